Background: an optimization exercise with open tools, aiming at a short achievable clock period and few clock cycles. Do not read the settings as production practice.
At most, simulation tests tie the RTL to the original design; equivalence was not proved.
Order is by start time. A run may have started before the one above it ended, and the first run may already hold edits.
Some runs may be left out. An edit can pass the tests and still lose a function that they never use.
Function not checked in run 2: the RTL went through the layout flow alone.
Power figures rest on the tool's default switching activity, not on a simulated workload.

**config.mk**
```make
export PLATFORM = sky130hd
export DESIGN_NAME = reconstrutor_caminho
export DESIGN_NICKNAME = reconstrutor_caminho
export VERILOG_FILES = /design/flow/design.v
export SDC_FILE = /design/flow/constraint.sdc
export NUM_CORES = 4
export LEC_CHECK = 0
export CAP_MARGIN = 20
export CORE_MARGIN = 2
export CORE_UTILIZATION = 40
export SLEW_MARGIN = 20
```
**constraint.sdc**
```tcl
create_clock -name core_clock -period 6.0 [get_ports {clk}]
set_input_delay 1.2000 -clock core_clock [delete_from_list [all_inputs] [get_ports {clk}]]
set_output_delay 1.2000 -clock core_clock [all_outputs]
set_load 0.01 [all_outputs]
```
**design.v**
```verilog
package reconstrutor_caminho_pkg;
  localparam int unsigned ADDR_WIDTH_PADRAO = 8;
  localparam int unsigned GRADE_LADO        = 8;
  localparam int unsigned MAX_PASSOS_PADRAO = GRADE_LADO * GRADE_LADO;
  function automatic integer largura_passos(input integer max_passos);
    largura_passos = $clog2(max_passos + 1);
  endfunction
endpackage
module pilha_caminho #(
  parameter int unsigned LARGURA      = 8,
  parameter int unsigned PROFUNDIDADE = 64
) (
  input  logic                                  clk,
  input  logic                                  rst,
  input  logic                                  i_push,
  input  logic                                  i_pop,
  input  logic                                  i_flush,
  input  logic [LARGURA-1:0]                    i_dado,
  output logic [LARGURA-1:0]                    o_topo,
  output logic [$clog2(PROFUNDIDADE+1)-1:0]     o_contagem
);
  localparam int unsigned CONT_W = $clog2(PROFUNDIDADE + 1);
  localparam int unsigned IDX_W  = (PROFUNDIDADE > 1) ? $clog2(PROFUNDIDADE) : 1;
  logic [LARGURA-1:0] r_mem [PROFUNDIDADE];
  logic [CONT_W-1:0]  r_contagem;
  logic [IDX_W-1:0]   w_idx_livre;
  logic [IDX_W-1:0]   w_idx_topo;
  logic               w_cheia;
  logic               w_vazia;
  assign w_cheia     = (r_contagem == CONT_W'(PROFUNDIDADE));
  assign w_vazia     = (r_contagem == '0);
  assign w_idx_livre = IDX_W'(r_contagem);
  assign w_idx_topo  = IDX_W'(r_contagem - CONT_W'(1));
  always_ff @(posedge clk) begin
    if (rst || i_flush) begin
      r_contagem <= '0;
    end else if (i_push && !w_cheia) begin
      r_contagem <= r_contagem + CONT_W'(1);
    end else if (i_pop && !w_vazia) begin
      r_contagem <= r_contagem - CONT_W'(1);
    end
  end
  always_ff @(posedge clk) begin
    if (i_push && !w_cheia && !i_flush) begin
      r_mem[w_idx_livre] <= i_dado;
    end
  end
  assign o_topo     = w_vazia ? '0 : r_mem[w_idx_topo];
  assign o_contagem = r_contagem;
endmodule
module reconstrutor_caminho
#(
  parameter int unsigned ADDR_WIDTH   = reconstrutor_caminho_pkg::ADDR_WIDTH_PADRAO,
  parameter int unsigned MAX_PASSOS   = reconstrutor_caminho_pkg::MAX_PASSOS_PADRAO,
  parameter int unsigned PASSOS_WIDTH = reconstrutor_caminho_pkg::largura_passos(MAX_PASSOS)
) (
  input  logic                    clk,
  input  logic                    rst,
  input  logic                    anterior_wr_en_in,
  input  logic [ADDR_WIDTH-1:0]   anterior_wr_addr_in,
  input  logic [ADDR_WIDTH-1:0]   anterior_wr_data_in,
  input  logic                    iniciar_in,
  input  logic [ADDR_WIDTH-1:0]   fonte_in,
  input  logic [ADDR_WIDTH-1:0]   destino_in,
  input  logic                    ordem_direta_in,
  output logic [ADDR_WIDTH-1:0]   caminho_data_out,
  output logic                    caminho_valid_out,
  input  logic                    caminho_ready_in,
  output logic                    caminho_ultimo_out,
  output logic                    ocupado_out,
  output logic                    pronto_out,
  output logic                    erro_out,
  output logic [PASSOS_WIDTH-1:0] comprimento_out
);
  localparam int unsigned CONT_W = $clog2(MAX_PASSOS + 1);
  localparam logic [2:0] OCIOSO     = 3'd0;
  localparam logic [2:0] LER        = 3'd1;
  localparam logic [2:0] ESPERA     = 3'd2;
  localparam logic [2:0] EMITIR_REV = 3'd3;
  localparam logic [2:0] EMPILHAR   = 3'd4;
  localparam logic [2:0] EMITIR_DIR = 3'd5;
  localparam logic [2:0] FIM        = 3'd6;
  localparam logic [2:0] ERRO       = 3'd7;
  logic [2:0]              r_estado;
  logic [ADDR_WIDTH-1:0]   r_fonte;
  logic [ADDR_WIDTH-1:0]   r_atual;
  logic [ADDR_WIDTH-1:0]   r_pred;
  logic                    r_direta;
  logic [PASSOS_WIDTH-1:0] r_passos;
  logic                    r_erro;
  logic [PASSOS_WIDTH-1:0] r_comprimento;
  logic [ADDR_WIDTH-1:0]   r_tabela [2**ADDR_WIDTH];
  logic [ADDR_WIDTH-1:0]   r_ram_q;
  logic                    w_na_fonte;
  logic                    w_falha;
  logic                    w_push;
  logic                    w_pop;
  logic                    w_flush;
  logic [ADDR_WIDTH-1:0]   w_pilha_topo;
  logic [CONT_W-1:0]       w_pilha_contagem;
  logic                    w_ultimo_dir;
  assign w_na_fonte   = (r_atual == r_fonte);
  assign w_falha      = !w_na_fonte &&
                        ((r_ram_q == r_atual) || (r_passos == PASSOS_WIDTH'(MAX_PASSOS)));
  assign w_push       = (r_estado == EMPILHAR);
  assign w_pop        = (r_estado == EMITIR_DIR) && caminho_ready_in;
  assign w_flush      = (r_estado == ERRO);
  assign w_ultimo_dir = (w_pilha_contagem == CONT_W'(1));
  always_ff @(posedge clk) begin
    if ((r_estado == OCIOSO) && anterior_wr_en_in) begin
      r_tabela[anterior_wr_addr_in] <= anterior_wr_data_in;
    end
    r_ram_q <= r_tabela[r_atual];
  end
  always_ff @(posedge clk) begin
    if (rst) begin
      r_estado      <= OCIOSO;
      r_fonte       <= '0;
      r_atual       <= '0;
      r_pred        <= '0;
      r_direta      <= 1'b0;
      r_passos      <= '0;
      r_erro        <= 1'b0;
      r_comprimento <= '0;
    end else begin
      case (r_estado)
        OCIOSO: begin
          if (iniciar_in) begin
            r_fonte  <= fonte_in;
            r_atual  <= destino_in;
            r_direta <= ordem_direta_in;
            r_passos <= '0;
            r_erro   <= 1'b0;
            r_estado <= LER;
          end
        end
        LER: r_estado <= ESPERA;
        ESPERA: begin
          r_pred <= r_ram_q;
          if (w_falha) begin
            r_erro   <= 1'b1;
            r_estado <= ERRO;
          end else begin
            r_estado <= r_direta ? EMPILHAR : EMITIR_REV;
          end
        end
        EMITIR_REV: begin
          if (caminho_ready_in) begin
            r_passos <= r_passos + PASSOS_WIDTH'(1);
            if (w_na_fonte) begin
              r_estado <= FIM;
            end else begin
              r_atual  <= r_pred;
              r_estado <= LER;
            end
          end
        end
        EMPILHAR: begin
          r_passos <= r_passos + PASSOS_WIDTH'(1);
          if (w_na_fonte) begin
            r_estado <= EMITIR_DIR;
          end else begin
            r_atual  <= r_pred;
            r_estado <= LER;
          end
        end
        EMITIR_DIR: begin
          if (caminho_ready_in && w_ultimo_dir) begin
            r_estado <= FIM;
          end
        end
        FIM: begin
          r_comprimento <= r_passos;
          r_estado      <= OCIOSO;
        end
        ERRO: begin
          r_erro   <= 1'b1;
          r_estado <= OCIOSO;
        end
        default: r_estado <= OCIOSO;
      endcase
    end
  end
  pilha_caminho #(
    .LARGURA      (ADDR_WIDTH),
    .PROFUNDIDADE (MAX_PASSOS + 1)
  ) u_pilha (
    .clk        (clk),
    .rst        (rst),
    .i_push     (w_push),
    .i_pop      (w_pop),
    .i_flush    (w_flush),
    .i_dado     (r_atual),
    .o_topo     (w_pilha_topo),
    .o_contagem (w_pilha_contagem)
  );
  always_comb begin
    caminho_valid_out  = 1'b0;
    caminho_data_out   = '0;
    caminho_ultimo_out = 1'b0;
    if (r_estado == EMITIR_REV) begin
      caminho_valid_out  = 1'b1;
      caminho_data_out   = r_atual;
      caminho_ultimo_out = w_na_fonte;
    end else if (r_estado == EMITIR_DIR) begin
      caminho_valid_out  = 1'b1;
      caminho_data_out   = w_pilha_topo;
      caminho_ultimo_out = w_ultimo_dir;
    end
  end
  assign ocupado_out     = (r_estado != OCIOSO);
  assign pronto_out      = (r_estado == FIM);
  assign erro_out        = r_erro;
  assign comprimento_out = r_comprimento;
endmodule
```
**run.sh**
```bash
#!/bin/bash
# synth_recipe.tcl (not shown) runs the flow's synth.tcl, then flattens the netlist and writes it again
# the make line also repeats each setting of config.mk as NAME=value (left out here)
make -C /OpenROAD-flow-scripts/flow DESIGN_CONFIG=/design/flow/config.mk WORK_HOME=/design/flow/orfs CLKGATE_MAP_FILE= SYNTH_SCRIPT=/design/flow/synth_recipe.tcl finish
```
==> flow_summary.ini, run 1 <==
[global_routing]
grt_max_degree = 141
grt_pass1_wl_um = 367900
use_met2_pct = 30.62
grt_util_met3_pct = 3.247
grt.total_usage_pct = 19.34
met1_usage_pct = 27.70
gr-total-overflow = 0
grt_antenna_before_repair = 11
busiest_layer = met2
grt_pass1_vias = 51800

[cells_and_area]
mostFrequentLayoutCells = edfxtp_1, mux4_2, nor2_1
multiInputGateArea_sq_um = 22640
fillerInstances = 21130
drive_gt1_share_pct = 20.70
final_common_cell = edfxtp_1
syn2layout_area_growth_pct = 13.45
final_nets = 5385
final-seq-area_sq_um = 78310
fin_util_pct = 45.68

[detailed_routing]
routed_wl_um = 254000
drc = 0
wl_per_cell_um = 28.51
ant_nets = 0
vias = 51690
vias_per_cell = 5.801
drtIter0Drc = 6099
drtPass1Iterations = 6

[clock_tree]
clockBufferDepth = 4
numCtsBuffers = 289
cts_hold_buf = 0
h-tree-depth = 5
cts_tree = done
root_buffer = clkbuf_16
clkTransAtPathRegs_ns = 0.06
clock_sinks = 2626
insertion_delay_ns = 0.98

[critical_path]
path_class = flop to output port
end_kind = output port
critPathLaunchType = flop
cp_top_family = compound AO/OA/AOI/OAI gates
slowest_delay_ns = 0.69
slowest_stage = a2111oi_1
worstPathCellList = inv_1, ha_4, buf_4, mux4_2, nand3_1, a21oi_1, a2111oi_1, a31oi_1, a21o_1, clkdlybuf4s50_1
arrival_ns = 4.69
crit_required_ns = 4.80
worst-path-buf-inv = 3
cp_max_fo = 19

[floorplanning]
ios = 58
die_y_um = 510.0
dieWidth_um = 510.0
row_count = 185
fp.coreArea_sq_um = 254400
start_util_pct = 40.26
dieArea_sq_um = 260100

[power]
leakagePower_nw = 35.34
ir_worst_vdd_uv = 355.7
powerDensity_nw_per_um2 = 427.9

[timing]
maxSlewHeadroom_pct = 20.22
slew_violations = 0
hold_viol = 0
rsz0062_at_grt = false
fin_crit_sh_pct = 98.21
period_needed_ns = 5.893
tns_ns = 0
setup_viol = 0
worst_pin_slew_ns = 1.186
skew_ns = 0.1098
max_freq_mhz = 169.7

[yosys]
async_reset_ff_share_pct = 0
ys_ff_latch = 2626
syn-mean-instance-area_sq_um = 19.95
postSynthNetCount = 5176
synth_top_area_cell = edfxtp_1
ys_types = 73
yosysWarnings = 2
synth_area_leaders = edfxtp_1, mux4_2, mux2i_1
syn_inst = 5133
yosysTopAreaCellShare_pct = 75.30
ys.flop_type = edfxtp_1
synth-edff-count = 2568
yosysSeqAreaShare_pct = 76.43
syn_area_sq_um = 102400

[hold_path]
hp-class = flop to flop

[run_status]
status = finished clean

[place]
io_buffers = 57
dpl.hpwl_um = 153000
gp_congestion = 0.8877

[run]
maxCapViolations = 0
Yosys cell counts, drive strengths merged (9+ instances only):
cell type,count
a2111oi,16
a211oi,23
a21o,14
a21oi,143
a221oi,28
a22o,36
a22oi,118
a31oi,19
buf,153
clkbuf,147
dfxtp,58
edfxtp,2568
inv,14
mux2,24
mux2i,217
mux4,544
nand2,176
nand2b,15
nand3,52
nor2,391
nor2b,23
nor3,38
nor4,24
o21ai,60
o221ai,35
o22ai,49
xnor2,9
xor2,20
flip-flops by register name, indices dropped and copies added (netlist names):
signal,cells
r_passos,7
r_erro,1
r_comprimento,7
r_tabela,2048
r_ram_q,8
u_pilha.r_contagem,7
r_direta,1
r_estado,3
r_atual,8
r_fonte,8
r_pred,8
u_pilha.r_mem,520
worst paths after layout:
check	slack (ns)	depth (start not counted)	to	start
worst max-delay path	0.11	10	caminho_data_out[2]	u_pilha.r_contagem[0]
worst min-delay path	0.44	2	r_pred[7]	r_ram_q[7]
worst max register to register	1.57	7	r_ram_q[5]	r_atual[0]
worst min register to register	0.44	2	r_pred[7]	r_ram_q[7]
metal layers:
| metal | routed length (um) | part of all wire [%] |
|---|---|---|
| met1 | 107900 | 42 |
| met2 | 120600 | 47 |
| met3 | 18610 | 7.3 |
| met4 | 6861 | 2.7 |
| met5 | 0 | 0 |
what timing repair did:
action,4_1_cts,5_1_grt
setup endpoints to repair,4,6
setup buffers,5,0
pin swaps,0,0
resized for setup,2,7
final cells by class:
type	count	area share, %
Sequential cell	2626	67.40
Multi-Input combinational cell	2193	19.49
Clock buffer	362	6.597
Tap cell	3366	3.625
Timing Repair Buffer	218	1.819
Clock inverter	127	1.023
Inverter	14	0.04523
Antenna cell	4	0.008615
per-stage QoR:
step	instances	power (mW)	hold WS (ns)	cell area (sq um)	setup WS (ns)
after floorplan	5133	28.90	0.4357	102400	1.302
after global placement	8412	33.19	0.4466	107300	1.014
after detailed placement	8412	33.25	0.4526	107300	0.9893
after CTS	8906	50.04	0.4403	116200	0.006816
after global routing	8908	51.37	0.4626	116200	0.01291
final	8910	49.72	0.4447	116200	0.1073
kinds of logic (layout without fill, tap and decap cells):
group | Yosys count | after routing | share of synthesized area [%]
xor gates and xnor gates | 29 | 29 | 0.2480
other | 0 | 4 | 0
muxes | 785 | 785 | 14.35
AOI/OAI and AO/OA | 606 | 606 | 4.078
adders and majority gates | 5 | 5 | 0.06108
and+or+nand+nor | 768 | 768 | 3.257
DFF | 2626 | 2626 | 76.43
buffers and inverters | 314 | 721 | 1.580
power by group:
group | internal, mW | switching [mW]
clock | 9.95 | 6.92
combinational | 4.60 | 7.01
sequential | 20.8 | 0.483
worst reg2reg max path: stages, from the launching register on:
cell and delay [ns]:
dfxtp_4 0.84, buf_4 0.57, mux4_2 0.60, a22o_1 0.28
a221oi_1 0.55, o32ai_1 0.23, nor3_1 0.77, nor3_1 0.33
Testbench counts, summed over its fixed seeds: cycles 108,355.
==> run 2, diff against run 1 <==
==> design.v (replaced) <==
package reconstrutor_caminho_pkg;
  localparam int unsigned ADDR_WIDTH_PADRAO = 8;
  localparam int unsigned GRADE_LADO        = 8;
  localparam int unsigned MAX_PASSOS_PADRAO = GRADE_LADO * GRADE_LADO;
  function automatic integer largura_passos(input integer max_passos);
    largura_passos = $clog2(max_passos + 1);
  endfunction
endpackage
module reconstrutor_caminho
#(
  parameter int unsigned ADDR_WIDTH   = reconstrutor_caminho_pkg::ADDR_WIDTH_PADRAO,
  parameter int unsigned MAX_PASSOS   = reconstrutor_caminho_pkg::MAX_PASSOS_PADRAO,
  parameter int unsigned PASSOS_WIDTH = reconstrutor_caminho_pkg::largura_passos(MAX_PASSOS)
) (
  input  logic                    clk,
  input  logic                    rst,
  input  logic                    anterior_wr_en_in,
  input  logic [ADDR_WIDTH-1:0]   anterior_wr_addr_in,
  input  logic [ADDR_WIDTH-1:0]   anterior_wr_data_in,
  input  logic                    iniciar_in,
  input  logic [ADDR_WIDTH-1:0]   fonte_in,
  input  logic [ADDR_WIDTH-1:0]   destino_in,
  input  logic                    ordem_direta_in,
  output logic [ADDR_WIDTH-1:0]   caminho_data_out,
  output logic                    caminho_valid_out,
  input  logic                    caminho_ready_in,
  output logic                    caminho_ultimo_out,
  output logic                    ocupado_out,
  output logic                    pronto_out,
  output logic                    erro_out,
  output logic [PASSOS_WIDTH-1:0] comprimento_out
);
  localparam int unsigned AW = ADDR_WIDTH;
  localparam int unsigned NN = 2 ** ADDR_WIDTH;
  localparam int unsigned PW = PASSOS_WIDTH;
  localparam int unsigned HW = AW / 2;
  localparam int unsigned LW = AW - HW;
  logic          r_ocupado;
  logic          r_andando;     
  logic          r_direta;
  logic [AW-1:0] r_fonte;
  logic [AW-1:0] r_atual;
  logic [NN-1:0] r_oh;          
  logic [PW-1:0] r_passos;      
  logic          r_valid;
  logic          r_ultimo;
  logic [AW-1:0] r_dado;
  logic [PW-1:0] r_idx;         
  logic          r_pronto;
  logic          r_erro;
  logic [PW-1:0] r_comprimento;
  logic [AW-1:0] r_caminho [MAX_PASSOS+1];
  logic [NN-1:0][AW-1:0] r_tabela;
  logic [NN-1:0]         w_morto;
  for (genvar y = 0; y < NN; y++) begin : g_ent
    always_ff @(posedge clk) begin
      if (!r_ocupado && anterior_wr_en_in && (anterior_wr_addr_in == AW'(y))) begin
        r_tabela[y] <= anterior_wr_data_in;
      end
    end
    assign w_morto[y] = (r_tabela[y] == AW'(y));
  end
  logic [NN-1:0] w_destino_oh;
  logic [NN-1:0] w_prox_oh;
  logic [AW-1:0] w_prox;
  for (genvar y = 0; y < NN; y++) begin : g_dec
    assign w_destino_oh[y] = (destino_in[AW-1:LW] == HW'(y >> LW)) &&
                             (destino_in[LW-1:0] == LW'(y));
    assign w_prox_oh[y]    = (w_prox[AW-1:LW] == HW'(y >> LW)) &&
                             (w_prox[LW-1:0] == LW'(y));
  end
  logic [AW-1:0] w_pred;        
  logic [AW-1:0] s_pred;        
  for (genvar b = 0; b < AW; b++) begin : g_le
    logic [NN-1:0] w_col;
    for (genvar y = 0; y < NN; y++) begin : g_y
      assign w_col[y] = r_tabela[y][b];
    end
    assign w_pred[b] = |(r_oh & w_col);
    assign s_pred[b] = |(w_destino_oh & w_col);
  end
  logic w_fonte, w_fim_morto;   
  logic s_fonte, s_morto;       
  assign w_fonte     = (r_atual == r_fonte);
  assign w_fim_morto = |(r_oh & w_morto) || (r_passos == PW'(MAX_PASSOS));
  assign s_fonte     = (destino_in == fonte_in);
  assign s_morto     = |(w_destino_oh & w_morto);
  logic w_avanca;               
  assign w_avanca = !r_valid || caminho_ready_in;
  assign w_prox = r_ocupado ? w_pred : s_pred;
  always_ff @(posedge clk) begin
    if (!r_ocupado || (r_andando && (r_direta || w_avanca))) begin
      r_oh    <= w_prox_oh;
      r_atual <= w_prox;
    end
  end
  always_ff @(posedge clk) begin
    r_pronto <= 1'b0;
    if (rst) begin
      r_ocupado     <= 1'b0;
      r_andando     <= 1'b0;
      r_valid       <= 1'b0;
      r_erro        <= 1'b0;
      r_comprimento <= '0;
    end else if (!r_ocupado) begin
      if (iniciar_in) begin
        r_ocupado    <= 1'b1;
        r_direta     <= ordem_direta_in;
        r_fonte      <= fonte_in;
        r_passos     <= PW'(1);
        r_andando    <= !s_fonte && !s_morto;
        r_erro       <= !s_fonte;
        r_ultimo     <= s_fonte;
        r_caminho[0] <= destino_in;
        r_idx        <= '0;
        if (s_fonte) r_comprimento <= PW'(1);
        if (ordem_direta_in) begin
          r_valid <= s_fonte;
          r_dado  <= fonte_in;
        end else begin
          r_valid <= s_fonte || !s_morto;
          r_dado  <= destino_in;
        end
      end
    end else if (r_andando && r_direta) begin
      r_caminho[r_passos] <= r_atual;
      r_passos <= r_passos + PW'(1);
      r_dado   <= r_fonte;
      r_ultimo <= 1'b0;
      r_idx    <= r_passos - PW'(1);
      if (w_fonte) begin
        r_andando     <= 1'b0;
        r_valid       <= 1'b1;
        r_erro        <= 1'b0;
        r_comprimento <= r_passos + PW'(1);
      end else if (w_fim_morto) begin
        r_andando <= 1'b0;
        r_erro    <= 1'b1;
        r_ocupado <= 1'b0;
      end
    end else if (r_andando) begin
      if (w_avanca) begin
        r_dado   <= r_atual;
        r_ultimo <= w_fonte;
        r_passos <= r_passos + PW'(1);
        if (w_fonte) begin
          r_andando     <= 1'b0;
          r_valid       <= 1'b1;
          r_erro        <= 1'b0;
          r_comprimento <= r_passos + PW'(1);
        end else if (w_fim_morto) begin
          r_andando <= 1'b0;
          r_valid   <= 1'b0;
          r_erro    <= 1'b1;
          r_ocupado <= 1'b0;
        end else begin
          r_valid <= 1'b1;
        end
      end
    end else if (!r_valid) begin
      r_ocupado <= 1'b0;
    end else if (caminho_ready_in) begin
      if (r_ultimo) begin
        r_valid   <= 1'b0;
        r_ocupado <= 1'b0;
        r_pronto  <= 1'b1;
      end else begin
        r_dado   <= r_caminho[r_idx];
        r_ultimo <= (r_idx == '0);
        r_idx    <= r_idx - PW'(1);
      end
    end
  end
  assign caminho_data_out   = r_dado;
  assign caminho_valid_out  = r_valid;
  assign caminho_ultimo_out = r_ultimo;
  assign ocupado_out        = r_ocupado;
  assign pronto_out         = r_pronto;
  assign erro_out           = r_erro;
  assign comprimento_out    = r_comprimento;
endmodule
--- a/config.mk
+++ b/config.mk
@@ -7,5 +7,8 @@
 export LEC_CHECK = 0
+export ABC_CLOCK_PERIOD_IN_PS = 2000
 export CAP_MARGIN = 20
 export CORE_MARGIN = 2
-export CORE_UTILIZATION = 40
+export CORE_UTILIZATION = 60
+export PLACE_DENSITY = 0.72
+export SETUP_SLACK_MARGIN = 3.5
 export SLEW_MARGIN = 20
==> run 2 against run 1 <==
Net effect: the flow now stops in global routing; synthesized cell count is 93% higher; area after synthesis up 30%.
==> flow_summary.ini, run 2 <==
[yosys]
ys.flop_type = edfxtp_1
ys_ff_latch = 2883
yosysWarnings = 1
yosysTopAreaCellShare_pct = 64.36
async_reset_ff_share_pct = 0
yosysMostFrequentCell = edfxtp_1
synth_common_cells = edfxtp_1, nand3_1, a22oi_1
yosysSeqAreaShare_pct = 64.65
syn-mean-instance-area_sq_um = 13.48
postSynthNetCount = 9950
ys_types = 88
syn_area_sq_um = 133600
synth_area_leaders = edfxtp_1, a22oi_1, nand3_1
synth_top_area_cell = edfxtp_1
syn_inst = 9909
synth-edff-count = 2864

[floorplanning]
dieWidth_um = 475.9
die_y_um = 475.9
start_util_pct = 60.23
row_count = 173
ios = 58

[clock_tree]
numCtsBuffers = 293
clockBufferDepth = 4
cts_hold_buf = 0
clock_sinks = 2883
h-tree-depth = 5
root_buffer = clkbuf_16

[run_status]
stop_stage = global routing
status = stopped before the end
first-error = [ERROR GRT-0116] Global routing finished with congestion. Check the congestion regions in the DRC Viewer.

[place]
gp_congestion = 3.009
dp.cells = 12810
io_buffers = 57
dpl.hpwl_um = 906700

[global_routing]
grt_pass1_vias = 153100
grt.total_usage_pct = 133.6
grt_pass1_wl_um = 1881000
gr-total-overflow = 65890
grt_max_degree = 135
==> run 2: repair_timing <==
item | CTS
endpoints found under the setup margin | 3653
cloned | 74
setup buffers | 491
pin swaps | 202
gates resized for setup | 1476
==> run 2: through the flow <==
stage               setup slack [ns]  setup TNS, ns  instance area, sq um  hold WS (ns)
CTS                            1.802              0                163000        0.4834
detailed placement          -0.05870        -0.7085                141500        0.4554
global placement             -0.4909         -42.67                141400        0.4489
floorplan                      1.507              0                134200        0.4780
==> run 2: worst max-delay path by stage <==
stage | startpoint | to | slack, ns | cells past startpoint
after CTS | r_oh[41] | r_oh[57] | 1.80 | 16
after detailed placement | destino_in[7] | r_oh[32] | -0.06 | 12
after global placement | destino_in[0] | r_oh[52] | -0.49 | 16
after floorplan | destino_in[2] | r_oh[55] | 1.51 | 18
==> run 2: layer usage <==
layer	global-route usage (%)	GRT overflow
met1	134.6	21590
met2	162.6	30940
met3	107.4	6276
met4	118.0	6145
met5	104.5	939
==> run 2: cells by family after synthesis <==
kind of cell / after synthesis / synth area share (%)
and+or+nand+nor: 3697 / 16.01
DFF: 2883 / 64.65
AOI/OAI and AO/OA: 2095 / 12.22
buffers and inverters: 872 / 2.736
muxes: 335 / 4.199
xor gates and xnor gates: 24 / 0.1573
adders and majority gates: 3 / 0.02809
==> run 3, diff against run 2 <==
--- a/design.v
+++ b/design.v
@@ -42,2 +42,5 @@
   logic [AW-1:0] r_atual;
+  logic          r_morto;       
+  logic          r_morto0;      
+  logic          r_primeiro;    
   logic [NN-1:0] r_oh;          
@@ -54,6 +57,32 @@
   logic [NN-1:0]         w_morto;
+  logic [NN-1:0]         r_morto2;
+  logic                  w_escreve;
+  logic                  w_v_morto;    
+  logic [NN-1:0]         w_wa_oh;
+  logic [NN-1:0]         w_wv_oh;
+  logic                  r_pw;
+  logic [AW-1:0]         r_pa;
+  logic                  r_pm;
+  assign w_escreve = !r_ocupado && anterior_wr_en_in;
+  assign w_v_morto = (anterior_wr_data_in == anterior_wr_addr_in) || |(w_wv_oh & w_morto);
+  always_ff @(posedge clk) begin
+    r_pw <= !rst && w_escreve;
+    r_pa <= anterior_wr_addr_in;
+    r_pm <= w_v_morto;
+  end
   for (genvar y = 0; y < NN; y++) begin : g_ent
+    assign w_wa_oh[y] = (anterior_wr_addr_in[AW-1:LW] == HW'(y >> LW)) &&
+                        (anterior_wr_addr_in[LW-1:0] == LW'(y));
+    assign w_wv_oh[y] = (anterior_wr_data_in[AW-1:LW] == HW'(y >> LW)) &&
+                        (anterior_wr_data_in[LW-1:0] == LW'(y));
     always_ff @(posedge clk) begin
-      if (!r_ocupado && anterior_wr_en_in && (anterior_wr_addr_in == AW'(y))) begin
+      if (w_escreve && w_wa_oh[y]) begin
         r_tabela[y] <= anterior_wr_data_in;
+      end
+    end
+    always_ff @(posedge clk) begin
+      if (w_escreve && !w_wa_oh[y] && (r_tabela[y] == anterior_wr_addr_in)) begin
+        r_morto2[y] <= (anterior_wr_data_in == anterior_wr_addr_in);
+      end else if (r_pw && (r_pa == AW'(y))) begin
+        r_morto2[y] <= r_pm;
       end
@@ -72,3 +101,6 @@
   logic [AW-1:0] w_pred;        
-  logic [AW-1:0] s_pred;        
+  logic          w_pred_morto;  
+  logic          s_morto;       
+  assign w_pred_morto = |(r_oh & r_morto2);
+  assign s_morto      = |(w_destino_oh & w_morto);
   for (genvar b = 0; b < AW; b++) begin : g_le
@@ -79,18 +111,23 @@
     assign w_pred[b] = |(r_oh & w_col);
-    assign s_pred[b] = |(w_destino_oh & w_col);
   end
   logic w_fonte, w_fim_morto;   
-  logic s_fonte, s_morto;       
   assign w_fonte     = (r_atual == r_fonte);
-  assign w_fim_morto = |(r_oh & w_morto) || (r_passos == PW'(MAX_PASSOS));
-  assign s_fonte     = (destino_in == fonte_in);
-  assign s_morto     = |(w_destino_oh & w_morto);
+  assign w_fim_morto = (r_primeiro ? r_morto0 : r_morto) || (r_passos == PW'(MAX_PASSOS));
   logic w_avanca;               
   assign w_avanca = !r_valid || caminho_ready_in;
-  assign w_prox = r_ocupado ? w_pred : s_pred;
-  always_ff @(posedge clk) begin
-    if (!r_ocupado || (r_andando && (r_direta || w_avanca))) begin
-      r_oh    <= w_prox_oh;
-      r_atual <= w_prox;
-    end
+  assign w_prox = w_pred;
+  always_ff @(posedge clk) begin
+    if (!r_ocupado) begin
+      r_oh       <= w_destino_oh;
+      r_atual    <= destino_in;
+      r_morto0   <= s_morto;
+      r_primeiro <= 1'b1;
+    end else if (r_andando && (r_direta || w_avanca)) begin
+      r_oh       <= w_prox_oh;
+      r_atual    <= w_prox;
+      r_primeiro <= 1'b0;
+    end
+  end
+  always_ff @(posedge clk) begin
+    if (r_andando && (r_direta || w_avanca)) r_morto <= w_pred_morto;
   end
@@ -106,19 +143,7 @@
       if (iniciar_in) begin
-        r_ocupado    <= 1'b1;
-        r_direta     <= ordem_direta_in;
-        r_fonte      <= fonte_in;
-        r_passos     <= PW'(1);
-        r_andando    <= !s_fonte && !s_morto;
-        r_erro       <= !s_fonte;
-        r_ultimo     <= s_fonte;
-        r_caminho[0] <= destino_in;
-        r_idx        <= '0;
-        if (s_fonte) r_comprimento <= PW'(1);
-        if (ordem_direta_in) begin
-          r_valid <= s_fonte;
-          r_dado  <= fonte_in;
-        end else begin
-          r_valid <= s_fonte || !s_morto;
-          r_dado  <= destino_in;
-        end
+        r_ocupado <= 1'b1;
+        r_andando <= 1'b1;
+        r_direta  <= ordem_direta_in;
+        r_fonte   <= fonte_in;
+        r_passos  <= '0;
       end
@@ -128,3 +153,3 @@
       r_dado   <= r_fonte;
-      r_ultimo <= 1'b0;
+      r_ultimo <= (r_passos == '0);
       r_idx    <= r_passos - PW'(1);
@@ -159,4 +184,2 @@
       end
-    end else if (!r_valid) begin
-      r_ocupado <= 1'b0;
     end else if (caminho_ready_in) begin
--- a/config.mk
+++ b/config.mk
@@ -10,4 +10,4 @@
 export CORE_MARGIN = 2
-export CORE_UTILIZATION = 60
-export PLACE_DENSITY = 0.72
+export CORE_UTILIZATION = 45
+export PLACE_DENSITY = 0.56
 export SETUP_SLACK_MARGIN = 3.5
==> run 3 against run 2 <==
Net effect: the run again fails in global routing; area after synthesis is 16% higher; synthesized cell count is 16% higher.
==> flow_summary.ini, run 3 <==
[yosys]
yosysTopAreaCellShare_pct = 60.45
ys_types = 77
yosysSeqAreaShare_pct = 60.84
syn_area_sq_um = 155100
yosysWarnings = 1
synth_common_cells = edfxtp_1, xnor2_1, nand4_1
synth_area_leaders = edfxtp_1, xnor2_1, xor2_1
postSynthNetCount = 11510
async_reset_ff_share_pct = 0
yosysMostFrequentCell = edfxtp_1
ys.flop_type = edfxtp_1
syn_inst = 11470
ys_ff_latch = 3152
syn-mean-instance-area_sq_um = 13.53
synth-edff-count = 3122
synth_top_area_cell = edfxtp_1

[clock_tree]
root_buffer = clkbuf_16
h-tree-depth = 5
clockBufferDepth = 4
numCtsBuffers = 348
cts_hold_buf = 0
clock_sinks = 3152

[place]
gp_congestion = 1.608
dp.cells = 16470
dpl.hpwl_um = 1129000
io_buffers = 57

[floorplanning]
ios = 58
dieWidth_um = 591.0
row_count = 215
die_y_um = 591.0
start_util_pct = 45.21

[global_routing]
grt.total_usage_pct = 94.61
grt_max_degree = 123
grt_pass1_wl_um = 2175000
grt_pass1_vias = 173900
gr-total-overflow = 15340

[run_status]
status = stopped before the end
stop_stage = global routing
first-error = [ERROR GRT-0116] Global routing finished with congestion. Check the congestion regions in the DRC Viewer.
==> run 3: changes by cell type after synthesis, sizes merged, moves of 157 or more <==
cell | before | now
a221oi | 323 | 560
nor4 | 184 | 341
a22o | 369 | 558
o21ai | 89 | 289
o22ai | 96 | 319
edfxtp | 2864 | 3122
clkbuf | 542 | 721
xnor2 | 13 | 1356
nand3 | 1106 | 161
xor2 | 11 | 719
a22oi | 756 | 76
==> run 3: how the worst max path moves through the flow <==
stage,start,end,depth (start not counted)
2_1_floorplan,destino_in[3],r_morto0,9
3_3_place_gp,r_tabela[350],r_pm,9
3_5_place_dp,r_oh[83],r_oh[197],13
4_1_cts,r_oh[77],r_oh[170],13
==> run 3: repair_timing <==
item | 4_1_cts
pin swaps | 57
gates cloned | 2
endpoints found under the setup margin | 3641
setup buffers | 332
gates resized for setup | 393
==> run 3: per-layer routing <==
metal	GRT overflow	track usage [%]
met1	2029	94.18
met4	2937	89.36
met2	8535	105.4
met5	153	72.05
met3	1690	87.36
==> run 3: cell families after synthesis <==
group / count (synthesis) / share of synthesized area, %
AOI/OAI and AO/OA: 2093 / 10.36
xor gates and xnor gates: 2075 / 11.72
adders and majority gates: 3 / 0.02421
buffers and inverters: 914 / 2.243
DFF: 3152 / 60.84
muxes: 439 / 4.332
and+or+nand+nor: 2789 / 10.48
==> run 3: per-stage QoR <==
step	setup WS, ns	utilization [%]	instance area, sq um	hold slack, ns
after CTS	1.947	55.26	189500	0.4849
after detailed placement	0.03124	50.21	172200	0.4714
after global placement	-0.3366	49.78	170700	0.4525
after floorplan	2.353	-	156700	0.4358
Testbench counts for the RTL of run 3, summed over its fixed seeds: cycles 53,266.
==> run 4, diff against run 3 <==
--- a/config.mk
+++ b/config.mk
@@ -10,4 +10,4 @@
 export CORE_MARGIN = 2
-export CORE_UTILIZATION = 45
-export PLACE_DENSITY = 0.56
+export CORE_UTILIZATION = 50
+export PLACE_DENSITY = 0.6
 export SETUP_SLACK_MARGIN = 3.5
==> run 4 against run 3 <==
Net effect: area after synthesis is the same; synthesized cell count unchanged; the run again fails in global routing.
==> flow_summary.ini, run 4 <==
[yosys]
synth_compound_area_share_pct = 10.36
ys.flop_type = edfxtp_1
yosysSeqAreaShare_pct = 60.84
syn-mean-instance-area_sq_um = 13.53
synth_common_cells = edfxtp_1, xnor2_1, nand4_1
synthAdderAreaFrac_pct = 0.02420
syn_area_sq_um = 155100
yosys.area_share.simple_pct = 10.48
syn_inst = 11470
synth_comb_area_leader = XOR/XNOR gates
ys_ff_latch = 3152
yosysTopAreaCellShare_pct = 60.45
synth-edff-count = 3122
postSynthNetCount = 11510
async_reset_ff_share_pct = 0
yosysWarnings = 1
ys_types = 77
synth_mux_area_share_pct = 4.332
synth_xor_xnor_area_share_pct = 11.72
yosysMostFrequentCell = edfxtp_1
synth_area_leaders = edfxtp_1, xnor2_1, xor2_1
synth_top_area_cell = edfxtp_1

[run_status]
status = stopped before the end
stop_stage = global routing
first-error = [ERROR GRT-0116] Global routing finished with congestion. Check the congestion regions in the DRC Viewer.

[place]
dpl.hpwl_um = 1008000
postPlaceCellArea_sq_um = 169000
dp.cells = 15830
gp_congestion = 1.774
io_buffers = 57

[global_routing]
grt_max_degree = 130
grt_pass1_vias = 177900
grt_pass1_wl_um = 2113000
grt.total_usage_pct = 100.8
gr-total-overflow = 20560

[floorplanning]
ios = 58
dieWidth_um = 560.9
row_count = 204
die_y_um = 560.9
start_util_pct = 50.21

[clock_tree]
clock_sinks = 3152
root_buffer = clkbuf_16
numCtsBuffers = 342
h-tree-depth = 5
clockBufferDepth = 4
## run 4: per-stage QoR
step / hold WS [ns] / setup slack, ns
after detailed placement: 0.4605 / 0.4681
after global placement: 0.4476 / 0.1854
after floorplan: 0.4358 / 2.353
after CTS: 0.4703 / 2.029
## run 4: cells by family after synthesis
family	Yosys count
xor gates and xnor gates	2075
DFF	3152
buffers and inverters	914
muxes	439
adders and majority gates	3
and+or+nand+nor	2789
AOI/OAI and AO/OA	2093
## run 4: worst max path at each step
| stage | end | slack, ns | cells after the start |
|---|---|---|---|
| 2_1_floorplan | r_morto0 | 2.35 | 9 |
| 3_3_place_gp | r_oh[57] | 0.19 | 11 |
| 3_5_place_dp | r_oh[57] | 0.47 | 12 |
| 4_1_cts | r_oh[105] | 2.03 | 14 |
## run 4: per-layer routing
metal / GRT overflow / global-route usage, %
met5: 331 / 82.83
met2: 10940 / 112.7
met4: 3546 / 97.52
met1: 3284 / 97.97
met3: 2461 / 93.67
## run 4: what timing repair did
action                                  4_1_cts
endpoints found under the hold margin         0
setup buffers                               875
endpoints found under the setup margin     3694
hold buffers                                  0
cloned                                       74
pin swaps                                   265
gates resized for setup                    1795
==> run 5, diff against run 4 <==
--- a/design.v
+++ b/design.v
@@ -38,2 +38,3 @@
   logic          r_ocupado;
+  logic          r_livre;       
   logic          r_andando;     
@@ -42,5 +43,2 @@
   logic [AW-1:0] r_atual;
-  logic          r_morto;       
-  logic          r_morto0;      
-  logic          r_primeiro;    
   logic [NN-1:0] r_oh;          
@@ -48,2 +46,3 @@
   logic          r_valid;
+  logic          r_vazio;       
   logic          r_ultimo;
@@ -57,17 +56,5 @@
   logic [NN-1:0]         w_morto;
-  logic [NN-1:0]         r_morto2;
   logic                  w_escreve;
-  logic                  w_v_morto;    
   logic [NN-1:0]         w_wa_oh;
-  logic [NN-1:0]         w_wv_oh;
-  logic                  r_pw;
-  logic [AW-1:0]         r_pa;
-  logic                  r_pm;
-  assign w_escreve = !r_ocupado && anterior_wr_en_in;
-  assign w_v_morto = (anterior_wr_data_in == anterior_wr_addr_in) || |(w_wv_oh & w_morto);
-  always_ff @(posedge clk) begin
-    r_pw <= !rst && w_escreve;
-    r_pa <= anterior_wr_addr_in;
-    r_pm <= w_v_morto;
-  end
+  assign w_escreve = r_livre && anterior_wr_en_in;
   for (genvar y = 0; y < NN; y++) begin : g_ent
@@ -75,4 +62,2 @@
                         (anterior_wr_addr_in[LW-1:0] == LW'(y));
-    assign w_wv_oh[y] = (anterior_wr_data_in[AW-1:LW] == HW'(y >> LW)) &&
-                        (anterior_wr_data_in[LW-1:0] == LW'(y));
     always_ff @(posedge clk) begin
@@ -82,25 +67,11 @@
     end
-    always_ff @(posedge clk) begin
-      if (w_escreve && !w_wa_oh[y] && (r_tabela[y] == anterior_wr_addr_in)) begin
-        r_morto2[y] <= (anterior_wr_data_in == anterior_wr_addr_in);
-      end else if (r_pw && (r_pa == AW'(y))) begin
-        r_morto2[y] <= r_pm;
-      end
-    end
     assign w_morto[y] = (r_tabela[y] == AW'(y));
   end
-  logic [NN-1:0] w_destino_oh;
+  logic [AW-1:0] w_prox;
   logic [NN-1:0] w_prox_oh;
-  logic [AW-1:0] w_prox;
   for (genvar y = 0; y < NN; y++) begin : g_dec
-    assign w_destino_oh[y] = (destino_in[AW-1:LW] == HW'(y >> LW)) &&
-                             (destino_in[LW-1:0] == LW'(y));
-    assign w_prox_oh[y]    = (w_prox[AW-1:LW] == HW'(y >> LW)) &&
-                             (w_prox[LW-1:0] == LW'(y));
+    assign w_prox_oh[y] = (w_prox[AW-1:LW] == HW'(y >> LW)) &&
+                          (w_prox[LW-1:0] == LW'(y));
   end
   logic [AW-1:0] w_pred;        
-  logic          w_pred_morto;  
-  logic          s_morto;       
-  assign w_pred_morto = |(r_oh & r_morto2);
-  assign s_morto      = |(w_destino_oh & w_morto);
   for (genvar b = 0; b < AW; b++) begin : g_le
@@ -114,20 +85,11 @@
   assign w_fonte     = (r_atual == r_fonte);
-  assign w_fim_morto = (r_primeiro ? r_morto0 : r_morto) || (r_passos == PW'(MAX_PASSOS));
+  assign w_fim_morto = |(r_oh & w_morto) || (r_passos == PW'(MAX_PASSOS));
   logic w_avanca;               
-  assign w_avanca = !r_valid || caminho_ready_in;
-  assign w_prox = w_pred;
+  assign w_avanca = r_vazio || caminho_ready_in;
+  assign w_prox = r_livre ? destino_in : w_pred;
   always_ff @(posedge clk) begin
-    if (!r_ocupado) begin
-      r_oh       <= w_destino_oh;
-      r_atual    <= destino_in;
-      r_morto0   <= s_morto;
-      r_primeiro <= 1'b1;
-    end else if (r_andando && (r_direta || w_avanca)) begin
-      r_oh       <= w_prox_oh;
-      r_atual    <= w_prox;
-      r_primeiro <= 1'b0;
+    if (r_livre || (r_andando && (r_direta || w_avanca))) begin
+      r_oh    <= w_prox_oh;
+      r_atual <= w_prox;
     end
-  end
-  always_ff @(posedge clk) begin
-    if (r_andando && (r_direta || w_avanca)) r_morto <= w_pred_morto;
   end
@@ -137,9 +99,12 @@
       r_ocupado     <= 1'b0;
+      r_livre       <= 1'b1;
       r_andando     <= 1'b0;
       r_valid       <= 1'b0;
+      r_vazio       <= 1'b1;
       r_erro        <= 1'b0;
       r_comprimento <= '0;
-    end else if (!r_ocupado) begin
+    end else if (r_livre) begin
       if (iniciar_in) begin
         r_ocupado <= 1'b1;
+        r_livre   <= 1'b0;
         r_andando <= 1'b1;
@@ -158,2 +123,3 @@
         r_valid       <= 1'b1;
+        r_vazio       <= 1'b0;
         r_erro        <= 1'b0;
@@ -164,2 +130,3 @@
         r_ocupado <= 1'b0;
+        r_livre   <= 1'b1;
       end
@@ -173,2 +140,3 @@
           r_valid       <= 1'b1;
+          r_vazio       <= 1'b0;
           r_erro        <= 1'b0;
@@ -178,6 +146,9 @@
           r_valid   <= 1'b0;
+          r_vazio   <= 1'b1;
           r_erro    <= 1'b1;
           r_ocupado <= 1'b0;
+          r_livre   <= 1'b1;
         end else begin
           r_valid <= 1'b1;
+          r_vazio <= 1'b0;
         end
@@ -187,3 +158,5 @@
         r_valid   <= 1'b0;
+        r_vazio   <= 1'b1;
         r_ocupado <= 1'b0;
+        r_livre   <= 1'b1;
         r_pronto  <= 1'b1;
--- a/config.mk
+++ b/config.mk
@@ -10,4 +10,3 @@
 export CORE_MARGIN = 2
-export CORE_UTILIZATION = 50
-export PLACE_DENSITY = 0.6
+export CORE_UTILIZATION = 40
 export SETUP_SLACK_MARGIN = 3.5
==> run 5 against run 4 <==
Net effect: the run again fails in global routing; synthesized cell count down 43%; area after synthesis fell by 27%.
==> flow_summary.ini, run 5 <==
[yosys]
async_reset_ff_share_pct = 0
synth-edff-count = 2864
syn-mean-instance-area_sq_um = 17.18
yosysWarnings = 1
postSynthNetCount = 6604
yosysTopAreaCellShare_pct = 76.25
ys.flop_type = edfxtp_1
yosysMostFrequentCell = edfxtp_1
syn_inst = 6563
ys_types = 71
syn_area_sq_um = 112800
synth_top_area_cell = edfxtp_1
synth_area_leaders = edfxtp_1, mux4_2, a22oi_1
yosysSeqAreaShare_pct = 76.63
ys_ff_latch = 2885
synth_common_cells = edfxtp_1, nor2_1, a22oi_1

[place]
dpl.hpwl_um = 673500
io_buffers = 57
gp_congestion = 1.465

[clock_tree]
numCtsBuffers = 316
clock_sinks = 2885
clockBufferDepth = 4
root_buffer = clkbuf_16
h-tree-depth = 5

[global_routing]
gr-total-overflow = 20
grt.total_usage_pct = 67.34
grt_max_degree = 113

[run_status]
stop_stage = global routing
first-error = [ERROR GRT-0232] Routing congestion too high. Check the congestion heatmap in the GUI.
status = stopped before the end

[floorplanning]
ios = 58
die_y_um = 535
start_util_pct = 40.30
row_count = 194
dieWidth_um = 535
run 5: logic make-up after synthesis:
group	synth area share, %
DFF	76.63
and+or+nand+nor	10.18
AOI/OAI and AO/OA	7.806
buffers and inverters	1.701
muxes	3.507
xor gates and xnor gates	0.1475
adders and majority gates	0.03328
run 5: how the worst min path moves through the flow:
stage | to | startpoint | slack, ns
after CTS | r_erro | r_erro | 0.51
after global placement | r_comprimento[0] | r_comprimento[0] | 0.47
after floorplan | flop | r_idx[6] | 0.47
after detailed placement | r_erro | r_erro | 0.50
run 5: repair_timing:
action / in CTS
setup buffers: 439
hold buffers: 0
endpoints found under the setup margin: 3122
gates resized for setup: 1301
gates cloned: 26
pin swaps: 300
run 5: stage by stage:
| stage | util, % | hold slack (ns) | std cells | instance area [sq um] | setup slack [ns] |
|---|---|---|---|---|---|
| after detailed placement | 43.55 | 0.4972 | 10470 | 121900 | 0.7893 |
| after CTS | 50.96 | 0.5075 | 11510 | 142600 | 1.807 |
| after global placement | 43.44 | 0.4679 | 10450 | 121600 | 0.4549 |
| after floorplan | - | 0.4656 | 6563 | 113800 | 3.129 |
run 5: layer usage:
| layer | GRT overflow | GRT usage, % |
|---|---|---|
| met3 | 0 | 57.16 |
| met2 | 15 | 78.02 |
| met4 | 4 | 57.71 |
| met5 | 0 | 42.21 |
| met1 | 1 | 70.92 |
Testbench counts for the RTL of run 5, summed over its fixed seeds: cycles 53,266.
==> run 6, diff against run 5 <==
--- a/config.mk
+++ b/config.mk
@@ -10,3 +10,4 @@
 export CORE_MARGIN = 2
-export CORE_UTILIZATION = 40
+export CORE_UTILIZATION = 47
+export PLACE_DENSITY = 0.58
 export SETUP_SLACK_MARGIN = 3.5
==> run 6 against run 5 <==
Net effect: the run again fails in global routing; area after synthesis did not move; synthesized cell count did not move.
==> flow_summary.ini, run 6 <==
[run_status]
status = stopped before the end
stop_stage = global routing
first-error = [ERROR GRT-0116] Global routing finished with congestion. Check the congestion regions in the DRC Viewer.

[clock_tree]
clockBufferDepth = 4
cts_hold_buf = 0
clock_sinks = 2885
h-tree-depth = 5
numCtsBuffers = 319
root_buffer = clkbuf_16

[yosys]
yosysMostFrequentCell = edfxtp_1
synth_common_cells = edfxtp_1, nor2_1, a22oi_1
async_reset_ff_share_pct = 0
synth-edff-count = 2864
ys_ff_latch = 2885
ys.flop_type = edfxtp_1
ys_types = 71
syn_area_sq_um = 112800
syn-mean-instance-area_sq_um = 17.18
postSynthNetCount = 6604
yosysTopAreaCellShare_pct = 76.25
synth_area_leaders = edfxtp_1, mux4_2, a22oi_1
synth_top_area_cell = edfxtp_1
syn_inst = 6563
yosysSeqAreaShare_pct = 76.63
yosysWarnings = 1

[floorplanning]
dieWidth_um = 493.9
die_y_um = 493.9
row_count = 179
start_util_pct = 47.33
ios = 58

[global_routing]
grt.total_usage_pct = 79.21
grt_pass1_vias = 103100
gr-total-overflow = 1858
grt_pass1_wl_um = 1258000
grt_max_degree = 103

[place]
dpl.hpwl_um = 600600
postPlaceCellArea_sq_um = 120100
gp_congestion = 1.686
io_buffers = 57
==> run 6: per-stage QoR <==
step | std cells | util [%] | worst slack, ns
after floorplan | 6563 | - | 3.129
after global placement | 9838 | 50.32 | 0.2598
after detailed placement | 9850 | 50.42 | 0.4520
after CTS | 10890 | 58.91 | 1.833
==> run 6: kinds of logic after synthesis <==
logic type	after synthesis	synth area share, %
AOI/OAI and AO/OA	1077	7.806
muxes	185	3.507
and+or+nand+nor	1982	10.18
adders and majority gates	3	0.03328
DFF	2885	76.63
xor gates and xnor gates	19	0.1475
buffers and inverters	412	1.701
==> run 6: metal layers <==
| metal | GRT overflow | global-route usage, % |
|---|---|---|
| met1 | 242 | 84.12 |
| met4 | 550 | 66.61 |
| met5 | 23 | 53.93 |
| met2 | 810 | 87.39 |
| met3 | 233 | 72.35 |
==> run 6: repair_timing <==
item / 4_1_cts
setup buffers: 457
pin swaps: 160
cloned: 24
endpoints found under the setup margin: 3075
gates resized for setup: 1292
==> run 6: worst max-delay path by stage <==
stage,startpoint,to,slack (ns)
4_1_cts,r_oh[151],r_oh[231],1.83
3_5_place_dp,r_oh[235],r_oh[160],0.45
3_3_place_gp,r_oh[191],r_oh[201],0.26
2_1_floorplan,caminho_ready_in,r_atual[0],3.13
==> run 7, diff against run 6 <==
--- a/design.v
+++ b/design.v
@@ -8,2 +8,50 @@
 endpackage
+module rc_ao22i (
+  input  logic a0,
+  input  logic b0,
+  input  logic a1,
+  input  logic b1,
+  output logic y
+);
+  assign y = !((a0 && b0) || (a1 && b1));
+endmodule
+module rc_nand2 (
+  input  logic a,
+  input  logic b,
+  output logic y
+);
+  assign y = !(a && b);
+endmodule
+module rc_nor2 (
+  input  logic a,
+  input  logic b,
+  output logic y
+);
+  assign y = !(a || b);
+endmodule
+module rc_seleciona #(
+  parameter int unsigned N = 256
+) (
+  input  logic [N-1:0] s,
+  input  logic [N-1:0] d,
+  output logic         y
+);
+  localparam int unsigned L = $clog2(N);
+  logic [N-2:0] v;
+  for (genvar i = 0; i < N / 2; i++) begin : g_folha
+    rc_ao22i u (.a0(s[2*i]), .b0(d[2*i]), .a1(s[2*i+1]), .b1(d[2*i+1]), .y(v[i]));
+  end
+  for (genvar k = 1; k < L; k++) begin : g_nivel
+    for (genvar i = 0; i < (N >> (k + 1)); i++) begin : g_no
+      if (k % 2 == 1) begin : g_e
+        rc_nand2 u (.a(v[N - (N >> (k - 1)) + 2*i]), .b(v[N - (N >> (k - 1)) + 2*i + 1]),
+                    .y(v[N - (N >> k) + i]));
+      end else begin : g_ou
+        rc_nor2 u (.a(v[N - (N >> (k - 1)) + 2*i]), .b(v[N - (N >> (k - 1)) + 2*i + 1]),
+                   .y(v[N - (N >> k) + i]));
+      end
+    end
+  end
+  assign y = v[N - 2];
+endmodule
 module reconstrutor_caminho
@@ -81,3 +129,3 @@
     end
-    assign w_pred[b] = |(r_oh & w_col);
+    rc_seleciona #(.N(NN)) u_le (.s(r_oh), .d(w_col), .y(w_pred[b]));
   end
@@ -85,3 +133,5 @@
   assign w_fonte     = (r_atual == r_fonte);
-  assign w_fim_morto = |(r_oh & w_morto) || (r_passos == PW'(MAX_PASSOS));
+  logic w_atual_morto;
+  rc_seleciona #(.N(NN)) u_morto (.s(r_oh), .d(w_morto), .y(w_atual_morto));
+  assign w_fim_morto = w_atual_morto || (r_passos == PW'(MAX_PASSOS));
   logic w_avanca;               
--- a/config.mk
+++ b/config.mk
@@ -10,5 +10,6 @@
 export CORE_MARGIN = 2
-export CORE_UTILIZATION = 47
-export PLACE_DENSITY = 0.58
+export CORE_UTILIZATION = 40
 export SETUP_SLACK_MARGIN = 3.5
 export SLEW_MARGIN = 20
+export SYNTH_HIERARCHICAL = 1
+export SYNTH_MINIMUM_KEEP_SIZE = 0
==> run 7 against run 6 <==
Net effect: synthesized cell count grew 9.4%; the run now finishes clean; area after synthesis grew 5.5%.
==> flow_summary.ini, run 7 <==
[run_status]
status = finished clean

[cells_and_area]
mostFrequentLayoutCells = edfxtp_1, a22oi_2, nand2_1
regMostFlops = r_tabela
final_common_cell = edfxtp_1
largest_register_ff_count = 2048
fin_cells = 12360
syn2layout_area_growth_pct = 25.04
multiInputGateArea_sq_um = 38490
final_nets = 8226
fillerInstances = 24000
final-seq-area_sq_um = 86450
reg.largest.list = r_tabela x2048, r_caminho x520, r_oh x256
drive_gt1_share_pct = 42.66

[critical_path]
slowest_delay_ns = 0.47
arrival_ns = 3.90
worstPathCellList = a22oi_2, nand2_1, nor2_1, nand2_1, nor2_1, nand2_2, nor2_2, nand2_2, mux2i_4, inv_2, nor2_4, buf_6, nand2_8, buf_16, nor2_4
critPathLaunchType = flop
worst-path-buf-inv = 3
path_class = flop to flop
end_kind = flop
slowest_stage = edfxtp_1
cp_top_family = simple AND/OR/NAND/NOR gates
crit_required_ns = 6.68
cp_max_fo = 6

[yosys]
synth_top_area_cell = edfxtp_1
syn_inst = 7179
synth_common_cells = edfxtp_1, nor2_1, a22oi_2
postSynthNetCount = 7220
yosysTopAreaCellShare_pct = 72.30
syn-mean-instance-area_sq_um = 16.57
async_reset_ff_share_pct = 0
syn_area_sq_um = 118900
ys_ff_latch = 2885
ys_types = 50
synth_area_leaders = edfxtp_1, a22oi_2, nor2_1
ys.flop_type = edfxtp_1
yosysWarnings = 7
synth-edff-count = 2864
yosysMostFrequentCell = edfxtp_1
yosysSeqAreaShare_pct = 72.66

[timing]
fin_crit_sh_pct = 53.60
worst_pin_slew_ns = 0.9975
rsz0062_at_grt = true
maxSlewHeadroom_pct = 33.34
hold_viol = 0
max_freq_mhz = 311.0
slew_violations = 0
skew_ns = 0.09558
tns_ns = 0
setup_viol = 0
period_needed_ns = 3.216

[detailed_routing]
vias = 72540
drtPass1Iterations = 6
vias_per_cell = 5.870
routed_wl_um = 360600
drc = 0
ant_nets = 0
wl_per_cell_um = 29.18
drtIter0Drc = 8504

[clock_tree]
root_buffer = clkbuf_16
h-tree-depth = 5
numCtsBuffers = 300
clock_sinks = 2885
clkTransAtPathRegs_ns = 0.06
cts_tree = done
insertion_delay_ns = 0.88
clockBufferDepth = 4

[global_routing]
use_met2_pct = 36.62
busiest_layer = met2
grt_pass1_wl_um = 508200
grt_pass1_vias = 72520
gr-total-overflow = 0
met1_usage_pct = 32.13
grt_util_met3_pct = 4.342
grt_antenna_before_repair = 12
grt.total_usage_pct = 23.20
grt_max_degree = 110

[floorplanning]
dieArea_sq_um = 301800
fp.coreArea_sq_um = 296300
die_y_um = 549.3
ios = 58
row_count = 200
start_util_pct = 40.15
dieWidth_um = 549.3

[power]
powerDensity_nw_per_um2 = 305.6
leakagePower_nw = 46.66
ir_worst_vdd_uv = 239.9

[hold_path]
hp-class = flop to flop

[run]
maxCapViolations = 0

[place]
dp.cells = 11150
gp_congestion = 0.8929
dpl.hpwl_um = 209100
io_buffers = 57
## run 7: cell count changes after synthesis, sizes merged, moves of 69 or more
cell	previous run	this run
buf	107	27
nor3b	69	0
nor2	623	1176
nand3	114	37
nor3	84	15
nand4bb	6	96
a22o	248	0
nand4	371	33
a221oi	250	2
nand4b	40	128
clkbuf	275	96
nand2	223	914
a22oi	472	1165
## run 7: worst paths after layout
| path | endpoint | startpoint | slack (ns) | depth (start not counted) |
|---|---|---|---|---|
| worst min register to register | r_comprimento[1] | r_comprimento[1] | 0.51 | 2 |
| worst max register to register | r_oh[10] | r_oh[58] | 2.78 | 15 |
| worst min-delay path | r_comprimento[1] | r_comprimento[1] | 0.51 | 2 |
| worst max-delay path | r_oh[10] | r_oh[58] | 2.78 | 15 |
## run 7: where the power goes
| group | total (mW) | internal (mW) | switching [mW] |
|---|---|---|---|
| Clock | 18.8 | 11.0 | 7.78 |
| Sequential | 22.7 | 22.4 | 0.330 |
| Combinational | 3.95 | 1.45 | 2.50 |
| Total | 45.5 | 34.9 | 10.6 |
## run 7: cell families after synthesis
logic type      synth area share, %
compound gates                12.48
xor+xnor                     0.1399
fa+ha+maj                   0.03156
buf+inv                      0.5133
flops                         72.66
mux                           3.201
simple gates                  10.98
## run 7: through the flow
stage	setup slack, ns	cell area (sq um)	power (mW)	hold slack, ns	utilization (%)
4_1_cts	2.964	146000	45.44	0.5083	49.28
3_5_place_dp	1.198	125100	25.88	0.4920	42.24
3_3_place_gp	1.056	125100	25.84	0.4940	42.23
6_report	2.784	148700	45.46	0.5059	50.20
2_1_floorplan	2.351	119100	24.55	0.4983	-
5_1_grt	2.809	148700	46.64	0.5170	50.20
## run 7: area by class of cell
cell class / count / share of cell area (%)
tap: 3939 / 3.314
sequential: 2885 / 58.12
antenna: 7 / 0.01178
clock inverter: 181 / 1.369
clock buffer: 349 / 5.242
timing repair buffer: 810 / 6.015
inverter: 16 / 0.04963
multi-input combinational: 4172 / 25.88
## run 7: per-module statistics from Yosys, one instance, submodules excluded, a selection
module	cell area, sq um	cells inside
reconstrutor_caminho	100200	4884
rc_ao22i	12.51	1
rc_nand2	3.754	1
rc_nor2	3.754	1
## run 7: what timing repair did
item,in CTS,in global routing
setup endpoints to repair,3145,2259
resized for setup,1543,426
gates cloned,42,1
pin swaps,315,206
setup buffers,538,96
hold buffers,0,0
## run 7: per-layer routing
layer / vias up / part of all wire (%)
li1: 30860 / -
met1: 37800 / 41
met2: 3237 / 46
met3: 644 / 8.8
met4: 2 / 3.7
met5: - / 0.0036
## run 7: worst min-delay path: cells and delay by family, from the launching register on
family,cells,cell delay [ns]
DFF,1,0.33
and+or+nand+nor,1,0.07
muxes,1,0.06
Testbench counts for the RTL of run 7, summed over its fixed seeds: cycles 53,266.
==> run 8, diff against run 7 <==
--- a/config.mk
+++ b/config.mk
@@ -10,3 +10,4 @@
 export CORE_MARGIN = 2
-export CORE_UTILIZATION = 40
+export CORE_UTILIZATION = 65
+export PLACE_DENSITY = 0.75
 export SETUP_SLACK_MARGIN = 3.5
==> run 8 against run 7 <==
Net effect: combinational power increased by 4%; design area decreased by 1.3%; non-clock buffer count increased by 25; highest routed layer unchanged; sequential share of layout area increased by 0.76 points; largest power group unchanged; die area decreased by 38%; largest cell class unchanged.
==> flow_summary.ini, run 8 <==
[critical_path]
crit_required_ns = 6.78
critPathLaunchType = flop
end_kind = flop
cp_max_fo = 8
r2r_setup_slack_ns = 2.57
arrival_ns = 4.21
timing.rr.end = r_oh[18]
path_class = flop to flop
worstPathCellList = buf_6, buf_6, buf_4, buf_6, a22oi_2, nand2_1, nor2_2, nand2_2, nor2_4, nand2_1, nor2_1, nand2_2, mux2i_4, inv_2, nor2_4, buf_12, nand2_8, nor2_2
slowest_delay_ns = 0.46
cp_common_cell = buf_6
r2r-start = r_oh[109]
slowest_stage = edfxtp_1
worstRegToRegCells = 18

[yosys]
synth-edff-count = 2864
synth_top_area_cell = edfxtp_1
ys.flop_type = edfxtp_1
yosysSeqAreaShare_pct = 72.66
yosysMostFrequentCell = edfxtp_1
ys_types = 50
syn_inst = 7179
synth_common_cells = edfxtp_1, nor2_1, a22oi_2
syn_area_sq_um = 118900
yosysWarnings = 7
yosysTopAreaCellShare_pct = 72.30
syn-mean-instance-area_sq_um = 16.57
synth_area_leaders = edfxtp_1, a22oi_2, nor2_1
ys_ff_latch = 2885
postSynthNetCount = 7220
async_reset_ff_share_pct = 0

[cells_and_area]
reg.largest.list = r_tabela x2048, r_caminho x520, r_oh x256
largest_register_ff_count = 2048
mostFrequentLayoutCells = edfxtp_1, a22oi_2, nand2_1
drive_gt1_share_pct = 42.80
final_nets = 8251
syn2layout_area_growth_pct = 23.44
regMostFlops = r_tabela
final_common_cell = edfxtp_1
fillerInstances = 8746

[detailed_routing]
drtIter0Drc = 11280
drc = 0
wl_per_cell_um = 33.88
drtPass1Iterations = 8
routed_wl_um = 366100
vias = 75780
ant_nets = 0
vias_per_cell = 7.012

[clock_tree]
clockBufferDepth = 4
clock_sinks = 2885
h-tree-depth = 5
numCtsBuffers = 300
cts_tree = done
root_buffer = clkbuf_16
clkTransAtPathRegs_ns = 0.06
insertion_delay_ns = 0.98

[timing]
tns_ns = 0
maxSlewHeadroom_pct = 28.10
rsz0062_at_grt = true
hold_viol = 0
skew_ns = 0.05800
fin_crit_sh_pct = 57.11
max_freq_mhz = 291.9
slew_violations = 0
setup_viol = 0
period_needed_ns = 3.426
worst_pin_slew_ns = 1.078

[place]
dpl.hpwl_um = 195300
io_buffers = 57
gp_congestion = 0.9533

[power]
ir_worst_vdd_uv = 314.6
leakagePower_nw = 46.54
powerDensity_nw_per_um2 = 306.1
p_total_mw = 44.95

[hold_path]
worstHoldEndpoint = r_erro
hp-class = flop to flop
whs_path_depth = 2
min-delay-start = r_erro

[floorplanning]
ios = 58
fp.coreArea_sq_um = 182500
dieWidth_um = 431.8
row_count = 157
start_util_pct = 65.18
die_y_um = 431.8
dieArea_sq_um = 186400

[global_routing]
grt.total_usage_pct = 37.91
grt_pass1_vias = 74180
grt_pass1_wl_um = 506000
grt_antenna_before_repair = 13
gr-total-overflow = 0
grt_max_degree = 125

[run]
maxCapViolations = 0

[run_status]
status = finished clean
==> run 8: cell counts after synthesis <==
Identical to the previous run, type by type.
==> run 8: metal layers <==
layer	global-route usage (%)	share of wire, %	vias to the layer above
met1	49.51	34	37720
met5	0	0.016	-
met4	21.63	7.0	10
met2	58.50	46	5849
li1	-	-	30850
met3	9.651	13	1351
==> run 8: cells by family (layout without fill, tap and decap cells) <==
| logic type | Yosys count | in the layout | share of synthesized area, % |
|---|---|---|---|
| flops | 2885 | 2885 | 72.66 |
| simple gates | 2732 | 2749 | 10.98 |
| compound gates | 1213 | 1213 | 12.48 |
| mux | 188 | 188 | 3.201 |
| buf+inv | 139 | 1358 | 0.5133 |
| xor+xnor | 19 | 19 | 0.1399 |
| fa+ha+maj | 3 | 3 | 0.03156 |
| other cells | 0 | 8 | 0 |
==> run 8: per-stage QoR <==
step	setup slack, ns	hold slack (ns)	cell area [sq um]	std cells	util [%]
finish	2.574	0.5319	146800	10810	80.46
global placement	1.548	0.4771	123000	9570	67.42
CTS	3.016	0.5026	143100	10650	78.40
floorplan	2.351	0.4983	119100	7179	-
detailed placement	1.489	0.4937	123100	9572	67.45
global route	2.527	0.5585	146800	10800	80.45
==> run 8: cell type report <==
cell class	count	area [sq um]	area share, %
tap	2385	2984	2.032
inverter	16	77.57	0.05283
multi-input combinational	4172	38800	26.43
clock inverter	144	1418	0.9655
timing repair buffer	835	9179	6.251
antenna	8	20.02	0.01363
clock buffer	363	7903	5.382
sequential	2885	86450	58.88
==> run 8: Yosys stat by module (local to each module, per instance), a selection <==
module	flip-flops and latches	copies in the design	cells inside	cell area, sq um
rc_nand2	0	765	1	3.754
reconstrutor_caminho	2885	1	4884	100200
rc_nor2	0	378	1	3.754
rc_ao22i	0	1152	1	12.51
==> run 8: power breakdown <==
part           internal, mW  leakage, nW  switching, mW  total, mW
clock                  10.5         4.51           7.67       18.1
sequential             22.4         26.5          0.303       22.7
combinational          1.48         15.5           2.62       4.10
total                  34.4         46.5           10.6       44.9
==> run 8: timing repair <==
action	in CTS	in global routing
setup buffers	535	149
pin swaps	282	166
hold buffers	0	0
resized for setup	1446	580
gates cloned	37	0
setup endpoints to repair	2909	2557
==> run 8: how the worst max path moves through the flow <==
stage	from	end	slack, ns
floorplan	caminho_ready_in	r_atual[0]	2.35
global placement	anterior_wr_addr_in[1]	r_tabela[759]	1.55
detailed placement	anterior_wr_addr_in[1]	r_tabela[753]	1.49
CTS	anterior_wr_addr_in[4]	r_tabela[1780]	3.02
global route	r_oh[109]	r_oh[18]	2.53
finish	r_oh[109]	r_oh[18]	2.57
==> run 8: critical path, delay by kind of cell (launching register included) <==
family	cells	cell delay, ns
AOI/OAI and AO/OA	1	0.14
and+or+nand+nor	10	1.58
buffers and inverters	6	0.85
DFF	1	0.46
muxes	1	0.21
==> run 9, diff against run 8 <==
--- a/design.v
+++ b/design.v
@@ -16,2 +16,11 @@
   assign y = !((a0 && b0) || (a1 && b1));
+endmodule
+module rc_ao22 (
+  input  logic a0,
+  input  logic b0,
+  input  logic a1,
+  input  logic b1,
+  output logic y
+);
+  assign y = (a0 && b0) || (a1 && b1);
 endmodule
@@ -101,2 +110,3 @@
   logic [PW-1:0] r_comprimento;
+  logic [PW-1:0] r_len;         
   logic [AW-1:0] r_caminho [MAX_PASSOS+1];
@@ -119,6 +129,2 @@
   logic [NN-1:0] w_prox_oh;
-  for (genvar y = 0; y < NN; y++) begin : g_dec
-    assign w_prox_oh[y] = (w_prox[AW-1:LW] == HW'(y >> LW)) &&
-                          (w_prox[LW-1:0] == LW'(y));
-  end
   logic [AW-1:0] w_pred;        
@@ -132,3 +138,5 @@
   logic w_fonte, w_fim_morto;   
-  assign w_fonte     = (r_atual == r_fonte);
+  logic w_pred_fonte;           
+  assign w_fonte      = (r_atual == r_fonte);
+  assign w_pred_fonte = (w_pred == r_fonte);
   logic w_atual_morto;
@@ -138,8 +146,20 @@
   assign w_avanca = r_vazio || caminho_ready_in;
-  assign w_prox = r_livre ? destino_in : w_pred;
+  logic          w_segue;
+  logic [AW-1:0] w_outro;
+  assign w_segue = !r_livre && !(r_andando && !r_direta && !w_avanca);
+  assign w_outro = r_livre ? destino_in : r_atual;
+  assign w_prox  = w_segue ? w_pred : w_outro;
+  logic [NN-1:0] w_pred_oh;
+  logic [NN-1:0] w_outro_oh;
+  for (genvar y = 0; y < NN; y++) begin : g_sel
+    assign w_pred_oh[y]  = (w_pred[AW-1:LW] == HW'(y >> LW)) &&
+                           (w_pred[LW-1:0] == LW'(y));
+    assign w_outro_oh[y] = (w_outro[AW-1:LW] == HW'(y >> LW)) &&
+                           (w_outro[LW-1:0] == LW'(y));
+    rc_ao22 u_sel (.a0(w_segue), .b0(w_pred_oh[y]), .a1(!w_segue), .b1(w_outro_oh[y]),
+                   .y(w_prox_oh[y]));
+  end
   always_ff @(posedge clk) begin
-    if (r_livre || (r_andando && (r_direta || w_avanca))) begin
-      r_oh    <= w_prox_oh;
-      r_atual <= w_prox;
-    end
+    r_oh    <= w_prox_oh;
+    r_atual <= w_prox;
   end
@@ -168,13 +188,12 @@
       r_dado   <= r_fonte;
-      r_ultimo <= (r_passos == '0);
-      r_idx    <= r_passos - PW'(1);
-      if (w_fonte) begin
-        r_andando     <= 1'b0;
-        r_valid       <= 1'b1;
-        r_vazio       <= 1'b0;
-        r_erro        <= 1'b0;
-        r_comprimento <= r_passos + PW'(1);
+      r_ultimo <= w_fonte;
+      r_idx    <= r_passos;
+      r_len    <= w_fonte ? PW'(1) : r_passos + PW'(2);
+      r_erro   <= w_fim_morto && !w_fonte;
+      if (w_fonte || (!w_fim_morto && w_pred_fonte)) begin
+        r_andando <= 1'b0;
+        r_valid   <= 1'b1;
+        r_vazio   <= 1'b0;
       end else if (w_fim_morto) begin
         r_andando <= 1'b0;
-        r_erro    <= 1'b1;
         r_ocupado <= 1'b0;
@@ -187,2 +206,3 @@
         r_passos <= r_passos + PW'(1);
+        r_len    <= r_passos + PW'(1);
         if (w_fonte) begin
@@ -192,3 +212,2 @@
           r_erro        <= 1'b0;
-          r_comprimento <= r_passos + PW'(1);
         end else if (w_fim_morto) begin
@@ -212,2 +231,3 @@
         r_pronto  <= 1'b1;
+        r_comprimento <= r_len;
       end else begin
==> run 9 against run 8 <==
Net effect: setup slack better by 0.25 ns; highest routed layer unchanged; area after synthesis up 1.5%; first-iteration DRC count up 8.7%; global-route usage up 1.6 points; via count up 6.0%; critical path type unchanged; synthesized cell count up 10%.
==> flow_summary.ini, run 9 <==
[global_routing]
grt_antenna_before_repair = 16
grt_pass1_vias = 77950
grt_pass1_wl_um = 538800
gr-total-overflow = 0
grt_max_degree = 145
grt.total_usage_pct = 39.51

[critical_path]
cp_max_fo = 7
arrival_ns = 4.00
worst-path-buf-inv = 1
slowest_delay_ns = 0.44
path_class = flop to flop
worstPathCellList = a22oi_2, nand2_1, nor2_4, nand2_1, nor2_2, nand2_2, nor2_1, nand2_1, buf_12, xnor2_4, nand4_1, nor3_4, nor3_2, a21oi_2, a211oi_2
end_kind = flop
cp_common_cell = nand2_1
slowest_stage = edfxtp_1
crit_required_ns = 6.83
cp_top_family = simple AND/OR/NAND/NOR gates
critPathLaunchType = flop

[timing]
skew_ns = 0.05415
tns_ns = 0
rsz0062_at_grt = true
slew_violations = 0
maxSlewHeadroom_pct = 22.46
fin_crit_sh_pct = 52.86
hold_viol = 0
worst_pin_slew_ns = 1.163
setup_viol = 0
period_needed_ns = 3.171
max_freq_mhz = 315.3

[detailed_routing]
wl_per_cell_um = 34.81
vias_per_cell = 7.159
ant_nets = 0
vias = 80320
drc = 0
drtIter0Drc = 12260
drtPass1Iterations = 7
routed_wl_um = 390600

[yosys]
async_reset_ff_share_pct = 0
yosysWarnings = 7
yosysTopAreaCellShare_pct = 64.85
synth-edff-count = 2607
yosysMostFrequentCell = edfxtp_1
synth_common_cells = edfxtp_1, nor2_1, a22oi_2
ys_ff_latch = 2892
synth_area_leaders = edfxtp_1, a22oi_2, dfxtp_1
ys_types = 63
syn-mean-instance-area_sq_um = 15.25
postSynthNetCount = 7960
syn_area_sq_um = 120700
synth_top_area_cell = edfxtp_1
yosysSeqAreaShare_pct = 69.58
ys.flop_type = edfxtp_1
syn_inst = 7914

[clock_tree]
clockBufferDepth = 4
insertion_delay_ns = 0.96
clkTransAtPathRegs_ns = 0.07
h-tree-depth = 5
root_buffer = clkbuf_16
numCtsBuffers = 301
clock_sinks = 2892
cts_hold_buf = 0
cts_tree = done

[cells_and_area]
syn2layout_area_growth_pct = 22.09
reg.largest.list = r_tabela x2048, r_caminho x520, r_oh x256
largest_register_ff_count = 2048
fillerInstances = 9524
mostFrequentLayoutCells = edfxtp_1, a22oi_2, nand2_1
final_nets = 8549
regMostFlops = r_tabela
final_common_cell = edfxtp_1
drive_gt1_share_pct = 40.94

[floorplanning]
die_y_um = 434.9
dieWidth_um = 434.9
row_count = 158
ios = 58
fp.coreArea_sq_um = 185000
dieArea_sq_um = 189200
start_util_pct = 65.24

[place]
dpl.hpwl_um = 212500
io_buffers = 57
gp_congestion = 0.9608

[run_status]
status = finished clean

[hold_path]
hp-class = flop to flop

[run]
maxCapViolations = 0
run 9: cell types whose count changed after synthesis, moves of 26 or more:
cell,previous run,this run
a22o_1,0,256
nand2_1,914,964
mux4_2,152,111
edfxtp_1,2864,2607
clkbuf_1,96,129
dfxtp_1,21,285
a21oi_1,10,36
mux2i_1,17,58
nor2_1,1176,1409
run 9: modules after synthesis (local to each module, per instance), excerpt:
| module | flip-flops and latches | copies in the design |
|---|---|---|
| rc_ao22 | 0 | 256 |
| rc_nor2 | 0 | 378 |
| reconstrutor_caminho | 2892 | 1 |
| rc_nand2 | 0 | 765 |
| rc_ao22i | 0 | 1152 |
run 9: kinds of logic (layout without fill, tap and decap cells):
group	Yosys count	in the layout	synth area share [%]
AO/OA/AOI/OAI	1553	1555	14.58
buffers and inverters	197	993	0.7266
adder cells (fa/ha/maj)	8	8	0.08293
flip-flops	2892	2892	69.58
XOR/XNOR	27	27	0.1959
AND/OR/NAND/NOR	3038	3051	11.82
multiplexers	199	199	3.018
other	0	15	0
run 9: path summary, 6_finish.rpt:
kind	slack, ns	to	cells past startpoint	startpoint
setup / recovery	2.83	r_andando	15	r_tabela[404]
hold / removal	0.47	r_comprimento[1]	2	r_comprimento[1]
setup reg to reg	2.83	r_andando	15	r_tabela[404]
hold reg to reg	0.47	r_comprimento[1]	2	r_comprimento[1]
run 9: area by class of cell:
class | count | area, sq um | area share [%]
clock inverter | 139 | 1583 | 1.074
timing repair inverter | 1 | 8.758 | 0.005943
inverter | 26 | 113.9 | 0.07726
clock buffer | 386 | 8322 | 5.647
sequential | 2892 | 84470 | 57.31
tap | 2480 | 3103 | 2.106
timing repair buffer | 441 | 6053 | 4.107
antenna | 15 | 37.54 | 0.02547
multi-input combinational | 4840 | 43690 | 29.64
run 9: routing by layer:
metal | track usage, % | routed length, um | vias up
met2 | 58.78 | 174600 | 6232
li1 | - | - | 32560
met1 | 52.25 | 136100 | 40090
met5 | 0 | 70 | -
met4 | 22.26 | 25730 | 8
met3 | 12.05 | 54070 | 1430
run 9: timing repair:
item	in CTS	in global routing
cloned	33	4
setup buffers	194	73
resized for setup	1908	481
setup endpoints to repair	2891	2366
pin swaps	304	261
run 9: metrics by stage:
step                hold slack (ns)  cell area (sq um)  util, %  cells  worst slack [ns]
floorplan                    0.4713             121300        -   7914             1.738
global placement             0.4477             125300    67.72  10380             1.694
detailed placement           0.4490             125300    67.74  10380             1.561
CTS                          0.4611             144400    78.04  11130             3.194
global route                 0.4956             147400    79.64  11210             2.835
finish                       0.4701             147400    79.64  11220             2.829
run 9: worst reg2reg max path: stages (launching register included):
cell	delay (ns)
edfxtp_1	0.44
a22oi_2	0.23
nand2_1	0.16
nor2_4	0.28
nand2_1	0.14
nor2_2	0.13
nand2_2	0.10
nor2_1	0.13
nand2_1	0.15
buf_12	0.19
xnor2_4	0.18
nand4_1	0.26
nor3_4	0.34
nor3_2	0.08
a21oi_2	0.19
a211oi_2	0.09
Testbench counts for the RTL of run 9, summed over its fixed seeds: cycles 52,800.
Power of run 9 is left out: the tool's default activity adds up to more than one toggle a clock period on the data nets, which glitch-free logic cannot reach.
==> run 10, diff against run 9 <==
--- a/config.mk
+++ b/config.mk
@@ -10,4 +10,3 @@
 export CORE_MARGIN = 2
-export CORE_UTILIZATION = 65
-export PLACE_DENSITY = 0.75
+export CORE_UTILIZATION = 40
 export SETUP_SLACK_MARGIN = 3.5
==> run 10 against run 9 <==
Net effect: via count decreased by 4.5%; synthesized cell count unchanged; global-route usage fell by 15 points; clock-buffer cell count down 3; flip-flop and latch count stayed put; area after synthesis stayed put; critical path type unchanged; worst hold slack got worse by 0.0074 ns; register-to-register slack gained 0.03 ns.
==> flow_summary.ini, run 10 <==
[yosys]
syn_area_sq_um = 120700
yosysWarnings = 7
synth_area_leaders = edfxtp_1, a22oi_2, dfxtp_1
syn-mean-instance-area_sq_um = 15.25
synth_top_area_cell = edfxtp_1
ys_ff_latch = 2892
postSynthNetCount = 7960
yosysTopAreaCellShare_pct = 64.85
async_reset_ff_share_pct = 0
synth_common_cells = edfxtp_1, nor2_1, a22oi_2
synth-edff-count = 2607
yosysSeqAreaShare_pct = 69.58
yosysMostFrequentCell = edfxtp_1
syn_inst = 7914
ys.flop_type = edfxtp_1
ys_types = 63

[cells_and_area]
regMostFlops = r_tabela
syn2layout_area_growth_pct = 22.80
mostFrequentLayoutCells = edfxtp_1, a22oi_2, nand2_1
largest_register_ff_count = 2048
final_nets = 8554
reg.largest.list = r_tabela x2048, r_caminho x520, r_oh x256
drive_gt1_share_pct = 38.61
final_common_cell = edfxtp_1

[detailed_routing]
drc = 0
ant_nets = 0
drtIter0Drc = 8542
drtPass1Iterations = 6
wl_per_cell_um = 31.05
vias = 76750
vias_per_cell = 6.031
routed_wl_um = 395100

[clock_tree]
h-tree-depth = 5
clkTransAtPathRegs_ns = 0.06
clockBufferDepth = 4
cts_hold_buf = 0
cts_tree = done
root_buffer = clkbuf_16
numCtsBuffers = 306
insertion_delay_ns = 0.92
clock_sinks = 2892

[critical_path]
timing.rr.end = r_oh[202]
cp_max_fo = 9
worstSetupEndpoint = r_oh[202]
r2r-start = r_oh[62]
worstRegToRegCells = 17
crit_required_ns = 6.79
cp-startpoint = r_oh[62]
r2r_setup_slack_ns = 2.86
critPathLaunchType = flop
path_class = flop to flop
arrival_ns = 3.93
end_kind = flop

[global_routing]
grt_pass1_wl_um = 553100
grt.total_usage_pct = 24.92
grt_antenna_before_repair = 15
grt_max_degree = 162
grt_pass1_vias = 76140
gr-total-overflow = 0

[floorplanning]
start_util_pct = 40.23
dieArea_sq_um = 306200
row_count = 201
die_y_um = 553.3
ios = 58
fp.coreArea_sq_um = 300000
dieWidth_um = 553.3

[timing]
rsz0062_at_grt = true
period_needed_ns = 3.139
tns_ns = 0
slew_violations = 0
setup_viol = 0
worst_pin_slew_ns = 1.199
max_freq_mhz = 318.6
maxSlewHeadroom_pct = 20.08
fin_crit_sh_pct = 52.31
hold_viol = 0
skew_ns = 0.08146

[run_status]
status = finished clean

[hold_path]
min-delay-start = r_comprimento[2]
hp-class = flop to flop

[place]
io_buffers = 57
dpl.hpwl_um = 231100
gp_congestion = 0.8977

[run]
maxCapViolations = 0
run 10: cell counts after synthesis:
No cell type changed its count.
run 10: timing repair:
action                                  4_1_cts  5_1_grt
pin swaps                                   198      122
cloned                                       31       11
endpoints found under the setup margin     2887     2626
gates resized for setup                    1611      391
setup buffers                               184       52
run 10: worst min path at each step:
| stage | to | slack (ns) | depth (start not counted) |
|---|---|---|---|
| floorplan | r_comprimento[0] | 0.47 | 2 |
| global placement | r_comprimento[5] | 0.45 | 2 |
| detailed placement | r_comprimento[2] | 0.45 | 2 |
| CTS | r_comprimento[2] | 0.46 | 2 |
| global route | r_comprimento[2] | 0.48 | 2 |
| finish | r_comprimento[2] | 0.46 | 2 |
run 10: modules after synthesis (local to each module, per instance), excerpt:
module | flip-flops and latches | copies in the design
rc_ao22 | 0 | 256
rc_nand2 | 0 | 765
reconstrutor_caminho | 2892 | 1
rc_nor2 | 0 | 378
rc_ao22i | 0 | 1152
run 10: cells by family after synthesis:
group	count (synthesis)	share of synthesized area (%)
and+or+nand+nor	3038	11.82
DFF	2892	69.58
AOI/OAI and AO/OA	1553	14.58
muxes	199	3.018
buffers and inverters	197	0.7266
xor gates and xnor gates	27	0.1959
adders and majority gates	8	0.08293
run 10: per-layer routing:
layer / global-route usage, % / up-vias / wire length (um)
met5: 0 / - / 13
met4: 14.28 / 2 / 24850
met3: 4.364 / 979 / 35270
met2: 39.44 / 3952 / 181900
met1: 32.37 / 39190 / 153100
li1: - / 32620 / -
run 10: cell type report:
| class | instances | area [sq um] |
|---|---|---|
| antenna | 4 | 10.01 |
| clock buffer | 383 | 8308 |
| clock inverter | 181 | 2092 |
| fill | 24550 | 151800 |
| inverter | 26 | 113.9 |
| multi-input combinational | 4839 | 42600 |
| sequential | 2892 | 84330 |
| tap | 3958 | 4952 |
| timing repair buffer | 443 | 5829 |
run 10: metrics by stage:
step | worst slack [ns] | util (%) | cells | cell area (sq um) | hold slack (ns)
2_1_floorplan | 1.738 | - | 7914 | 121300 | 0.4713
3_3_place_gp | 1.508 | 42.46 | 11880 | 127400 | 0.4488
3_5_place_dp | 1.440 | 42.47 | 11880 | 127400 | 0.4481
4_1_cts | 2.938 | 48.63 | 12660 | 145900 | 0.4624
5_1_grt | 2.821 | 49.40 | 12720 | 148200 | 0.4811
6_report | 2.861 | 49.41 | 12730 | 148200 | 0.4627
run 10: worst max-delay path, stage by stage, from the launching register on:
cell     delay (ns)
dfxtp_4        0.40
a22oi_2        0.25
nand2_1        0.10
nor2_2         0.17
nand2_2        0.13
nor2_4         0.25
nand2_2        0.12
nor2_4         0.24
nand2_8        0.09
buf_6          0.13
buf_8          0.12
buf_12         0.12
nor2b_4        0.17
buf_4          0.13
buf_4          0.12
nand2_8        0.12
nor2_4         0.13
a22o_1         0.16
Power of run 10 is left out for the same reason.
==> run 11, diff against run 10 <==
--- a/config.mk
+++ b/config.mk
@@ -10,3 +10,3 @@
 export CORE_MARGIN = 2
-export CORE_UTILIZATION = 40
+export CORE_UTILIZATION = 33
 export SETUP_SLACK_MARGIN = 3.5
==> run 11 against run 10 <==
Net effect: flip-flop and latch count unchanged; setup slack improved by 0.17 ns; global-route usage fell by 4.5 points; area after synthesis unchanged; die area increased by 21%; fmax up 5.9%; worst hold slack improved by 0.0012 ns; sequential share of layout area decreased by 0.57 points; critical endpoint is now r_oh[19]; largest cell class unchanged.
==> flow_summary.ini, run 11 <==
[run_status]
status = finished clean

[critical_path]
cp_common_cell = nor2_4
slowest_delay_ns = 0.42
worstPathCellList = a22oi_2, nand2_2, nor2_4, nand2_4, nor2_4, nand2_4, nor2_4, nand2_8, buf_12, nor2_4, buf_12, nand3_4, buf_8, nor2_4, a22o_1
worst-path-buf-inv = 3
arrival_ns = 3.76
path_class = flop to flop
critPathLaunchType = flop
crit_required_ns = 6.80
crit_cells = 15
cp_max_fo = 7
worstRegToRegCells = 15
r2r_setup_slack_ns = 3.04
end_kind = flop
cp_top_family = simple AND/OR/NAND/NOR gates
timing.rr.end = r_oh[19]
r2r-start = r_tabela[611]
slowest_stage = edfxtp_1

[yosys]
yosysWarnings = 7
ys_types = 63
synth_common_cells = edfxtp_1, nor2_1, a22oi_2
yosysMostFrequentCell = edfxtp_1
ys_ff_latch = 2892
syn-mean-instance-area_sq_um = 15.25
synth_top_area_cell = edfxtp_1
syn_inst = 7914
syn_area_sq_um = 120700
synth-edff-count = 2607
postSynthNetCount = 7960
ys.flop_type = edfxtp_1
synth_area_leaders = edfxtp_1, a22oi_2, dfxtp_1
yosysSeqAreaShare_pct = 69.58
yosysTopAreaCellShare_pct = 64.85
async_reset_ff_share_pct = 0

[global_routing]
grt_pass1_vias = 76460
grt.total_usage_pct = 20.38
grt_util_met3_pct = 4.499
grt_antenna_before_repair = 20
busiest_layer = met2
met1_usage_pct = 25.34
grt_max_degree = 147
use_met2_pct = 32.96
grt_pass1_wl_um = 551700
gr-total-overflow = 0

[clock_tree]
cts_tree = done
clock_sinks = 2892
root_buffer = clkbuf_16
clockBufferDepth = 4
clkTransAtPathRegs_ns = 0.06
h-tree-depth = 5
cts_hold_buf = 0
numCtsBuffers = 304
insertion_delay_ns = 0.93

[timing]
hold_viol = 0
setup_viol = 0
max_freq_mhz = 337.3
period_needed_ns = 2.965
worst_pin_slew_ns = 1.366
maxSlewHeadroom_pct = 8.256
rsz0062_at_grt = true
fin_crit_sh_pct = 49.41
tns_ns = 0
slew_violations = 0
skew_ns = 0.06292

[detailed_routing]
wl_per_cell_um = 28.88
drtPass1Iterations = 6
vias_per_cell = 5.602
vias = 76140
routed_wl_um = 392500
ant_nets = 0
drc = 0
drtIter0Drc = 8153

[cells_and_area]
largest_register_ff_count = 2048
reg.largest.list = r_tabela x2048, r_caminho x520, r_oh x256
final_nets = 8566
regMostFlops = r_tabela
mostFrequentLayoutCells = edfxtp_1, a22oi_2, nand2_1
drive_gt1_share_pct = 39.27
fillerInstances = 32420
final_common_cell = edfxtp_1
syn2layout_area_growth_pct = 24.10

[hold_path]
whs_path_depth = 2
worstHoldEndpoint = r_comprimento[1]
min-delay-start = r_comprimento[1]
hp-class = flop to flop

[floorplanning]
start_util_pct = 33.07
fp.coreArea_sq_um = 365000
ios = 58
dieWidth_um = 608.8
die_y_um = 608.8
dieArea_sq_um = 370600
row_count = 222

[place]
io_buffers = 57
dpl.hpwl_um = 229000
gp_congestion = 0.9020

[run]
maxCapViolations = 0
-- run 11: cell count changes in the layout (fill, tap and decap cells not counted), sizes merged, moves of 5 or more --
cell / before / now
inv: 43 / 38
clkinv: 103 / 109
bufinv: 36 / 24
buf: 404 / 423
clkinvlp: 25 / 16
-- run 11: cell families after synthesis --
kind of cell	synth area share, %
compound gates	14.58
flops	69.58
buf+inv	0.7266
xor+xnor	0.1959
simple gates	11.82
fa+ha+maj	0.08293
mux	3.018
-- run 11: through the flow --
stage / util [%] / worst slack [ns] / std cells / hold WS [ns] / area [sq um]
6_report: 41.04 / 3.035 / 13590 / 0.4640 / 149800
5_1_grt: 41.04 / 3.023 / 13590 / 0.4816 / 149800
4_1_cts: 40.24 / 3.135 / 13510 / 0.4627 / 146900
3_5_place_dp: 35.19 / 1.265 / 12730 / 0.4507 / 128400
3_3_place_gp: 35.19 / 1.369 / 12730 / 0.4466 / 128400
2_1_floorplan: - / 1.738 / 7914 / 0.4713 / 121300
-- run 11: worst max-delay path by stage --
| stage | startpoint | endpoint | slack [ns] |
|---|---|---|---|
| final | r_tabela[611] | r_oh[19] | 3.04 |
| after global routing | r_oh[57] | r_vazio | 3.02 |
| after CTS | r_tabela[87] | r_valid | 3.14 |
| after detailed placement | r_oh[118] | r_oh[254] | 1.27 |
| after global placement | r_oh[254] | r_oh[254] | 1.37 |
| after floorplan | caminho_ready_in | r_oh[0] | 1.74 |
-- run 11: Yosys stat by module, one instance, submodules excluded, excerpt --
module                times used  area, sq um  cells inside  flops+latches
reconstrutor_caminho           1        99760          5363           2892
rc_ao22                      256        8.758             1              0
rc_ao22i                    1152        12.51             1              0
rc_nand2                     765        3.754             1              0
rc_nor2                      378        3.754             1              0
-- run 11: final cells by class --
cell class	instances	area, sq um	share of cell area, %
clock buffers	397	8255	5.511
inverters	26	113.9	0.07600
diodes	4	10.01	0.006682
clock inverters	161	1670	1.115
well taps	4816	6026	4.022
flip-flops and latches	2892	84370	56.32
repair buffers	454	6309	4.211
multi-input cells	4842	43050	28.74
-- run 11: metal layers --
layer,up-vias,share of wire (%)
met5,-,0.0023
met4,2,6.4
met3,984,8.1
met2,3583,47
met1,38920,39
li1,32660,-
-- run 11: tightest hold or removal path: stages (launching register included) --
cell and delay, ns:
dfxtp_2 0.32, nand2_1 0.05, a21oi_1 0.05
-- run 11: what timing repair did --
item,4_1_cts,5_1_grt
pin swaps,227,222
gates resized for setup,1663,468
setup buffers,191,82
setup endpoints to repair,2871,2031
gates cloned,30,1
hold endpoints to repair,0,0
Power of run 11 is left out for the same reason.
==> run 12, diff against run 11 <==
--- a/config.mk
+++ b/config.mk
@@ -10,3 +10,4 @@
 export CORE_MARGIN = 2
-export CORE_UTILIZATION = 33
+export CORE_UTILIZATION = 40
+export PLACE_DENSITY = 0.7
 export SETUP_SLACK_MARGIN = 3.5
==> run 12 against run 11 <==
Net effect: still clean; flip-flop and latch count did not move; area after synthesis unchanged; critical path depth did not move; clock-buffer cell count fell by 6; sequential share of layout area is 0.90 points higher; via count grew 2.6%; global-route usage increased by 3.2 points; routed wire length is 3.0% lower; first-iteration DRC count increased by 32%; critical path type unchanged; largest cell class unchanged; highest routed layer unchanged.
==> flow_summary.ini, run 12 <==
[run_status]
status = finished clean

[critical_path]
path_class = flop to flop
arrival_ns = 3.81
crit_required_ns = 6.69
end_kind = flop
critPathLaunchType = flop
cp_max_fo = 2

[cells_and_area]
final_common_cell = edfxtp_1
drive_gt1_share_pct = 37.43
mostFrequentLayoutCells = edfxtp_1, a22oi_2, nand2_1
reg.largest.list = r_tabela x2048, r_caminho x520, r_oh x256
regMostFlops = r_tabela
largest_register_ff_count = 2048
final_nets = 8507
syn2layout_area_growth_pct = 21.98

[run]
maxCapViolations = 0

[yosys]
ys.flop_type = edfxtp_1
synth-edff-count = 2607
yosysMostFrequentCell = edfxtp_1
yosysWarnings = 7
postSynthNetCount = 7960
yosysTopAreaCellShare_pct = 64.85
syn-mean-instance-area_sq_um = 15.25
synth_common_cells = edfxtp_1, nor2_1, a22oi_2
async_reset_ff_share_pct = 0
ys_ff_latch = 2892
synth_top_area_cell = edfxtp_1
synth_area_leaders = edfxtp_1, a22oi_2, dfxtp_1
yosysSeqAreaShare_pct = 69.58
ys_types = 63
syn_area_sq_um = 120700
syn_inst = 7914

[timing]
hold_slack_ns = 0.4678
tns_ns = 0
worst_pin_slew_ns = 1.396
fin_crit_sh_pct = 52.08
period_needed_ns = 3.125
fin_ws_ns = 2.875
slew_violations = 0
maxSlewHeadroom_pct = 6.202
skew_ns = 0.09913
max_freq_mhz = 320.0
setup_viol = 0
hold_viol = 0
rsz0062_at_grt = true

[detailed_routing]
drtPass1Iterations = 6
wl_per_cell_um = 30.04
vias_per_cell = 6.163
routed_wl_um = 380600
drtIter0Drc = 10760
ant_nets = 0
vias = 78090
drc = 0

[global_routing]
grt_pass1_vias = 76580
grt_pass1_wl_um = 532100
gr-total-overflow = 0
grt_antenna_before_repair = 17
grt.total_usage_pct = 23.59
grt_max_degree = 118

[floorplanning]
die_y_um = 553.3
dieArea_sq_um = 306200
fp.coreArea_sq_um = 300000
row_count = 201
start_util_pct = 40.23
ios = 58
dieWidth_um = 553.3

[clock_tree]
h-tree-depth = 5
root_buffer = clkbuf_16
clock_sinks = 2892
clockBufferDepth = 4
cts_hold_buf = 0
insertion_delay_ns = 0.88
clkTransAtPathRegs_ns = 0.06
numCtsBuffers = 295
cts_tree = done

[hold_path]
hp-class = flop to flop

[place]
io_buffers = 57
gp_congestion = 0.9334
dpl.hpwl_um = 218800
place_worst_setup_slack_ns = 1.217
==> run 12: changes by cell type in the layout (fill, tap and decap cells not counted), moves of 20 or more <==
cell      previous run  this run
buf_12             150        96
clkbuf_1            71        51
clkbuf_8            15        38
dfxtp_1             40       116
dfxtp_2            216       152
nand2_1            797       822
nor2_1             675       736
nor2_2             175       125
==> run 12: cell families after synthesis <==
kind of cell               count (synthesis)  synth area share [%]
xor gates and xnor gates                  27                0.1959
muxes                                    199                 3.018
AOI/OAI and AO/OA                       1553                 14.58
and+or+nand+nor                         3038                 11.82
DFF                                     2892                 69.58
buffers and inverters                    197                0.7266
adders and majority gates                  8               0.08293
==> run 12: repair_timing <==
action / in CTS / in global routing
pin swaps: 147 / 197
resized for setup: 1435 / 497
setup buffers: 159 / 59
endpoints found under the setup margin: 2878 / 2422
cloned: 25 / 13
==> run 12: worst max-delay path: stages, from the launching register on <==
cell and delay (ns):
edfxtp_1 0.42, nor4b_4 0.16, and4b_1 0.22, a22oi_2 0.23, nand2_2 0.11, nor2_4 0.19, nand2_4 0.15, nor2_4 0.15
nand2_4 0.08, nor2_4 0.29, nand2_4 0.15, a31o_4 0.25, nor3_4 0.22, nor3_2 0.08, a21oi_2 0.18, a211oi_2 0.08
==> run 12: final cells by class <==
type / count / area (sq um)
Inverter: 26 / 123.9
Multi-Input combinational cell: 4836 / 42460
Clock inverter: 142 / 1526
Antenna cell: 15 / 37.54
Sequential cell: 2892 / 84240
Timing Repair Buffer: 409 / 5572
Timing Repair inverter: 1 / 11.26
Clock buffer: 391 / 8317
Fill cell: 24120 / 152800
Tap cell: 3958 / 4952
==> run 12: path summary, 6_finish.rpt <==
path                            to  slack (ns)        startpoint  depth (start not counted)
setup reg to reg         r_andando        2.87     r_tabela[534]                         15
hold reg to reg   r_comprimento[6]        0.47  r_comprimento[6]                          2
setup / recovery         r_andando        2.87     r_tabela[534]                         15
hold / removal    r_comprimento[6]        0.47  r_comprimento[6]                          2
==> run 12: stage by stage <==
step | cells | cell area, sq um | util (%)
after floorplan | 7914 | 121300 | -
after global placement | 11870 | 127300 | 42.43
after detailed placement | 11870 | 127300 | 42.44
after CTS | 12580 | 144400 | 48.14
after global routing | 12660 | 147200 | 49.07
final | 12670 | 147200 | 49.08
==> run 12: Yosys stat by module, one instance, submodules excluded, excerpt <==
module	flops+latches	copies in the design	area, sq um	cells inside
rc_nand2	0	765	3.754	1
rc_nor2	0	378	3.754	1
reconstrutor_caminho	2892	1	99760	5363
rc_ao22i	0	1152	12.51	1
rc_ao22	0	256	8.758	1
==> run 12: routing by layer <==
metal	up-vias	wire [um]	global-route usage, %
met5	-	49	0
met4	2	26100	14.52
met3	1184	41400	5.303
met2	4864	174100	37.32
met1	39530	138900	29.48
li1	32510	-	-
Power of run 12 is left out for the same reason.

separate check: timing with driven ports:
In the flow no input, the clock included, has a driving cell. The finished layouts below were timed again as built, in two steps.
Step 1 sets driving cells, clkbuf_16 on the clock port and buf_2 on the other inputs (assumed; they add their load-dependent delay and slew).
Step 2, shift: input delay + t, output delay - t, t = (earliest + latest rising clock arrival at the registers) / 2. This alone moves slack from input paths to output paths.
Three values: ideal ports, drivers, drivers and shift; two values: the first two.
| run | t (ns) | setup slack, ns | worst setup path at the end | worst data-port slew with drivers (ns) |
|---|---|---|---|---|
| run 1 | 1.012 | 0.107 / 0.019 / 1.031 | register to output | 0.13 |
| run 7 | 0.936 | 2.784 / 2.784 / 2.412 | input to register | 0.25 |
| run 8 | 1.041 | 2.574 / 2.574 / 2.077 | input to register | 0.11 |
| run 9 | 1.019 | 2.829 / 2.829 / 2.194 | input to register | 0.18 |
| run 10 | 0.979 | 2.861 / 2.861 / 2.183 | input to register | 0.18 |
| run 11 | 1.039 | 3.035 / 3.035 / 2.190 | input to register | 0.15 |
| run 12 | 0.928 | 2.875 / 2.875 / 2.215 | input to register | 0.19 |
After both steps setup and hold are still met in every run listed. For run 11, which loses most, drivers alone change the setup slack by 0.000 ns; drivers and shift together by -0.845 ns.
